Source: an optimization exercise on an open RTL-to-GDS flow (aim: small area, a short achievable clock period and few clock cycles per item). Production flows keep margins and buffers that such runs may drop. Only simulation tests tie the RTL to the original design; equivalence was not proved. The runs stand in the order in which they began. Some may have run side by side, so a run need not build on the results above it, and the first need not be the original design. Not every run is shown, and edits may drop behaviour that the tests do not exercise. Power and IR drop assume default switching activity.

[config.mk]
export PLATFORM = sky130hd
export DESIGN_NAME = pimt_vec_mul
export DESIGN_NICKNAME = pimt_vec_mul
export VERILOG_FILES = /design/flow/design.v
export SDC_FILE = /design/flow/constraint.sdc
export NUM_CORES = 4
export LEC_CHECK = 0
export CAP_MARGIN = 20
export CORE_MARGIN = 2
export CORE_UTILIZATION = 40
export SLEW_MARGIN = 20
[constraint.sdc]
create_clock -name core_clock -period 11.0 [get_ports {clk}]
set_input_delay 2.2000 -clock core_clock [delete_from_list [all_inputs] [get_ports {clk}]]
set_output_delay 2.2000 -clock core_clock [all_outputs]
set_load 0.01 [all_outputs]
[design.v]
package pimt_pkg;
    localparam int DEF_DATA_W = 32;
    localparam int DEF_FRAC_W = 16;
    localparam int SR_MAX_W = 64;
    localparam int SR_PW    = 2 * SR_MAX_W;
    localparam logic signed [SR_PW-1:0] SR_ONE = {{(SR_PW-1){1'b0}}, 1'b1};
    function automatic logic [SR_MAX_W:0] sat_round(
        input logic signed [SR_PW-1:0] p,
        input int                      data_w,
        input int                      frac_w
    );
        logic signed [SR_PW-1:0] half;
        logic signed [SR_PW-1:0] r;
        logic signed [SR_PW-1:0] max_pos;
        logic signed [SR_PW-1:0] min_neg;
        half    = SR_ONE <<< (frac_w - 1);
        max_pos = (SR_ONE <<< (data_w - 1)) - SR_ONE;
        min_neg = -max_pos - SR_ONE;
        r       = (p + half) >>> frac_w;
        if (r > max_pos) begin
            sat_round = {1'b1, max_pos[SR_MAX_W-1:0]};
        end else if (r < min_neg) begin
            sat_round = {1'b1, min_neg[SR_MAX_W-1:0]};
        end else begin
            sat_round = {1'b0, r[SR_MAX_W-1:0]};
        end
    endfunction
    function automatic int LANE_SEL(input int lane, input int width);
        LANE_SEL = lane * width;
    endfunction
endpackage
module pimt_mul_lane
#(
    parameter int DATA_W = pimt_pkg::DEF_DATA_W,
    parameter int FRAC_W = pimt_pkg::DEF_FRAC_W,
    parameter int LAT    = 3
)(
    input  logic                     clk,
    input  logic                     rst_n,
    input  logic signed [DATA_W-1:0] a,
    input  logic signed [DATA_W-1:0] b,
    output logic        [DATA_W-1:0] result,
    output logic                     sat
);
    localparam int PW = pimt_pkg::SR_PW;
    logic signed [2*DATA_W-1:0] prod_p0;
    logic        [pimt_pkg::SR_MAX_W:0]   rounded;
    logic        [DATA_W:0]     res_p1 [LAT-1];
    assign rounded = pimt_pkg::sat_round(PW'(prod_p0), DATA_W, FRAC_W);
    generate
        if (DATA_W < pimt_pkg::SR_MAX_W) begin : g_unused_hi
            logic unused_rounded_hi;
            assign unused_rounded_hi = ^rounded[pimt_pkg::SR_MAX_W-1:DATA_W];
        end
    endgenerate
    always_ff @(posedge clk or negedge rst_n) begin
        if (!rst_n) begin
            prod_p0 <= '0;
            for (int i = 0; i < LAT - 1; i++) begin
                res_p1[i] <= '0;
            end
        end else begin
            prod_p0   <= (2*DATA_W)'(a) * (2*DATA_W)'(b);
            res_p1[0] <= {rounded[pimt_pkg::SR_MAX_W], rounded[DATA_W-1:0]};
            for (int i = 1; i < LAT - 1; i++) begin
                res_p1[i] <= res_p1[i-1];
            end
        end
    end
    assign {sat, result} = res_p1[LAT-2];
endmodule
module pimt_vec_mul
#(
    parameter int DATA_W     = pimt_pkg::DEF_DATA_W,
    parameter int FRAC_W     = pimt_pkg::DEF_FRAC_W,
    parameter int LANES      = 4,
    parameter int LAT        = 3,
    parameter int FIFO_DEPTH = 8
)(
    input  logic                      clk,
    input  logic                      rst_n,
    input  logic                      alphamulk_vld,
    output logic                      alphamulk_rdy,
    input  logic [LANES*DATA_W-1:0]   alpha_mul_k,
    input  logic [LANES*DATA_W-1:0]   pi_m_i,
    output logic [LANES*DATA_W-1:0]   pimt_result,
    output logic [LANES-1:0]          pimt_sat,
    output logic                      pimt_result_vld,
    input  logic                      pimt_result_rdy,
    output logic [15:0]               sat_cnt
);
    localparam int AW = $clog2(FIFO_DEPTH);
    localparam int CW = $clog2(FIFO_DEPTH + LAT) + 1;
    localparam int EW = LANES * DATA_W + LANES;
    logic                    accept;
    logic [LAT-1:0]          vld_p;
    logic [LANES*DATA_W-1:0] res_lanes;
    logic [LANES-1:0]        sat_lanes;
    logic [EW-1:0]           mem [FIFO_DEPTH];
    logic [AW-1:0]           wr_ptr;
    logic [AW-1:0]           rd_ptr;
    logic [AW:0]             fifo_count;
    logic [CW-1:0]           inflight;
    logic                    wr_en;
    logic                    rd_en;
    assign accept = alphamulk_vld & alphamulk_rdy;
    generate
        for (genvar g = 0; g < LANES; g++) begin : g_lane
            pimt_mul_lane #(
                .DATA_W (DATA_W),
                .FRAC_W (FRAC_W),
                .LAT    (LAT)
            ) u_lane (
                .clk    (clk),
                .rst_n  (rst_n),
                .a      (alpha_mul_k[pimt_pkg::LANE_SEL(g, DATA_W) +: DATA_W]),
                .b      (pi_m_i[pimt_pkg::LANE_SEL(g, DATA_W) +: DATA_W]),
                .result (res_lanes[pimt_pkg::LANE_SEL(g, DATA_W) +: DATA_W]),
                .sat    (sat_lanes[g])
            );
        end
    endgenerate
    always_ff @(posedge clk or negedge rst_n) begin
        if (!rst_n) begin
            vld_p <= '0;
        end else begin
            vld_p <= {vld_p[LAT-2:0], accept};
        end
    end
    always_comb begin
        inflight = '0;
        for (int i = 0; i < LAT; i++) begin
            inflight = inflight + CW'(vld_p[i]);
        end
    end
    assign alphamulk_rdy   = (CW'(fifo_count) + inflight) < CW'(FIFO_DEPTH);
    assign wr_en           = vld_p[LAT-1];
    assign pimt_result_vld = (fifo_count != '0);
    assign rd_en           = pimt_result_vld & pimt_result_rdy;
    assign {pimt_sat, pimt_result} = mem[rd_ptr];
    always_ff @(posedge clk or negedge rst_n) begin
        if (!rst_n) begin
            for (int i = 0; i < FIFO_DEPTH; i++) begin
                mem[i] <= '0;
            end
            wr_ptr     <= '0;
            rd_ptr     <= '0;
            fifo_count <= '0;
        end else begin
            if (wr_en) begin
                mem[wr_ptr] <= {sat_lanes, res_lanes};
                wr_ptr      <= wr_ptr + 1'b1;
            end
            if (rd_en) begin
                rd_ptr <= rd_ptr + 1'b1;
            end
            case ({wr_en, rd_en})
                2'b10:   fifo_count <= fifo_count + 1'b1;
                2'b01:   fifo_count <= fifo_count - 1'b1;
                default: fifo_count <= fifo_count;
            endcase
        end
    end
    always_ff @(posedge clk or negedge rst_n) begin
        if (!rst_n) begin
            sat_cnt <= '0;
        end else if (wr_en && (|sat_lanes) && (sat_cnt != 16'hFFFF)) begin
            sat_cnt <= sat_cnt + 16'd1;
        end
    end
endmodule
[run.sh]
#!/bin/bash
# synth_recipe.tcl (not shown) runs the flow's synth.tcl, then flattens the netlist and writes it again
# the make line also repeats each setting of config.mk as NAME=value (left out here)
make -C /OpenROAD-flow-scripts/flow DESIGN_CONFIG=/design/flow/config.mk WORK_HOME=/design/flow/orfs CLKGATE_MAP_FILE= SYNTH_SCRIPT=/design/flow/synth_recipe.tcl finish
==> impl_results.md, run 1 <==
- Run status: complete, no violations
- Fraction of layout cells with a size suffix above 1: around 11%
- Hold Vio Cnt, Final: 0
- HP Start: g_lane[0].u_lane.res_p1[0][17]
- Worst path slowest cell: clkdlybuf4s50_1
- Final HPWL DP: approximately 440000 µm
- Crit-path max FO: 11
- Clock transition at the registers of the reported paths: around 0.070 ns
- Largest cells by area after synthesis: fa_1 42%, dfrtp_1 19%, mux2_2 7.3%, inv_1 7.0%, and2_1 6.3%
- Avg Cell Area, Syn: roughly 10 µm²
- Top Ports: 410
- Area leader, netlist: fa_1
- Reg2reg end: g_lane[1].u_lane.res_p1[0][4]
- Area Growth Syn to Fin: 9.047%
- Die H: about 720 µm
- Nets@finish: 24910
- Post-synthesis simple-gate area fraction: about 13%
- Worst Hold End: g_lane[0].u_lane.res_p1[1][17]
- Register-to-Register Path Depth: 12
- Arrival time worst endpoint: around 11 ns
- Crit Path Class: in -> reg
- Maximum buffer depth of the clock tree: 4
- Fmax: just under 100 MHz
- CP peak stage delay: around 0.85 ns
- Postcts setup bufs: 0
- Reg-to-Reg Start: g_lane[1].u_lane.prod_p0[39]
- Final min period: ~10 ns
- TritonCTS buffer count: 160
- CTS Root Cell: clkbuf_16
- Layout Utilization: between 40% and 50%
- Number of synthesized flops with an enable pin: 0
- Maxcap violations: 0
- DR WL/cell: 20.79 µm
- Initial drt markers: approximately 8200
- Relative slew slack: 12.01%
- Yosys reg bits: about 1500
- Post_cts resized: 0
- Register area share after synthesis: approximately a fifth
- Global-route wire length before repair: 882000 µm
- Largest family of logic cells by synthesized area: adder cells
- Post-route clock period utilization: between 90% and 100%
- Post-synthesis cell area: between 0.2 and 0.25 mm²
- Synth cell types: 89
- Final-report max-slew violation count: 0
- Crit path max-delay family: adder cells
- CTS tree: done
- Placer Congestion: just under 0.9
- Setup violations, final: 0
- Fillers: a little under 50000
- H-tree levels: 4
- Initial antenna violation count: 37
- Xor/xnor share of the synthesized area: around 1.7%
- Hold-fix buffers, CTS: 0
- Mux contribution to synthesized area: 7.290%
- Vias per cell: roughly 5.1
- Critical path endpoint category: register
- Syn Inst Count: 19530
- Post-route ant nets: 0
- I/O Buffers: 409
- Post-Route Skew: between 0.1 and 0.15 ns
- Setup TNS: 0 ns
- Adder-cell area share of the yosys netlist: between 40% and 50%
- Startpoint Class: input pin
- WL final: between 500000 and 600000 µm
- Core ar.: about 0.51 mm²
- Die X: between 700 and 800 µm
- Share of the synthesized area in the top cell type: 42.29%
- CTS sink count: 1545
- Dpl cells: 26150
- Starting Density: roughly two fifths
- Synth Warn #: 4
- Fraction of registers with async set/reset: 100.0%
- Most common cell after layout, fill and taps aside: fa_1
- Internal reg-to-reg setup slack: around 6.2 ns
- Worst endpoint required time: around 12 ns
- Largest net degree at the start of global routing: roughly 170
- Most frequent cells in the layout: 4326 x fa_1, 3796 x inv_1, 2381 x nand2_1, 2053 x and2_1, 1544 x dfrtp_1
- Die Footprint: roughly 0.52 mm²
- DRT Pass-1 Iters: 9
- RSZ-0062 raised after global routing: false
- Vias in the first global route: approximately 150k
- Worst Hold Class: reg -> reg
- Skew-Pair Late Insertion Delay: 0.83 ns
- Compound-Gate Fraction of Synth Area: 3.417%
- Mapped Nets: 24860
- Detailed-route via count: around 140k
- Ys flop type: dfrtp_1
- CP Buf/Inv Count: 7
- Hold depth: 0
- Dpl cell area: 0.2181 mm²
- Worst Tran Pin Value: between 1 and 1.5 ns
- Total track usage: a little over a fifth
- Row count: 262
- Final Non-Filler Cells: between 20000 and 30000
- Total grt overflow: 0
- Cell mode on critical path: fa_1
- Post-Layout Inst Area: 0.2233 mm²
- Residual DRC count: 0
## state kept, by name, summed over array words and instances, names as in the netlist
name                   count
mem                     1056
g_lane.u_lane.res_p1     264
g_lane.u_lane.prod_p0    196
sat_cnt                   16
fifo_count                 4
rd_ptr                     3
vld_p                      3
wr_ptr                     3
## how the worst max path moves through the flow
| stage | from | endpoint | slack [ns] | depth (start not counted) |
|---|---|---|---|---|
| 6_report | pi_m_i[37] | g_lane[1].u_lane.prod_p0[63] | 0.90 | 28 |
| 5_1_grt | pi_m_i[7] | g_lane[0].u_lane.prod_p0[63] | 0.47 | 26 |
| 4_1_cts | alpha_mul_k[24] | g_lane[0].u_lane.prod_p0[63] | 0.95 | 24 |
| 3_5_place_dp | alpha_mul_k[24] | g_lane[0].u_lane.prod_p0[63] | 0.18 | 24 |
| 3_3_place_gp | alpha_mul_k[75] | g_lane[2].u_lane.prod_p0[47] | 0.27 | 26 |
| 2_1_floorplan | pi_m_i[34] | g_lane[1].u_lane.prod_p0[63] | 1.56 | 24 |
## Yosys cell counts, types with 7 or more instances
library cell	count
clkbuf_1	999
inv_1	3796
nor3_1	63
a41oi_1	135
o21ai_1	47
a211oi_1	18
nand4_1	76
a21o_1	114
nand3b_1	9
xnor2_1	233
fa_1	4326
a21oi_1	189
nor2b_1	40
nand2b_1	50
o21bai_1	18
and2_1	2054
o21ai_0	134
nor2_1	417
and4_1	27
o21a_1	28
ha_1	741
o21ai_2	31
nand3_1	126
o31ai_1	7
nand2_1	2384
a211o_1	8
a222oi_1	132
xor2_1	159
dfrtp_1	1545
o22ai_1	16
buf_1	47
or2_2	9
mux2_2	1324
a31oi_1	28
and3_1	55
nor4_1	18
or3_1	7
## worst reg2reg max path, stage by stage (launching register included)
cell     delay [ns]
dfrtp_1        0.48
and4_1         0.27
and3_1         0.23
and4_1         0.44
nand3_1        0.18
nor2_1         0.44
nand3_1        0.20
nor4_1         0.24
a31oi_1        0.09
o22ai_1        0.23
nand4_1        0.60
and2_1         0.64
o21ai_0        0.62
## area by class of cell
class	count	area [µm²]	share of cell area (%)
Sequential cell	1545	38670	17.32
Inverter	3798	14260	6.384
Clock buffer	224	4607	2.063
Tap cell	6732	8423	3.772
Clock inverter	46	505.5	0.2264
Multi-Input combinational cell	13130	148000	66.27
Timing Repair Buffer	951	8813	3.947
Antenna cell	17	42.54	0.01905
## metal layers
metal	wire length [µm]	GRT usage (%)	part of all wire (%)
met1	241800	30.15	44
met5	89	0	0.016
met3	27260	2.912	5.0
met2	263500	36.09	48
met4	17140	5.870	3.1
## through the flow
step / hold slack, ns / setup slack, ns
finish: 0.3038 / 0.9043
global route: 0.3138 / 0.4747
CTS: 0.3090 / 0.9535
detailed placement: 0.3347 / 0.1828
global placement: 0.3322 / 0.2715
floorplan: 0.3312 / 1.557
## cells by family (layout without fill, tap and decap cells)
logic type,after synthesis,in the layout
buffers and inverters,4859,5019
AOI/OAI and AO/OA,974,974
and+or+nand+nor,5371,5371
other,0,17
DFF,1545,1545
xor gates and xnor gates,392,392
muxes,1326,1326
adders and majority gates,5067,5067
Testbench counts, summed over its fixed seeds: cycles 8,016, items 8,000.
Power of run 1 is not shown: default switching activity piles up to over one toggle a cycle in this logic, so the estimate is an artifact.
==> run 2: too many edits to list; what changed since run 1 <==
design.v: 171 -> 3834 lines; modules unchanged: 0
  pimt_mul_lane: edited, 40 -> 3722 lines, shown in part
  pimt_vec_mul: edited, 100 -> 109 lines
  code outside the modules changed too, not shown
==> module pimt_mul_lane, changes in run 2, first 55 of 3760 lines <==
@@ -1,40 +1,3722 @@
-module pimt_mul_lane
-#(
-    parameter int DATA_W = pimt_pkg::DEF_DATA_W,
-    parameter int FRAC_W = pimt_pkg::DEF_FRAC_W,
-    parameter int LAT    = 3
-)(
-    input  logic                     clk,
-    input  logic                     rst_n,
-    input  logic signed [DATA_W-1:0] a,
-    input  logic signed [DATA_W-1:0] b,
-    output logic        [DATA_W-1:0] result,
-    output logic                     sat
+module pimt_mul_lane (
+    input  logic        clk,
+    input  logic [31:0] a,
+    input  logic [31:0] b,
+    output logic [31:0] result,
+    output logic        sat
 );
-    localparam int PW = pimt_pkg::SR_PW;
-    logic signed [2*DATA_W-1:0] prod_p0;
-    logic        [pimt_pkg::SR_MAX_W:0]   rounded;
-    logic        [DATA_W:0]     res_p1 [LAT-1];
-    assign rounded = pimt_pkg::sat_round(PW'(prod_p0), DATA_W, FRAC_W);
-    generate
-        if (DATA_W < pimt_pkg::SR_MAX_W) begin : g_unused_hi
-            logic unused_rounded_hi;
-            assign unused_rounded_hi = ^rounded[pimt_pkg::SR_MAX_W-1:DATA_W];
-        end
-    endgenerate
-    always_ff @(posedge clk or negedge rst_n) begin
-        if (!rst_n) begin
-            prod_p0 <= '0;
-            for (int i = 0; i < LAT - 1; i++) begin
-                res_p1[i] <= '0;
-            end
-        end else begin
-            prod_p0   <= (2*DATA_W)'(a) * (2*DATA_W)'(b);
-            res_p1[0] <= {rounded[pimt_pkg::SR_MAX_W], rounded[DATA_W-1:0]};
-            for (int i = 1; i < LAT - 1; i++) begin
-                res_p1[i] <= res_p1[i-1];
-            end
-        end
+    logic [15:0] bneg, bone, btwo;
+    logic aq0;
+    logic aq1;
+    logic aq2;
+    logic aq3;
+    logic aq4;
+    logic aq5;
+    logic aq6;
+    logic aq7;
+    logic aq8;
+    logic aq9;
==> module pimt_vec_mul as of run 2 <==
module pimt_vec_mul (
    input  logic           clk,
    input  logic           rst_n,
    input  logic           alphamulk_vld,
    output logic           alphamulk_rdy,
    input  logic [127:0]   alpha_mul_k,
    input  logic [127:0]   pi_m_i,
    output logic [127:0]   pimt_result,
    output logic [3:0]     pimt_sat,
    output logic           pimt_result_vld,
    input  logic           pimt_result_rdy,
    output logic [15:0]    sat_cnt
);
    localparam int LAT  = pimt_pkg::LANE_LAT;
    localparam int RING = 7;
    logic           accept;
    logic           deliver;
    logic [LAT-1:0] vld_p;
    logic [127:0]   res_lanes;
    logic [3:0]     sat_lanes;
    logic [131:0]   wr_data;
    logic           wr_en;
    logic [131:0]   head_q;
    logic           head_v;
    logic           head_take;
    logic [131:0]   ring [RING];
    logic [RING-1:0] ring_wp;        
    logic [RING-1:0] ring_rp;        
    logic           ring_ne;         
    logic [2:0]     ring_cnt;
    logic           ring_wr;
    logic           ring_rd;
    logic [131:0]   ring_out;
    logic [3:0]     occ;
    logic [3:0]     occ_n;
    logic           full_q;
    assign accept  = alphamulk_vld & alphamulk_rdy;
    assign deliver = head_v & pimt_result_rdy;
    generate
        for (genvar g = 0; g < 4; g++) begin : g_lane
            pimt_mul_lane u_lane (
                .clk    (clk),
                .a      (alpha_mul_k[32*g +: 32]),
                .b      (pi_m_i[32*g +: 32]),
                .result (res_lanes[32*g +: 32]),
                .sat    (sat_lanes[g])
            );
        end
    endgenerate
    always_ff @(posedge clk or negedge rst_n) begin
        if (!rst_n) vld_p <= '0;
        else        vld_p <= LAT'({vld_p, accept});
    end
    assign wr_en   = vld_p[LAT-1];
    assign wr_data = {sat_lanes, res_lanes};
    assign head_take = ~head_v | pimt_result_rdy;
    assign ring_wr   = wr_en;
    assign ring_rd   = head_take & (ring_ne | wr_en);
    always_comb begin
        ring_out = '0;
        for (int i = 0; i < RING; i++) begin
            ring_out = ring_out | (ring[i] & {132{ring_rp[i]}});
        end
    end
    always_ff @(posedge clk) begin
        if (head_take) head_q <= ring_ne ? ring_out : wr_data;
    end
    always_ff @(posedge clk) begin
        for (int i = 0; i < RING; i++) begin
            if (ring_wr && ring_wp[i]) ring[i] <= wr_data;
        end
    end
    always_ff @(posedge clk or negedge rst_n) begin
        if (!rst_n) begin
            head_v   <= 1'b0;
            ring_wp  <= RING'(1);
            ring_rp  <= RING'(1);
            ring_cnt <= '0;
            ring_ne  <= 1'b0;
            occ      <= '0;
            full_q   <= 1'b0;
        end else begin
            if (head_take) head_v <= ring_ne | wr_en;
            if (ring_wr) ring_wp <= {ring_wp[RING-2:0], ring_wp[RING-1]};
            if (ring_rd) ring_rp <= {ring_rp[RING-2:0], ring_rp[RING-1]};
            case ({ring_wr, ring_rd})
                2'b10: begin ring_cnt <= ring_cnt + 3'd1; ring_ne <= 1'b1;             end
                2'b01: begin ring_cnt <= ring_cnt - 3'd1; ring_ne <= (ring_cnt != 3'd1); end
                default: ;
            endcase
            occ    <= occ_n;
            full_q <= occ_n[3];
        end
    end
    assign occ_n = occ + {3'd0, accept} - {3'd0, deliver};
    assign alphamulk_rdy             = ~full_q;
    assign pimt_result_vld           = head_v;
    assign {pimt_sat, pimt_result}   = head_q;
    logic sat_seen;
    always_ff @(posedge clk or negedge rst_n) begin
        if (!rst_n) begin
            sat_seen <= 1'b0;
            sat_cnt  <= '0;
        end else begin
            sat_seen <= wr_en & (|sat_lanes);
            if (sat_seen && (sat_cnt != 16'hFFFF)) sat_cnt <= sat_cnt + 16'd1;
        end
    end
endmodule
removed: run.sh
==> flow/run.sh (new file) <==
#!/bin/bash
# Standard layout with two changes:
#  1. after the standard synthesis, flow/polarity.py removes the inverters
#     that Yosys leaves between full-adder cells (a full adder is self-dual,
#     so an adder can work on complemented signals instead); registers, ports
#     and all other cells are untouched;
#  2. the resizer's setup repair aims below the clock period
#     (SETUP_SLACK_MARGIN), so that the achieved period shrinks.
# Each tool's output goes to a log file in this folder (ORFS's own per-step
# logs are under orfs/logs).
set -euo pipefail
WH=$(grep -o 'WORK_HOME=[^ ]*' standard.sh | head -1 | cut -d= -f2)
R=$WH/results/sky130hd/pimt_vec_mul/base
bash standard.sh "$R/1_2_yosys.v" > synth.log 2>&1
cp "$R/1_2_yosys.v" 1_2_yosys.orig.v
python3 flow/polarity.py 1_2_yosys.orig.v "$R/1_2_yosys.v" > polarity.log 2>&1
bash standard.sh SETUP_SLACK_MARGIN=${MARGIN:-7} finish > standard_flow.log 2>&1
==> flow/polarity.py (new file) <==
#!/usr/bin/env python3
"""Remove inverters around full-adder cells in a flat Yosys netlist.

A full adder is self-dual: FA(~a, ~b, ~c) = (~sum, ~cout). Yosys's extract_fa
often builds adders with inverted inputs and outputs, which leaves an inverter
between most adders. This pass chooses, for each sky130 fa cell, whether to use
it on the complemented signals, so that as few signals as possible need an
inverter, then rewrites the netlist with one inverter per signal that still
needs its complement. Nothing else changes: every other cell, every register
and every port keeps its name and function.

usage: polarity.py IN.v OUT.v
"""
import re
import sys
from collections import defaultdict

src = open(sys.argv[1]).read()

m = re.search(r'\bmodule\s+(\S+)\s*\(', src)
start = m.start()
body_start = src.index(';', m.end()) + 1
end = src.rindex('endmodule')
head, body, tail = src[:body_start], src[body_start:end], src[end:]

# statements of the module body
stmts = [re.sub(r'\(\*.*?\*\)', '', s, flags=re.S) for s in re.split(r';', body)]
cell_re = re.compile(r'^\s*(sky130_fd_sc_hd__\w+)\s+(\\\S+\s|\S+)\s*\((.*)\)\s*$', re.S)
pin_re = re.compile(r'\.(\w+)\s*\(\s*((?:\\\S+\s)|[^()]*?)\s*\)', re.S)

INV = re.compile(r'sky130_fd_sc_hd__(clk)?inv_\d+$')
OUTPINS = {'X', 'Y', 'Q', 'Q_N', 'SUM', 'COUT', 'HI', 'LO'}


def norm(n):
    n = n.strip()
    return n


cells = []       # [type, name, {pin: net}, stmt index]
other = []       # statement indices that are not cells
port_nets = set()
for i, s in enumerate(stmts):
    mm = cell_re.match(s)
    if mm:
        typ, name, pins = mm.group(1), mm.group(2).strip(), mm.group(3)
        pd = {p: norm(n) for p, n in pin_re.findall(pins)}
        cells.append([typ, name, pd, i])
    else:
        t = s.strip()
        if t.startswith('output') or t.startswith('input'):
            # input [3:0] a  -> port names
            nm = t.split()[-1]
            port_nets.add(nm)

# expand port names to bit nets lazily: a net "a[3]" belongs to port "a"


def is_port(n):
    base = n.split('[')[0].strip()
    return base in port_nets or n in port_nets


driver = {}
for c in cells:
    typ, name, pd, _ = c
    for p, n in pd.items():
        if p in OUTPINS:
            driver[n] = c

# inverters we may remove: input and output internal nets
removable = []
for c in cells:
    typ, name, pd, _ = c
    if INV.match(typ) and not is_port(pd['Y']) and not pd['A'].startswith("1'"):
        removable.append(c)
rem_names = set(c[1] for c in removable)
inv_of = {c[2]['Y']: c[2]['A'] for c in removable}


def root(n):
    pol = 0
    seen = 0
    while n in inv_of:
        n = inv_of[n]
        pol ^= 1
        seen += 1
        if seen > 100:
            break
    return n, pol


fas = [c for c in cells if re.match(r'sky130_fd_sc_hd__fa_\d+$', c[0])]
fa_idx = {c[1]: i for i, c in enumerate(fas)}
flip = [0] * len(fas)

# consumers per root: list of (kind, ref, pol) where kind 'fa' -> ref is fa index
cons = defaultdict(list)     # root -> list of [fa_index or -1, pol]
for c in cells:
    typ, name, pd, _ = c
    if name in rem_names:
        continue
    fi = fa_idx.get(name, -1)
    for p, n in pd.items():
        if p in OUTPINS or n.startswith("1'"):
            continue
        r, pol = root(n)
        cons[r].append((fi, pol))
# nets used by assigns / ports (non-cell statements): fixed consumers
for i, s in enumerate(stmts):
    t = s.strip()
    if t.startswith('assign'):
        rhs = t.split('=', 1)[1]
        for tok in re.findall(r'\\\S+\s|[A-Za-z_][\w$]*(?:\s*\[\d+\])?', rhs):
            tok = tok.strip()
            if tok in inv_of or tok in driver:
                r, pol = root(tok)
                cons[r].append((-1, pol))
for n in list(inv_of) + list(driver):
    if is_port(n):
        r, pol = root(n)
        cons[r].append((-1, pol))

# physical polarity of a root: 1 when driven by a flipped FA output
out_of_fa = {}
for i, c in enumerate(fas):
    for p in ('SUM', 'COUT'):
        if p in c[2]:
            out_of_fa[c[2][p]] = i


def phys(r):
    i = out_of_fa.get(r)
    return flip[i] if i is not None else 0


def cost(r):
    ph = phys(r)
    need = set()
    for fi, pol in cons[r]:
        want = pol ^ (flip[fi] if fi >= 0 else 0)
        need.add(want ^ ph)
    return 1 if 1 in need else 0


roots_of_fa = []
for i, c in enumerate(fas):
    rs = set()
    for p in ('A', 'B', 'CIN'):
        rs.add(root(c[2][p])[0])
    for p in ('SUM', 'COUT'):
        if p in c[2]:
            rs.add(c[2][p])
    roots_of_fa.append(rs)

before = sum(cost(r) for r in cons)

# Start from a consistent assignment where one exists: union-find with parity
# over the adders, joining driver and consumer of each signal (fixed drivers
# and consumers are node -1, never flipped).
par = list(range(len(fas) + 1))
rel = [0] * (len(fas) + 1)        # parity to parent
FIXED = len(fas)


def find(x):
    if par[x] == x:
        return x, 0
    r, pp = find(par[x])
    par[x] = r
    rel[x] ^= pp
    return r, rel[x]


sys.setrecursionlimit(100000)
for r in cons:
    d = out_of_fa.get(r)
    dn = FIXED if d is None else d
    for fi, pol in cons[r]:
        cn = FIXED if fi < 0 else fi
        # want flip_c ^ flip_d == pol
        ra, pa = find(dn)
        rb, pb = find(cn)
        if ra == rb:
            continue
        # keep FIXED as a root
        if rb == FIXED:
            ra, rb, pa, pb = rb, ra, pb, pa
        par[rb] = ra
        rel[rb] = pa ^ pb ^ pol
for i in range(len(fas)):
    r_, pi = find(i)
    fr, fp = find(FIXED)
    flip[i] = pi ^ (fp if r_ == fr else 0) if r_ == fr else pi
init = sum(cost(r) for r in cons)
if init > before:
    flip = [0] * len(fas)
improved = True
passes = 0
while improved and passes < 50:
    improved = False
    passes += 1
    for i in range(len(fas)):
        rs = roots_of_fa[i]
        c0 = sum(cost(r) for r in rs)
        flip[i] ^= 1
        c1 = sum(cost(r) for r in rs)
        if c1 < c0:
            improved = True
        else:
            flip[i] ^= 1
after = sum(cost(r) for r in cons)

# ---- rewrite ---------------------------------------------------------------
newnet = {}
extra_decl = []
extra_cells = []
cnt = [0]


def comp_net(r):
    if r not in newnet:
        cnt[0] += 1
        n = f'_polinv_{cnt[0]}_'
        newnet[r] = n
        extra_decl.append(f'  wire {n};')
        extra_cells.append(f'  sky130_fd_sc_hd__inv_1 _polinv_cell_{cnt[0]}_ (\n    .A({r}),\n    .Y({n})\n  )')
    return newnet[r]


def fmt_cell(typ, name, pd):
    pins = ',\n'.join(f'    .{p}({n.strip() + " " if n.strip().startswith(chr(92)) else n})' for p, n in pd.items())
    return f'  {typ} {name} (\n{pins}\n  )'


out_stmts = list(stmts)
for c in cells:
    typ, name, pd, si = c
    if name in rem_names:
        out_stmts[si] = None
        continue
    fi = fa_idx.get(name, -1)
    f = flip[fi] if fi >= 0 else 0
    npd = {}
    for p, n in pd.items():
        if p in OUTPINS or n.startswith("1'"):
            npd[p] = n
            continue
        r, pol = root(n)
        want = pol ^ f
        if want == phys(r):
            npd[p] = r if not r.startswith('\\') else r + ' '
        else:
            npd[p] = comp_net(r if not r.startswith('\\') else r + ' ')
    out_stmts[si] = fmt_cell(typ, name, npd)

# assigns referencing removed inverter outputs: rewrite operands
for i, s in enumerate(out_stmts):
    if s is None:
        continue
    t = s.strip()
    if t.startswith('assign'):
        lhs, rhs = s.split('=', 1)

        def sub(mm):
            tok = mm.group(0)
            k = tok.strip()
            if k in inv_of:
                r, pol = root(k)
                rr = r if not r.startswith('\\') else r + ' '
                if pol == phys(r):
                    return rr
                return comp_net(rr)
            if k in out_of_fa and phys(k):
                return comp_net(k if not k.startswith('\\') else k + ' ')
            return tok
        rhs = re.sub(r'\\\S+\s|[A-Za-z_][\w$]*(?:\s*\[\d+\])?', sub, rhs)
        out_stmts[i] = lhs + '=' + rhs

# a flipped FA output that feeds a port or a removed-inverter chain ending in a
# port is handled through cons (fixed consumers); ports driven directly by a
# flipped FA output would change the port's value, so refuse that case.
for n in driver:
    if is_port(n) and n in out_of_fa and phys(n):
        sys.exit(f'port {n} driven by a flipped adder')

text = ';'.join(s for s in out_stmts if s is not None)
# insert declarations and cells before endmodule
text = text.rstrip() + '\n' + '\n'.join(extra_decl) + '\n' + ';\n'.join(extra_cells) + (';\n' if extra_cells else '')
open(sys.argv[2], 'w').write(head + text + tail)
print(f'fa {len(fas)} removed inverters {len(removable)} flipped {sum(flip)} '
      f'needed complements before {before} init {init} after {after} passes {passes}', file=sys.stderr)
==> standard.sh (new file) <==
#!/bin/bash
# synth_recipe.tcl (not shown) runs the flow's synth.tcl, then flattens the netlist and writes it again
# the make line also repeats each setting of config.mk as NAME=value (left out here)
make -C /OpenROAD-flow-scripts/flow DESIGN_CONFIG=/design/flow/config.mk WORK_HOME=/design/flow/orfs CLKGATE_MAP_FILE= SYNTH_SCRIPT=/design/flow/synth_recipe.tcl "${@:-finish}"
--- a/config.mk
+++ b/config.mk
@@ -6,4 +6,5 @@
 export NUM_CORES = 4
 export LEC_CHECK = 0
+export ABC_CLOCK_PERIOD_IN_PS = 4000
 export CAP_MARGIN = 20
 export CORE_MARGIN = 2
==> run 2 against run 1 <==
Wire length shrank 4.3%. Cell count shrank 29%. Largest cell class unchanged. Still clean. Register-to-register slack gained 0.68 ns. Clock skew shrank 0.012 ns.
==> impl_results.md, run 2 <==
- Crit Path Class: reg -> reg
- Post-synthesis cell area: 0.1567 mm² (-24%)
- Startpoint Class: register
- Final Non-Filler Cells: 18720 (-29%)
- Area Growth Syn to Fin: 11.90%
- Reg2reg end: g_lane[2].u_lane.sum_q[50]
- Vias per cell: 5.989 (+17%)
- Hold Vio Cnt, Final: 0 (unchanged)
- Global-route wire length before repair: 777000 µm (-12%)
- WL final: 526400 µm (-4.3%)
- Crit path max-delay family: compound AO/OA/AOI/OAI gates
- Synth Warn #: 3 (-1)
- DRT Pass-1 Iters: 10 (+1)
- Reg-to-Reg Start: g_lane[2].u_lane.r0_43_2
- Hold depth: 0 (unchanged)
- Fraction of layout cells with a size suffix above 1: 8.126% (-3.0 points)
- Dpl cell area: 0.1648 mm² (-24%)
- Register-to-Register Path Depth: 10 (-2)
- Total track usage: 25.95% (+4.2 points)
- Top Ports: 410 (unchanged)
- Initial drt markers: 12940 (+57%)
- DR WL/cell: 28.13 µm (+35%)
- Post-route ant nets: 0 (unchanged)
- Maximum buffer depth of the clock tree: 4 (unchanged)
- Largest net degree at the start of global routing: 161 (-6.4%)
- CTS tree: done
- Die Footprint: 0.3967 mm² (-23%)
- Cell mode on critical path: a21oi_1
- Setup violations, final: 0 (unchanged)
- Setup crit start: g_lane[2].u_lane.r0_43_2
- Setup TNS: 0 ns (unchanged)
- RSZ-0062 raised after global routing: true
- Final-report max-slew violation count: 0 (unchanged)
- Post-route clock period utilization: 37.51% (-54 points)
- CP Buf/Inv Count: 0 (-7)
- Worst path slowest cell: a21oi_1
- Worst Tran Pin Value: 1.189 ns (-0.1166 ns)
- VDD IR-drop max: 0.2513 mV
- Crit-path max FO: 6 (-5)
- Top flop regs: ring x924, g_lane.u_lane.sum_q x192, head_q x132
- Die H: 629.8 µm (-12%)
- Pwr Density: about 340 mW/mm²
- Mapped Nets: 15990 (-36%)
- Worst Hold Class: reg -> reg
- Fin worst setup slack: 6.873 ns (+5.969 ns)
- Internal reg-to-reg setup slack: 6.87 ns (+0.68 ns)
- Die X: 629.8 µm (-12%)
- Skew-Pair Late Insertion Delay: 0.96 ns (+0.13 ns)
- Final min period: 4.127 ns (-5.969 ns)
- Starting Density: 40.23% (about the same)
- Critical path depth in cells: 10 (-64%)
- Arrival time worst endpoint: 4.89 ns (-5.91 ns)
- Leak: roughly 68 nW
- CP Cell Sequence: fa_1 > ha_1 > a21oi_2 > o21ai_0 > a21oi_1 > o21bai_1 > a21o_1 > a21oi_1 > o31ai_1 > xnor2_1
- Core ar.: 0.3894 mm² (-24%)
- Run status: complete, no violations
- Most frequent cells in the layout: 2001 x a22oi_1, 1661 x fa_1, 1192 x xnor2_1, 1180 x xor2_1, 1056 x edfxtp_1
- Critical path endpoint: g_lane[2].u_lane.sum_q[50]
- Clock transition at the registers of the reported paths: 0.06 ns (about the same)
- Residual DRC count: 0 (unchanged)
- Maxcap violations: 0 (unchanged)
- Syn Inst Count: 13600 (-30%)
- Post-layout power: 59.13 mW
- Relative slew slack: 20.70% (+8.7 points)
- Nets@finish: 15680 (-37%)
- Post-Layout Inst Area: 0.1753 mm² (-21%)
- Final HPWL DP: 306700 µm (-30%)
- Most common cell after layout, fill and taps aside: a22oi_1
- Pre-CTS setup slack: 6.468 ns (+6.285 ns)
- TritonCTS buffer count: 278 (+74%)
- Critical path endpoint category: register
- Layout Utilization: 45.02% (+1.2 points)
- Vias in the first global route: 117000 (-22%)
- Top reg by flops: ring
- Placer Congestion: 0.8684 (-0.79%)
- Fmax: 242.3 MHz (+140%)
- I/O Buffers: 409 (unchanged)
- Worst endpoint required time: 11.77 ns (+0.06 ns)
- Max reg flops: 924 (-13%)
- Initial antenna violation count: 17 (-54%)
- CTS sink count: 2327 (+51%)
- Avg Cell Area, Syn: 11.52 µm² (+9.9%)
- H-tree levels: 5 (+1)
- CTS Root Cell: clkbuf_16
- CP peak stage delay: 0.62 ns (-0.23 ns)
- Hold slack: 0.3467 ns (+0.04285 ns)
- Row count: 229 (-13%)
- Total grt overflow: 0 (unchanged)
- Detailed-route via count: 112100 (-17%)
- Post-Route Skew: 0.08849 ns (-0.01247 ns)
- Dpl cells: 18170 (-31%)
[run 2: layer usage]
layer  global-route usage, %  wire [µm]  share of wire (%)
met5                 0.09662         70              0.013
met4                   11.93      28270                5.4
met2                   39.81     231000                 44
met1                   34.43     207700                 39
met3                   6.612      59370                 11
[run 2: worst min-delay path by stage]
stage,start,endpoint,slack [ns]
2_1_floorplan,g_lane[0].u_lane.nq0_0,g_lane[0].u_lane.r0_0_1,0.33
3_3_place_gp,vld_p[1],vld_p[2],0.34
3_5_place_dp,vld_p[1],vld_p[2],0.33
4_1_cts,vld_p[1],vld_p[2],0.35
5_1_grt,vld_p[1],vld_p[2],0.38
6_report,vld_p[1],vld_p[2],0.35
[run 2: power by group]
group          internal, mW  switching, mW  total, mW
combinational          14.7           21.6       36.2
sequential             12.2           1.40       13.5
clock                  5.44           3.90       9.35
total                  32.3           26.9       59.1
[run 2: final cells by class]
type | count | area, µm²
Fill cell | 35650 | 214100
Multi-Input combinational cell | 8946 | 90810
Sequential cell | 2327 | 57800
Clock buffer | 362 | 7697
Timing Repair Buffer | 733 | 7163
Tap cell | 5197 | 6502
Inverter | 999 | 3754
Clock inverter | 145 | 1546
Antenna cell | 7 | 17.52
[run 2: what timing repair did]
item                       in CTS  in global routing
setup endpoints to repair     314                127
hold buffers                    0                  0
pin swaps                       1                  8
setup buffers                   7                 28
gates resized for setup       336                162
[run 2: worst register-to-register path, delay by kind of cell (launching register included)]
family / cells / cell delay, ns
compound gates: 7 / 2.44
fa+ha+maj: 2 / 1.00
flops: 1 / 0.32
xor+xnor: 1 / 0.21
Testbench counts for the RTL of run 2, summed over its fixed seeds: cycles 8,016, items 8,000.
==> run 3: changes to the inputs <==
--- a/design.v
+++ b/design.v
@@ -4,4 +4,5 @@
 module pimt_mul_lane (
     input  logic        clk,
+    input  logic        en,        
     input  logic [31:0] a,
     input  logic [31:0] b,
@@ -1474,12 +1475,51 @@
     logic s1383;
     logic c1384;
+    logic s1385;
+    logic c1386;
+    logic s1387;
+    logic c1388;
+    logic s1389;
+    logic c1390;
+    logic s1391;
+    logic c1392;
+    logic s1393;
+    logic c1394;
+    logic s1395;
+    logic c1396;
+    logic s1397;
+    logic c1398;
+    logic s1399;
+    logic c1400;
+    logic s1401;
+    logic c1402;
+    logic s1403;
+    logic c1404;
+    logic s1405;
+    logic c1406;
+    logic s1407;
+    logic c1408;
+    logic s1409;
+    logic c1410;
+    logic s1411;
+    logic c1412;
+    logic s1413;
+    logic c1414;
+    logic s1415;
+    logic c1416;
+    logic s1417;
+    logic c1418;
+    logic s1419;
+    logic c1420;
+    logic s1421;
+    logic c1422;
+    logic s1423;
+    logic c1424;
     logic r0_0_0;
     logic r0_0_1;
     logic r0_1_0;
     logic r0_2_0;
-    logic r0_2_1;
-    logic r0_2_2;
     logic r0_3_0;
     logic r0_3_1;
+    logic r0_3_2;
     logic r0_4_0;
     logic r0_4_1;
@@ -1600,97 +1640,41 @@
     logic r0_42_2;
     logic r0_43_0;
-    logic r0_43_1;
-    logic r0_43_2;
     logic r0_44_0;
     logic r0_44_1;
-    logic r0_44_2;
     logic r0_45_0;
     logic r0_45_1;
-    logic r0_45_2;
     logic r0_46_0;
     logic r0_46_1;
-    logic r0_46_2;
     logic r0_47_0;
     logic r0_47_1;
-    logic r0_47_2;
     logic r0_48_0;
     logic r0_48_1;
-    logic r0_48_2;
     logic r0_49_0;
     logic r0_49_1;
-    logic r0_49_2;
     logic r0_50_0;
     logic r0_50_1;
-    logic r0_50_2;
     logic r0_51_0;
     logic r0_51_1;
-    logic r0_51_2;
     logic r0_52_0;
     logic r0_52_1;
-    logic r0_52_2;
     logic r0_53_0;
     logic r0_53_1;
-    logic r0_53_2;
     logic r0_54_0;
     logic r0_54_1;
-    logic r0_54_2;
     logic r0_55_0;
     logic r0_55_1;
-    logic r0_55_2;
     logic r0_56_0;
     logic r0_56_1;
-    logic r0_56_2;
     logic r0_57_0;
-    logic r0_57_2;
+    logic r0_57_1;
     logic r0_58_0;
     logic r0_58_1;
-    logic r0_58_2;
     logic r0_59_0;
-    logic r0_59_2;
+    logic r0_59_1;
     logic r0_60_0;
     logic r0_60_1;
-    logic r0_60_2;
     logic r0_61_0;
     logic r0_62_0;
-    logic s1385;
-    logic c1386;
-    logic s1387;
-    logic c1388;
-    logic s1389;
-    logic c1390;
-    logic s1391;
-    logic c1392;
-    logic s1393;
-    logic c1394;
-    logic s1395;
-    logic c1396;
-    logic s1397;
-    logic c1398;
-    logic s1399;
-    logic c1400;
-    logic s1401;
-    logic c1402;
-    logic s1403;
-    logic c1404;
-    logic s1405;
-    logic c1406;
-    logic s1407;
-    logic c1408;
-    logic s1409;
-    logic c1410;
-    logic s1411;
-    logic c1412;
-    logic s1413;
-    logic c1414;
-    logic s1415;
-    logic c1416;
-    logic s1417;
-    logic c1418;
-    logic s1419;
-    logic c1420;
-    logic s1421;
-    logic c1422;
-    logic s1423;
-    logic c1424;
+    logic r0_62_1;
     logic s1425;
     logic c1426;
@@ -3205,124 +3189,124 @@
     assign s1383 = pp508 ^ pp540;
     assign c1384 = pp508 & pp540;
-    assign s1385 = r0_2_0 ^ r0_2_1;
-    assign c1386 = r0_2_0 & r0_2_1;
-    assign s1387 = r0_3_0 ^ r0_3_1;
-    assign c1388 = r0_3_0 & r0_3_1;
-    assign s1389 = r0_4_0 ^ r0_4_1 ^ r0_4_2;
-    assign c1390 = (r0_4_0 & r0_4_1) | (r0_4_0 & r0_4_2) | (r0_4_1 & r0_4_2);
-    assign s1391 = r0_5_0 ^ r0_5_1 ^ r0_5_2;
-    assign c1392 = (r0_5_0 & r0_5_1) | (r0_5_0 & r0_5_2) | (r0_5_1 & r0_5_2);
-    assign s1393 = r0_6_0 ^ r0_6_1 ^ r0_6_2;
-    assign c1394 = (r0_6_0 & r0_6_1) | (r0_6_0 & r0_6_2) | (r0_6_1 & r0_6_2);
-    assign s1395 = r0_7_0 ^ r0_7_1 ^ r0_7_2;
-    assign c1396 = (r0_7_0 & r0_7_1) | (r0_7_0 & r0_7_2) | (r0_7_1 & r0_7_2);
-    assign s1397 = r0_8_0 ^ r0_8_1 ^ r0_8_2;
-    assign c1398 = (r0_8_0 & r0_8_1) | (r0_8_0 & r0_8_2) | (r0_8_1 & r0_8_2);
-    assign s1399 = r0_9_0 ^ r0_9_1 ^ r0_9_2;
-    assign c1400 = (r0_9_0 & r0_9_1) | (r0_9_0 & r0_9_2) | (r0_9_1 & r0_9_2);
-    assign s1401 = r0_10_0 ^ r0_10_1 ^ r0_10_2;
-    assign c1402 = (r0_10_0 & r0_10_1) | (r0_10_0 & r0_10_2) | (r0_10_1 & r0_10_2);
-    assign s1403 = r0_11_0 ^ r0_11_1 ^ r0_11_2;
-    assign c1404 = (r0_11_0 & r0_11_1) | (r0_11_0 & r0_11_2) | (r0_11_1 & r0_11_2);
-    assign s1405 = r0_12_0 ^ r0_12_1 ^ r0_12_2;
-    assign c1406 = (r0_12_0 & r0_12_1) | (r0_12_0 & r0_12_2) | (r0_12_1 & r0_12_2);
-    assign s1407 = r0_13_0 ^ r0_13_1 ^ r0_13_2;
-    assign c1408 = (r0_13_0 & r0_13_1) | (r0_13_0 & r0_13_2) | (r0_13_1 & r0_13_2);
-    assign s1409 = r0_14_0 ^ r0_14_1 ^ r0_14_2;
-    assign c1410 = (r0_14_0 & r0_14_1) | (r0_14_0 & r0_14_2) | (r0_14_1 & r0_14_2);
-    assign s1411 = r0_15_0 ^ r0_15_1 ^ r0_15_2;
-    assign c1412 = (r0_15_0 & r0_15_1) | (r0_15_0 & r0_15_2) | (r0_15_1 & r0_15_2);
-    assign s1413 = r0_16_0 ^ r0_16_1 ^ r0_16_2;
-    assign c1414 = (r0_16_0 & r0_16_1) | (r0_16_0 & r0_16_2) | (r0_16_1 & r0_16_2);
-    assign s1415 = r0_17_0 ^ r0_17_1 ^ r0_17_2;
-    assign c1416 = (r0_17_0 & r0_17_1) | (r0_17_0 & r0_17_2) | (r0_17_1 & r0_17_2);
-    assign s1417 = r0_18_0 ^ r0_18_1 ^ r0_18_2;
-    assign c1418 = (r0_18_0 & r0_18_1) | (r0_18_0 & r0_18_2) | (r0_18_1 & r0_18_2);
-    assign s1419 = r0_19_0 ^ r0_19_1 ^ r0_19_2;
-    assign c1420 = (r0_19_0 & r0_19_1) | (r0_19_0 & r0_19_2) | (r0_19_1 & r0_19_2);
-    assign s1421 = r0_20_0 ^ r0_20_1 ^ r0_20_2;
-    assign c1422 = (r0_20_0 & r0_20_1) | (r0_20_0 & r0_20_2) | (r0_20_1 & r0_20_2);
-    assign s1423 = r0_21_0 ^ r0_21_1 ^ r0_21_2;
-    assign c1424 = (r0_21_0 & r0_21_1) | (r0_21_0 & r0_21_2) | (r0_21_1 & r0_21_2);
-    assign s1425 = r0_22_0 ^ r0_22_1 ^ r0_22_2;
-    assign c1426 = (r0_22_0 & r0_22_1) | (r0_22_0 & r0_22_2) | (r0_22_1 & r0_22_2);
-    assign s1427 = r0_23_0 ^ r0_23_1 ^ r0_23_2;
-    assign c1428 = (r0_23_0 & r0_23_1) | (r0_23_0 & r0_23_2) | (r0_23_1 & r0_23_2);
-    assign s1429 = r0_24_0 ^ r0_24_1 ^ r0_24_2;
-    assign c1430 = (r0_24_0 & r0_24_1) | (r0_24_0 & r0_24_2) | (r0_24_1 & r0_24_2);
-    assign s1431 = r0_25_0 ^ r0_25_1 ^ r0_25_2;
-    assign c1432 = (r0_25_0 & r0_25_1) | (r0_25_0 & r0_25_2) | (r0_25_1 & r0_25_2);
-    assign s1433 = r0_26_0 ^ r0_26_1 ^ r0_26_2;
-    assign c1434 = (r0_26_0 & r0_26_1) | (r0_26_0 & r0_26_2) | (r0_26_1 & r0_26_2);
-    assign s1435 = r0_27_0 ^ r0_27_1 ^ r0_27_2;
-    assign c1436 = (r0_27_0 & r0_27_1) | (r0_27_0 & r0_27_2) | (r0_27_1 & r0_27_2);
-    assign s1437 = r0_28_0 ^ r0_28_1 ^ r0_28_2;
-    assign c1438 = (r0_28_0 & r0_28_1) | (r0_28_0 & r0_28_2) | (r0_28_1 & r0_28_2);
-    assign s1439 = r0_29_0 ^ r0_29_1 ^ r0_29_2;
-    assign c1440 = (r0_29_0 & r0_29_1) | (r0_29_0 & r0_29_2) | (r0_29_1 & r0_29_2);
-    assign s1441 = r0_30_0 ^ r0_30_1 ^ r0_30_2;
-    assign c1442 = (r0_30_0 & r0_30_1) | (r0_30_0 & r0_30_2) | (r0_30_1 & r0_30_2);
-    assign s1443 = r0_31_0 ^ r0_31_1 ^ r0_31_2;
-    assign c1444 = (r0_31_0 & r0_31_1) | (r0_31_0 & r0_31_2) | (r0_31_1 & r0_31_2);
-    assign s1445 = r0_32_0 ^ r0_32_1 ^ r0_32_2;
-    assign c1446 = (r0_32_0 & r0_32_1) | (r0_32_0 & r0_32_2) | (r0_32_1 & r0_32_2);
-    assign s1447 = r0_33_0 ^ r0_33_1 ^ r0_33_2;
-    assign c1448 = (r0_33_0 & r0_33_1) | (r0_33_0 & r0_33_2) | (r0_33_1 & r0_33_2);
-    assign s1449 = r0_34_0 ^ r0_34_1 ^ r0_34_2;
-    assign c1450 = (r0_34_0 & r0_34_1) | (r0_34_0 & r0_34_2) | (r0_34_1 & r0_34_2);
-    assign s1451 = r0_35_0 ^ r0_35_1 ^ r0_35_2;
-    assign c1452 = (r0_35_0 & r0_35_1) | (r0_35_0 & r0_35_2) | (r0_35_1 & r0_35_2);
-    assign s1453 = r0_36_0 ^ r0_36_1 ^ r0_36_2;
-    assign c1454 = (r0_36_0 & r0_36_1) | (r0_36_0 & r0_36_2) | (r0_36_1 & r0_36_2);
-    assign s1455 = r0_37_0 ^ r0_37_1 ^ r0_37_2;
-    assign c1456 = (r0_37_0 & r0_37_1) | (r0_37_0 & r0_37_2) | (r0_37_1 & r0_37_2);
-    assign s1457 = r0_38_0 ^ r0_38_1 ^ r0_38_2;
-    assign c1458 = (r0_38_0 & r0_38_1) | (r0_38_0 & r0_38_2) | (r0_38_1 & r0_38_2);
-    assign s1459 = r0_39_0 ^ r0_39_1 ^ r0_39_2;
-    assign c1460 = (r0_39_0 & r0_39_1) | (r0_39_0 & r0_39_2) | (r0_39_1 & r0_39_2);
-    assign s1461 = r0_40_0 ^ r0_40_1 ^ r0_40_2;
-    assign c1462 = (r0_40_0 & r0_40_1) | (r0_40_0 & r0_40_2) | (r0_40_1 & r0_40_2);
-    assign s1463 = r0_41_0 ^ r0_41_1 ^ r0_41_2;
-    assign c1464 = (r0_41_0 & r0_41_1) | (r0_41_0 & r0_41_2) | (r0_41_1 & r0_41_2);
-    assign s1465 = r0_42_0 ^ r0_42_1 ^ r0_42_2;
-    assign c1466 = (r0_42_0 & r0_42_1) | (r0_42_0 & r0_42_2) | (r0_42_1 & r0_42_2);
-    assign s1467 = r0_43_0 ^ r0_43_1 ^ r0_43_2;
-    assign c1468 = (r0_43_0 & r0_43_1) | (r0_43_0 & r0_43_2) | (r0_43_1 & r0_43_2);
-    assign s1469 = r0_44_0 ^ r0_44_1 ^ r0_44_2;
-    assign c1470 = (r0_44_0 & r0_44_1) | (r0_44_0 & r0_44_2) | (r0_44_1 & r0_44_2);
-    assign s1471 = r0_45_0 ^ r0_45_1 ^ r0_45_2;
-    assign c1472 = (r0_45_0 & r0_45_1) | (r0_45_0 & r0_45_2) | (r0_45_1 & r0_45_2);
-    assign s1473 = r0_46_0 ^ r0_46_1 ^ r0_46_2;
-    assign c1474 = (r0_46_0 & r0_46_1) | (r0_46_0 & r0_46_2) | (r0_46_1 & r0_46_2);
-    assign s1475 = r0_47_0 ^ r0_47_1 ^ r0_47_2;
-    assign c1476 = (r0_47_0 & r0_47_1) | (r0_47_0 & r0_47_2) | (r0_47_1 & r0_47_2);
-    assign s1477 = r0_48_0 ^ r0_48_1 ^ r0_48_2;
-    assign c1478 = (r0_48_0 & r0_48_1) | (r0_48_0 & r0_48_2) | (r0_48_1 & r0_48_2);
-    assign s1479 = r0_49_0 ^ r0_49_1 ^ r0_49_2;
-    assign c1480 = (r0_49_0 & r0_49_1) | (r0_49_0 & r0_49_2) | (r0_49_1 & r0_49_2);
-    assign s1481 = r0_50_0 ^ r0_50_1 ^ r0_50_2;
-    assign c1482 = (r0_50_0 & r0_50_1) | (r0_50_0 & r0_50_2) | (r0_50_1 & r0_50_2);
-    assign s1483 = r0_51_0 ^ r0_51_1 ^ r0_51_2;
-    assign c1484 = (r0_51_0 & r0_51_1) | (r0_51_0 & r0_51_2) | (r0_51_1 & r0_51_2);
-    assign s1485 = r0_52_0 ^ r0_52_1 ^ r0_52_2;
-    assign c1486 = (r0_52_0 & r0_52_1) | (r0_52_0 & r0_52_2) | (r0_52_1 & r0_52_2);
-    assign s1487 = r0_53_0 ^ r0_53_1 ^ r0_53_2;
-    assign c1488 = (r0_53_0 & r0_53_1) | (r0_53_0 & r0_53_2) | (r0_53_1 & r0_53_2);
-    assign s1489 = r0_54_0 ^ r0_54_1 ^ r0_54_2;
-    assign c1490 = (r0_54_0 & r0_54_1) | (r0_54_0 & r0_54_2) | (r0_54_1 & r0_54_2);
-    assign s1491 = r0_55_0 ^ r0_55_1 ^ r0_55_2;
-    assign c1492 = (r0_55_0 & r0_55_1) | (r0_55_0 & r0_55_2) | (r0_55_1 & r0_55_2);
-    assign s1493 = r0_56_0 ^ r0_56_1 ^ r0_56_2;
-    assign c1494 = (r0_56_0 & r0_56_1) | (r0_56_0 & r0_56_2) | (r0_56_1 & r0_56_2);
-    assign s1495 = r0_57_0 ^ r0_57_2 ^ 1'b1;
-    assign c1496 = (r0_57_0 & r0_57_2) | (r0_57_0 & 1'b1) | (r0_57_2 & 1'b1);
-    assign s1497 = r0_58_0 ^ r0_58_1 ^ r0_58_2;
-    assign c1498 = (r0_58_0 & r0_58_1) | (r0_58_0 & r0_58_2) | (r0_58_1 & r0_58_2);
-    assign s1499 = r0_59_0 ^ r0_59_2 ^ 1'b1;
-    assign c1500 = (r0_59_0 & r0_59_2) | (r0_59_0 & 1'b1) | (r0_59_2 & 1'b1);
-    assign s1501 = r0_60_0 ^ r0_60_1 ^ r0_60_2;
-    assign c1502 = (r0_60_0 & r0_60_1) | (r0_60_0 & r0_60_2) | (r0_60_1 & r0_60_2);
-    assign s1503 = r0_61_0 ^ 1'b1;
-    assign c1504 = r0_61_0 & 1'b1;
+    assign s1385 = pp3 ^ pp35 ^ nq1_0;
+    assign c1386 = (pp3 & pp35) | (pp3 & nq1_0) | (pp35 & nq1_0);
+    assign s1387 = pn510 ^ pp541 ^ c1384;
+    assign c1388 = (pn510 & pp541) | (pn510 & c1384) | (pp541 & c1384);
+    assign s1389 = pp542 ^ 1'b1 ^ c1388;
+    assign c1390 = (pp542 & 1'b1) | (pp542 & c1388) | (1'b1 & c1388);
+    assign s1391 = 1'b1 ^ s1383 ^ c1382;
+    assign c1392 = (1'b1 & s1383) | (1'b1 & c1382) | (s1383 & c1382);
+    assign s1393 = s1381 ^ c1272 ^ c1380;
+    assign c1394 = (s1381 & c1272) | (s1381 & c1380) | (c1272 & c1380);
+    assign s1395 = 1'b1 ^ s1379 ^ c1378;
+    assign c1396 = (1'b1 & s1379) | (1'b1 & c1378) | (s1379 & c1378);
+    assign s1397 = c1268 ^ s1377 ^ c1376;
+    assign c1398 = (c1268 & s1377) | (c1268 & c1376) | (s1377 & c1376);
+    assign s1399 = s1375 ^ c1264 ^ c1374;
+    assign c1400 = (s1375 & c1264) | (s1375 & c1374) | (c1264 & c1374);
+    assign s1401 = c1260 ^ s1373 ^ c1372;
+    assign c1402 = (c1260 & s1373) | (c1260 & c1372) | (s1373 & c1372);
+    assign s1403 = c1256 ^ s1371 ^ c1370;
+    assign c1404 = (c1256 & s1371) | (c1256 & c1370) | (s1371 & c1370);
+    assign s1405 = c1252 ^ s1369 ^ c1368;
+    assign c1406 = (c1252 & s1369) | (c1252 & c1368) | (s1369 & c1368);
+    assign s1407 = c1248 ^ s1367 ^ c1366;
+    assign c1408 = (c1248 & s1367) | (c1248 & c1366) | (s1367 & c1366);
+    assign s1409 = s1365 ^ c1244 ^ c1364;
+    assign c1410 = (s1365 & c1244) | (s1365 & c1364) | (c1244 & c1364);
+    assign s1411 = c1240 ^ s1363 ^ c1362;
+    assign c1412 = (c1240 & s1363) | (c1240 & c1362) | (s1363 & c1362);
+    assign s1413 = c1236 ^ s1361 ^ c1360;
+    assign c1414 = (c1236 & s1361) | (c1236 & c1360) | (s1361 & c1360);
+    assign s1415 = c1232 ^ s1359 ^ c1358;
+    assign c1416 = (c1232 & s1359) | (c1232 & c1358) | (s1359 & c1358);
+    assign s1417 = c1228 ^ s1357 ^ c1356;
+    assign c1418 = (c1228 & s1357) | (c1228 & c1356) | (s1357 & c1356);
+    assign s1419 = c1224 ^ s1355 ^ c1354;
+    assign c1420 = (c1224 & s1355) | (c1224 & c1354) | (s1355 & c1354);
+    assign s1421 = c1220 ^ s1353 ^ c1352;
+    assign c1422 = (c1220 & s1353) | (c1220 & c1352) | (s1353 & c1352);
+    assign s1423 = c1216 ^ s1351 ^ c1350;
+    assign c1424 = (c1216 & s1351) | (c1216 & c1350) | (s1351 & c1350);
+    assign s1425 = r0_3_0 ^ r0_3_1;
+    assign c1426 = r0_3_0 & r0_3_1;
+    assign s1427 = r0_4_0 ^ r0_4_1 ^ r0_4_2;
+    assign c1428 = (r0_4_0 & r0_4_1) | (r0_4_0 & r0_4_2) | (r0_4_1 & r0_4_2);
+    assign s1429 = r0_5_0 ^ r0_5_1 ^ r0_5_2;
+    assign c1430 = (r0_5_0 & r0_5_1) | (r0_5_0 & r0_5_2) | (r0_5_1 & r0_5_2);
+    assign s1431 = r0_6_0 ^ r0_6_1 ^ r0_6_2;
+    assign c1432 = (r0_6_0 & r0_6_1) | (r0_6_0 & r0_6_2) | (r0_6_1 & r0_6_2);
+    assign s1433 = r0_7_0 ^ r0_7_1 ^ r0_7_2;
+    assign c1434 = (r0_7_0 & r0_7_1) | (r0_7_0 & r0_7_2) | (r0_7_1 & r0_7_2);
+    assign s1435 = r0_8_0 ^ r0_8_1 ^ r0_8_2;
+    assign c1436 = (r0_8_0 & r0_8_1) | (r0_8_0 & r0_8_2) | (r0_8_1 & r0_8_2);
+    assign s1437 = r0_9_0 ^ r0_9_1 ^ r0_9_2;
+    assign c1438 = (r0_9_0 & r0_9_1) | (r0_9_0 & r0_9_2) | (r0_9_1 & r0_9_2);
+    assign s1439 = r0_10_0 ^ r0_10_1 ^ r0_10_2;
+    assign c1440 = (r0_10_0 & r0_10_1) | (r0_10_0 & r0_10_2) | (r0_10_1 & r0_10_2);
+    assign s1441 = r0_11_0 ^ r0_11_1 ^ r0_11_2;
+    assign c1442 = (r0_11_0 & r0_11_1) | (r0_11_0 & r0_11_2) | (r0_11_1 & r0_11_2);
+    assign s1443 = r0_12_0 ^ r0_12_1 ^ r0_12_2;
+    assign c1444 = (r0_12_0 & r0_12_1) | (r0_12_0 & r0_12_2) | (r0_12_1 & r0_12_2);
+    assign s1445 = r0_13_0 ^ r0_13_1 ^ r0_13_2;
+    assign c1446 = (r0_13_0 & r0_13_1) | (r0_13_0 & r0_13_2) | (r0_13_1 & r0_13_2);
+    assign s1447 = r0_14_0 ^ r0_14_1 ^ r0_14_2;
+    assign c1448 = (r0_14_0 & r0_14_1) | (r0_14_0 & r0_14_2) | (r0_14_1 & r0_14_2);
+    assign s1449 = r0_15_0 ^ r0_15_1 ^ r0_15_2;
+    assign c1450 = (r0_15_0 & r0_15_1) | (r0_15_0 & r0_15_2) | (r0_15_1 & r0_15_2);
+    assign s1451 = r0_16_0 ^ r0_16_1 ^ r0_16_2;
+    assign c1452 = (r0_16_0 & r0_16_1) | (r0_16_0 & r0_16_2) | (r0_16_1 & r0_16_2);
+    assign s1453 = r0_17_0 ^ r0_17_1 ^ r0_17_2;
+    assign c1454 = (r0_17_0 & r0_17_1) | (r0_17_0 & r0_17_2) | (r0_17_1 & r0_17_2);
+    assign s1455 = r0_18_0 ^ r0_18_1 ^ r0_18_2;
+    assign c1456 = (r0_18_0 & r0_18_1) | (r0_18_0 & r0_18_2) | (r0_18_1 & r0_18_2);
+    assign s1457 = r0_19_0 ^ r0_19_1 ^ r0_19_2;
+    assign c1458 = (r0_19_0 & r0_19_1) | (r0_19_0 & r0_19_2) | (r0_19_1 & r0_19_2);
+    assign s1459 = r0_20_0 ^ r0_20_1 ^ r0_20_2;
+    assign c1460 = (r0_20_0 & r0_20_1) | (r0_20_0 & r0_20_2) | (r0_20_1 & r0_20_2);
+    assign s1461 = r0_21_0 ^ r0_21_1 ^ r0_21_2;
+    assign c1462 = (r0_21_0 & r0_21_1) | (r0_21_0 & r0_21_2) | (r0_21_1 & r0_21_2);
+    assign s1463 = r0_22_0 ^ r0_22_1 ^ r0_22_2;
+    assign c1464 = (r0_22_0 & r0_22_1) | (r0_22_0 & r0_22_2) | (r0_22_1 & r0_22_2);
+    assign s1465 = r0_23_0 ^ r0_23_1 ^ r0_23_2;
+    assign c1466 = (r0_23_0 & r0_23_1) | (r0_23_0 & r0_23_2) | (r0_23_1 & r0_23_2);
+    assign s1467 = r0_24_0 ^ r0_24_1 ^ r0_24_2;
+    assign c1468 = (r0_24_0 & r0_24_1) | (r0_24_0 & r0_24_2) | (r0_24_1 & r0_24_2);
+    assign s1469 = r0_25_0 ^ r0_25_1 ^ r0_25_2;
+    assign c1470 = (r0_25_0 & r0_25_1) | (r0_25_0 & r0_25_2) | (r0_25_1 & r0_25_2);
+    assign s1471 = r0_26_0 ^ r0_26_1 ^ r0_26_2;
+    assign c1472 = (r0_26_0 & r0_26_1) | (r0_26_0 & r0_26_2) | (r0_26_1 & r0_26_2);
+    assign s1473 = r0_27_0 ^ r0_27_1 ^ r0_27_2;
+    assign c1474 = (r0_27_0 & r0_27_1) | (r0_27_0 & r0_27_2) | (r0_27_1 & r0_27_2);
+    assign s1475 = r0_28_0 ^ r0_28_1 ^ r0_28_2;
+    assign c1476 = (r0_28_0 & r0_28_1) | (r0_28_0 & r0_28_2) | (r0_28_1 & r0_28_2);
+    assign s1477 = r0_29_0 ^ r0_29_1 ^ r0_29_2;
+    assign c1478 = (r0_29_0 & r0_29_1) | (r0_29_0 & r0_29_2) | (r0_29_1 & r0_29_2);
+    assign s1479 = r0_30_0 ^ r0_30_1 ^ r0_30_2;
+    assign c1480 = (r0_30_0 & r0_30_1) | (r0_30_0 & r0_30_2) | (r0_30_1 & r0_30_2);
+    assign s1481 = r0_31_0 ^ r0_31_1 ^ r0_31_2;
+    assign c1482 = (r0_31_0 & r0_31_1) | (r0_31_0 & r0_31_2) | (r0_31_1 & r0_31_2);
+    assign s1483 = r0_32_0 ^ r0_32_1 ^ r0_32_2;
+    assign c1484 = (r0_32_0 & r0_32_1) | (r0_32_0 & r0_32_2) | (r0_32_1 & r0_32_2);
+    assign s1485 = r0_33_0 ^ r0_33_1 ^ r0_33_2;
+    assign c1486 = (r0_33_0 & r0_33_1) | (r0_33_0 & r0_33_2) | (r0_33_1 & r0_33_2);
+    assign s1487 = r0_34_0 ^ r0_34_1 ^ r0_34_2;
+    assign c1488 = (r0_34_0 & r0_34_1) | (r0_34_0 & r0_34_2) | (r0_34_1 & r0_34_2);
+    assign s1489 = r0_35_0 ^ r0_35_1 ^ r0_35_2;
+    assign c1490 = (r0_35_0 & r0_35_1) | (r0_35_0 & r0_35_2) | (r0_35_1 & r0_35_2);
+    assign s1491 = r0_36_0 ^ r0_36_1 ^ r0_36_2;
+    assign c1492 = (r0_36_0 & r0_36_1) | (r0_36_0 & r0_36_2) | (r0_36_1 & r0_36_2);
+    assign s1493 = r0_37_0 ^ r0_37_1 ^ r0_37_2;
+    assign c1494 = (r0_37_0 & r0_37_1) | (r0_37_0 & r0_37_2) | (r0_37_1 & r0_37_2);
+    assign s1495 = r0_38_0 ^ r0_38_1 ^ r0_38_2;
+    assign c1496 = (r0_38_0 & r0_38_1) | (r0_38_0 & r0_38_2) | (r0_38_1 & r0_38_2);
+    assign s1497 = r0_39_0 ^ r0_39_1 ^ r0_39_2;
+    assign c1498 = (r0_39_0 & r0_39_1) | (r0_39_0 & r0_39_2) | (r0_39_1 & r0_39_2);
+    assign s1499 = r0_40_0 ^ r0_40_1 ^ r0_40_2;
+    assign c1500 = (r0_40_0 & r0_40_1) | (r0_40_0 & r0_40_2) | (r0_40_1 & r0_40_2);
+    assign s1501 = r0_41_0 ^ r0_41_1 ^ r0_41_2;
+    assign c1502 = (r0_41_0 & r0_41_1) | (r0_41_0 & r0_41_2) | (r0_41_1 & r0_41_2);
+    assign s1503 = r0_42_0 ^ r0_42_1 ^ r0_42_2;
+    assign c1504 = (r0_42_0 & r0_42_1) | (r0_42_0 & r0_42_2) | (r0_42_1 & r0_42_2);
     logic [63:0] opS, opC;
     assign opS[0] = r0_0_0;
@@ -3330,126 +3314,126 @@
     assign opS[1] = r0_1_0;
     assign opC[1] = 1'b0;
-    assign opS[2] = s1385;
-    assign opC[2] = r0_2_2;
-    assign opS[3] = s1387;
-    assign opC[3] = c1386;
-    assign opS[4] = s1389;
-    assign opC[4] = c1388;
-    assign opS[5] = s1391;
-    assign opC[5] = c1390;
-    assign opS[6] = s1393;
-    assign opC[6] = c1392;
-    assign opS[7] = s1395;
-    assign opC[7] = c1394;
-    assign opS[8] = s1397;
-    assign opC[8] = c1396;
-    assign opS[9] = s1399;
-    assign opC[9] = c1398;
-    assign opS[10] = s1401;
-    assign opC[10] = c1400;
-    assign opS[11] = s1403;
-    assign opC[11] = c1402;
-    assign opS[12] = s1405;
-    assign opC[12] = c1404;
-    assign opS[13] = s1407;
-    assign opC[13] = c1406;
-    assign opS[14] = s1409;
-    assign opC[14] = c1408;
-    assign opS[15] = s1411;
-    assign opC[15] = c1410;
-    assign opS[16] = s1413;
-    assign opC[16] = c1412;
-    assign opS[17] = s1415;
-    assign opC[17] = c1414;
-    assign opS[18] = s1417;
-    assign opC[18] = c1416;
-    assign opS[19] = s1419;
-    assign opC[19] = c1418;
-    assign opS[20] = s1421;
-    assign opC[20] = c1420;
-    assign opS[21] = s1423;
-    assign opC[21] = c1422;
-    assign opS[22] = s1425;
-    assign opC[22] = c1424;
-    assign opS[23] = s1427;
-    assign opC[23] = c1426;
-    assign opS[24] = s1429;
-    assign opC[24] = c1428;
-    assign opS[25] = s1431;
-    assign opC[25] = c1430;
-    assign opS[26] = s1433;
-    assign opC[26] = c1432;
-    assign opS[27] = s1435;
-    assign opC[27] = c1434;
-    assign opS[28] = s1437;
-    assign opC[28] = c1436;
-    assign opS[29] = s1439;
-    assign opC[29] = c1438;
-    assign opS[30] = s1441;
-    assign opC[30] = c1440;
-    assign opS[31] = s1443;
-    assign opC[31] = c1442;
-    assign opS[32] = s1445;
-    assign opC[32] = c1444;
-    assign opS[33] = s1447;
-    assign opC[33] = c1446;
-    assign opS[34] = s1449;
-    assign opC[34] = c1448;
-    assign opS[35] = s1451;
-    assign opC[35] = c1450;
-    assign opS[36] = s1453;
-    assign opC[36] = c1452;
-    assign opS[37] = s1455;
-    assign opC[37] = c1454;
-    assign opS[38] = s1457;
-    assign opC[38] = c1456;
-    assign opS[39] = s1459;
-    assign opC[39] = c1458;
-    assign opS[40] = s1461;
-    assign opC[40] = c1460;
-    assign opS[41] = s1463;
-    assign opC[41] = c1462;
-    assign opS[42] = s1465;
-    assign opC[42] = c1464;
-    assign opS[43] = s1467;
-    assign opC[43] = c1466;
-    assign opS[44] = s1469;
-    assign opC[44] = c1468;
-    assign opS[45] = s1471;
-    assign opC[45] = c1470;
-    assign opS[46] = s1473;
-    assign opC[46] = c1472;
-    assign opS[47] = s1475;
-    assign opC[47] = c1474;
-    assign opS[48] = s1477;
-    assign opC[48] = c1476;
-    assign opS[49] = s1479;
-    assign opC[49] = c1478;
-    assign opS[50] = s1481;
-    assign opC[50] = c1480;
-    assign opS[51] = s1483;
-    assign opC[51] = c1482;
-    assign opS[52] = s1485;
-    assign opC[52] = c1484;
-    assign opS[53] = s1487;
-    assign opC[53] = c1486;
-    assign opS[54] = s1489;
-    assign opC[54] = c1488;
-    assign opS[55] = s1491;
-    assign opC[55] = c1490;
-    assign opS[56] = s1493;
-    assign opC[56] = c1492;
-    assign opS[57] = s1495;
-    assign opC[57] = c1494;
-    assign opS[58] = s1497;
-    assign opC[58] = c1496;
-    assign opS[59] = s1499;
-    assign opC[59] = c1498;
-    assign opS[60] = s1501;
-    assign opC[60] = c1500;
-    assign opS[61] = s1503;
-    assign opC[61] = c1502;
+    assign opS[2] = r0_2_0;
+    assign opC[2] = 1'b0;
+    assign opS[3] = s1425;
+    assign opC[3] = r0_3_2;
+    assign opS[4] = s1427;
+    assign opC[4] = c1426;
+    assign opS[5] = s1429;
+    assign opC[5] = c1428;
+    assign opS[6] = s1431;
+    assign opC[6] = c1430;
+    assign opS[7] = s1433;
+    assign opC[7] = c1432;
+    assign opS[8] = s1435;
+    assign opC[8] = c1434;
+    assign opS[9] = s1437;
+    assign opC[9] = c1436;
+    assign opS[10] = s1439;
+    assign opC[10] = c1438;
+    assign opS[11] = s1441;
+    assign opC[11] = c1440;
+    assign opS[12] = s1443;
+    assign opC[12] = c1442;
+    assign opS[13] = s1445;
+    assign opC[13] = c1444;
+    assign opS[14] = s1447;
+    assign opC[14] = c1446;
+    assign opS[15] = s1449;
+    assign opC[15] = c1448;
+    assign opS[16] = s1451;
+    assign opC[16] = c1450;
+    assign opS[17] = s1453;
+    assign opC[17] = c1452;
+    assign opS[18] = s1455;
+    assign opC[18] = c1454;
+    assign opS[19] = s1457;
+    assign opC[19] = c1456;
+    assign opS[20] = s1459;
+    assign opC[20] = c1458;
+    assign opS[21] = s1461;
+    assign opC[21] = c1460;
+    assign opS[22] = s1463;
+    assign opC[22] = c1462;
+    assign opS[23] = s1465;
+    assign opC[23] = c1464;
+    assign opS[24] = s1467;
+    assign opC[24] = c1466;
+    assign opS[25] = s1469;
+    assign opC[25] = c1468;
+    assign opS[26] = s1471;
+    assign opC[26] = c1470;
+    assign opS[27] = s1473;
+    assign opC[27] = c1472;
+    assign opS[28] = s1475;
+    assign opC[28] = c1474;
+    assign opS[29] = s1477;
+    assign opC[29] = c1476;
+    assign opS[30] = s1479;
+    assign opC[30] = c1478;
+    assign opS[31] = s1481;
+    assign opC[31] = c1480;
+    assign opS[32] = s1483;
+    assign opC[32] = c1482;
+    assign opS[33] = s1485;
+    assign opC[33] = c1484;
+    assign opS[34] = s1487;
+    assign opC[34] = c1486;
+    assign opS[35] = s1489;
+    assign opC[35] = c1488;
+    assign opS[36] = s1491;
+    assign opC[36] = c1490;
+    assign opS[37] = s1493;
+    assign opC[37] = c1492;
+    assign opS[38] = s1495;
+    assign opC[38] = c1494;
+    assign opS[39] = s1497;
+    assign opC[39] = c1496;
+    assign opS[40] = s1499;
+    assign opC[40] = c1498;
+    assign opS[41] = s1501;
+    assign opC[41] = c1500;
+    assign opS[42] = s1503;
+    assign opC[42] = c1502;
+    assign opS[43] = r0_43_0;
+    assign opC[43] = c1504;
+    assign opS[44] = r0_44_0;
+    assign opC[44] = r0_44_1;
+    assign opS[45] = r0_45_0;
+    assign opC[45] = r0_45_1;
+    assign opS[46] = r0_46_0;
+    assign opC[46] = r0_46_1;
+    assign opS[47] = r0_47_0;
+    assign opC[47] = r0_47_1;
+    assign opS[48] = r0_48_0;
+    assign opC[48] = r0_48_1;
+    assign opS[49] = r0_49_0;
+    assign opC[49] = r0_49_1;
+    assign opS[50] = r0_50_0;
+    assign opC[50] = r0_50_1;
+    assign opS[51] = r0_51_0;
+    assign opC[51] = r0_51_1;
+    assign opS[52] = r0_52_0;
+    assign opC[52] = r0_52_1;
+    assign opS[53] = r0_53_0;
+    assign opC[53] = r0_53_1;
+    assign opS[54] = r0_54_0;
+    assign opC[54] = r0_54_1;
+    assign opS[55] = r0_55_0;
+    assign opC[55] = r0_55_1;
+    assign opS[56] = r0_56_0;
+    assign opC[56] = r0_56_1;
+    assign opS[57] = r0_57_0;
+    assign opC[57] = r0_57_1;
+    assign opS[58] = r0_58_0;
+    assign opC[58] = r0_58_1;
+    assign opS[59] = r0_59_0;
+    assign opC[59] = r0_59_1;
+    assign opS[60] = r0_60_0;
+    assign opC[60] = r0_60_1;
+    assign opS[61] = r0_61_0;
+    assign opC[61] = 1'b0;
     assign opS[62] = r0_62_0;
-    assign opC[62] = c1504;
+    assign opC[62] = r0_62_1;
     assign opS[63] = 1'b1;
     assign opC[63] = 1'b0;
@@ -3538,9 +3522,8 @@
         r0_0_1 <= nq0_0;
         r0_1_0 <= pp2;
-        r0_2_0 <= pp3;
-        r0_2_1 <= pp35;
-        r0_2_2 <= nq1_0;
+        r0_2_0 <= s1385;
         r0_3_0 <= pp4;
         r0_3_1 <= pp36;
+        r0_3_2 <= c1386;
         r0_4_0 <= s1273;
         r0_4_1 <= pp69;
@@ -3660,58 +3643,42 @@
         r0_42_1 <= c1212;
         r0_42_2 <= c1348;
-        r0_43_0 <= s1351;
-        r0_43_1 <= c1216;
-        r0_43_2 <= c1350;
-        r0_44_0 <= s1353;
-        r0_44_1 <= c1220;
-        r0_44_2 <= c1352;
-        r0_45_0 <= s1355;
-        r0_45_1 <= c1224;
-        r0_45_2 <= c1354;
-        r0_46_0 <= s1357;
-        r0_46_1 <= c1228;
-        r0_46_2 <= c1356;
-        r0_47_0 <= s1359;
-        r0_47_1 <= c1232;
-        r0_47_2 <= c1358;
-        r0_48_0 <= s1361;
-        r0_48_1 <= c1236;
-        r0_48_2 <= c1360;
-        r0_49_0 <= s1363;
-        r0_49_1 <= c1240;
-        r0_49_2 <= c1362;
-        r0_50_0 <= s1365;
-        r0_50_1 <= c1244;
-        r0_50_2 <= c1364;
-        r0_51_0 <= s1367;
-        r0_51_1 <= c1248;
-        r0_51_2 <= c1366;
-        r0_52_0 <= s1369;
-        r0_52_1 <= c1252;
-        r0_52_2 <= c1368;
-        r0_53_0 <= s1371;
-        r0_53_1 <= c1256;
-        r0_53_2 <= c1370;
-        r0_54_0 <= s1373;
-        r0_54_1 <= c1260;
-        r0_54_2 <= c1372;
-        r0_55_0 <= s1375;
-        r0_55_1 <= c1264;
-        r0_55_2 <= c1374;
-        r0_56_0 <= s1377;
-        r0_56_1 <= c1268;
-        r0_56_2 <= c1376;
-        r0_57_0 <= s1379;
-        r0_57_2 <= c1378;
-        r0_58_0 <= s1381;
-        r0_58_1 <= c1272;
-        r0_58_2 <= c1380;
-        r0_59_0 <= s1383;
-        r0_59_2 <= c1382;
-        r0_60_0 <= pn510;
-        r0_60_1 <= pp541;
-        r0_60_2 <= c1384;
-        r0_61_0 <= pp542;
+        r0_43_0 <= s1423;
+        r0_44_0 <= s1421;
+        r0_44_1 <= c1424;
+        r0_45_0 <= s1419;
+        r0_45_1 <= c1422;
+        r0_46_0 <= s1417;
+        r0_46_1 <= c1420;
+        r0_47_0 <= s1415;
+        r0_47_1 <= c1418;
+        r0_48_0 <= s1413;
+        r0_48_1 <= c1416;
+        r0_49_0 <= s1411;
+        r0_49_1 <= c1414;
+        r0_50_0 <= s1409;
+        r0_50_1 <= c1412;
+        r0_51_0 <= s1407;
+        r0_51_1 <= c1410;
+        r0_52_0 <= s1405;
+        r0_52_1 <= c1408;
+        r0_53_0 <= s1403;
+        r0_53_1 <= c1406;
+        r0_54_0 <= s1401;
+        r0_54_1 <= c1404;
+        r0_55_0 <= s1399;
+        r0_55_1 <= c1402;
+        r0_56_0 <= s1397;
+        r0_56_1 <= c1400;
+        r0_57_0 <= s1395;
+        r0_57_1 <= c1398;
+        r0_58_0 <= s1393;
+        r0_58_1 <= c1396;
+        r0_59_0 <= s1391;
+        r0_59_1 <= c1394;
+        r0_60_0 <= s1387;
+        r0_60_1 <= c1392;
+        r0_61_0 <= s1389;
         r0_62_0 <= pn544;
+        r0_62_1 <= c1390;
     end
     logic [63:0] sum;
@@ -3719,5 +3686,5 @@
     assign sum    = opS + opC;
     logic [63:16] sum_q;
-    always_ff @(posedge clk) sum_q <= sum[63:16];
+    always_ff @(posedge clk) if (en) sum_q <= sum[63:16];
     assign ovf    = ~((&sum_q[63:47]) | ~(|sum_q[63:47]));
     assign sat    = ovf;
@@ -3738,8 +3705,13 @@
 );
     localparam int LAT  = pimt_pkg::LANE_LAT;
-    localparam int RING = 7;
+    localparam int RING = 6;
     logic           accept;
     logic           deliver;
-    logic [LAT-1:0] vld_p;
+    logic [LAT-2:0] vld_p;           
+    logic           s3_v;            
+    logic           s3_en;           
+    logic [2:0]     fcnt;            
+    logic [2:0]     fcnt_n;
+    logic           fifo_full;
     logic [127:0]   res_lanes;
     logic [3:0]     sat_lanes;
@@ -3747,4 +3719,6 @@
     logic           wr_en;
     logic [131:0]   head_q;
+    logic [131:0]   head_c;
+    logic [131:0]   head_in;
     logic           head_v;
     logic           head_take;
@@ -3759,6 +3733,8 @@
     logic [3:0]     occ;
     logic [3:0]     occ_n;
-    logic           full_q;
-    assign accept  = alphamulk_vld & alphamulk_rdy;
+    logic           full_q;          
+    logic           rdy_q;           
+    logic           head_vo;         
+    assign accept  = alphamulk_vld & ~full_q;
     assign deliver = head_v & pimt_result_rdy;
     generate
@@ -3766,4 +3742,5 @@
             pimt_mul_lane u_lane (
                 .clk    (clk),
+                .en     (s3_en),
                 .a      (alpha_mul_k[32*g +: 32]),
                 .b      (pi_m_i[32*g +: 32]),
@@ -3773,9 +3750,15 @@
         end
     endgenerate
+    assign wr_en = s3_v & (~fifo_full | pimt_result_rdy);
+    assign s3_en = ~s3_v | wr_en;
     always_ff @(posedge clk or negedge rst_n) begin
-        if (!rst_n) vld_p <= '0;
-        else        vld_p <= LAT'({vld_p, accept});
+        if (!rst_n) begin
+            vld_p <= '0;
+            s3_v  <= 1'b0;
+        end else begin
+            vld_p <= (LAT-1)'({vld_p, accept});
+            if (s3_en) s3_v <= vld_p[LAT-2];
+        end
     end
-    assign wr_en   = vld_p[LAT-1];
     assign wr_data = {sat_lanes, res_lanes};
     assign head_take = ~head_v | pimt_result_rdy;
@@ -3788,6 +3771,8 @@
         end
     end
+    assign head_in = ring_ne ? ring_out : wr_data;
     always_ff @(posedge clk) begin
-        if (head_take) head_q <= ring_ne ? ring_out : wr_data;
+        head_q <= head_take ? head_in : head_c;
+        head_c <= head_take ? head_in : head_q;
     end
     always_ff @(posedge clk) begin
@@ -3799,4 +3784,5 @@
         if (!rst_n) begin
             head_v   <= 1'b0;
+            head_vo  <= 1'b0;
             ring_wp  <= RING'(1);
             ring_rp  <= RING'(1);
@@ -3804,7 +3790,11 @@
             ring_ne  <= 1'b0;
             occ      <= '0;
+            fcnt     <= '0;
+            fifo_full <= 1'b0;
             full_q   <= 1'b0;
+            rdy_q    <= 1'b1;
         end else begin
-            if (head_take) head_v <= ring_ne | wr_en;
+            head_v   <= head_take ? (ring_ne | wr_en) : head_vo;
+            head_vo  <= head_take ? (ring_ne | wr_en) : head_v;
             if (ring_wr) ring_wp <= {ring_wp[RING-2:0], ring_wp[RING-1]};
             if (ring_rd) ring_rp <= {ring_rp[RING-2:0], ring_rp[RING-1]};
@@ -3814,11 +3804,15 @@
                 default: ;
             endcase
+            fcnt      <= fcnt_n;
+            fifo_full <= (fcnt_n == 3'd7);
             occ    <= occ_n;
             full_q <= occ_n[3];
+            rdy_q  <= ~occ_n[3];
         end
     end
     assign occ_n = occ + {3'd0, accept} - {3'd0, deliver};
-    assign alphamulk_rdy             = ~full_q;
-    assign pimt_result_vld           = head_v;
+    assign fcnt_n = fcnt + {2'd0, wr_en} - {2'd0, deliver};
+    assign alphamulk_rdy             = rdy_q;
+    assign pimt_result_vld           = head_vo;
     assign {pimt_sat, pimt_result}   = head_q;
     logic sat_seen;
--- a/flow/run.sh
+++ b/flow/run.sh
@@ -15,3 +15,3 @@
 cp "$R/1_2_yosys.v" 1_2_yosys.orig.v
 python3 flow/polarity.py 1_2_yosys.orig.v "$R/1_2_yosys.v" > polarity.log 2>&1
-bash standard.sh SETUP_SLACK_MARGIN=${MARGIN:-7} finish > standard_flow.log 2>&1
+bash standard.sh SETUP_SLACK_MARGIN=${MARGIN:-7.2} finish > standard_flow.log 2>&1
--- a/flow/polarity.py
+++ b/flow/polarity.py
@@ -5,7 +5,8 @@
 often builds adders with inverted inputs and outputs, which leaves an inverter
 between most adders. This pass chooses, for each sky130 fa cell, whether to use
-it on the complemented signals, so that as few signals as possible need an
-inverter, then rewrites the netlist with one inverter per signal that still
-needs its complement. Nothing else changes: every other cell, every register
+it on the complemented signals, and for each xor2/xnor2 cell which of the two
+to use, so that as few signals as possible need an inverter (greedy search,
+then simulated annealing with a fixed seed), then rewrites the netlist with one
+inverter per signal that still needs its complement. Nothing else changes: every other cell, every register
 and every port keeps its name and function.
 
@@ -135,5 +136,16 @@
 
 
-def cost(r):
+# signals driven by an xor2/xnor2 cell can take either polarity for free
+# (swap the cell between xor2 and xnor2)
+SWAP = {'sky130_fd_sc_hd__xor2_1': 'sky130_fd_sc_hd__xnor2_1',
+        'sky130_fd_sc_hd__xnor2_1': 'sky130_fd_sc_hd__xor2_1'}
+free = set()
+for c in cells:
+    o = c[2].get('X', c[2].get('Y'))
+    if c[0] in SWAP and c[1] not in rem_names and o is not None and not is_port(o):
+        free.add(o)
+
+
+def needs(r):
     ph = phys(r)
     need = set()
@@ -141,4 +153,11 @@
         want = pol ^ (flip[fi] if fi >= 0 else 0)
         need.add(want ^ ph)
+    return need
+
+
+def cost(r):
+    need = needs(r)
+    if r in free:
+        return 1 if len(need) > 1 else 0
     return 1 if 1 in need else 0
 
@@ -210,4 +229,30 @@
         else:
             flip[i] ^= 1
+# Simulated annealing from the greedy result (fixed seed: deterministic).
+import random
+import math
+rng = random.Random(12345)
+cur = sum(cost(r) for r in cons)
+best = cur
+best_flip = list(flip)
+n_fa = len(fas)
+ITER = 400000
+T0, T1 = 1.5, 0.05
+for it in range(ITER if n_fa else 0):
+    T = T0 * (T1 / T0) ** (it / ITER)
+    i = rng.randrange(n_fa)
+    rs = roots_of_fa[i]
+    c0 = sum(cost(r) for r in rs)
+    flip[i] ^= 1
+    c1 = sum(cost(r) for r in rs)
+    d = c1 - c0
+    if d <= 0 or rng.random() < math.exp(-d / T):
+        cur += d
+        if cur < best:
+            best = cur
+            best_flip = list(flip)
+    else:
+        flip[i] ^= 1
+flip = best_flip
 after = sum(cost(r) for r in cons)
 
@@ -234,4 +279,12 @@
 
 
+swapped = set(r for r in free if needs(r) == {1})
+_phys0 = phys
+
+
+def phys(r):
+    return _phys0(r) ^ (1 if r in swapped else 0)
+
+
 out_stmts = list(stmts)
 for c in cells:
@@ -242,4 +295,8 @@
     fi = fa_idx.get(name, -1)
     f = flip[fi] if fi >= 0 else 0
+    if typ in SWAP and pd.get('X', pd.get('Y')) in swapped:
+        typ = SWAP[typ]
+        opin = 'X' if 'X' in pd else 'Y'
+        pd = {('Y' if p == 'X' else 'X') if p == opin else p: n for p, n in pd.items()}
     npd = {}
     for p, n in pd.items():
@@ -289,4 +346,4 @@
 text = text.rstrip() + '\n' + '\n'.join(extra_decl) + '\n' + ';\n'.join(extra_cells) + (';\n' if extra_cells else '')
 open(sys.argv[2], 'w').write(head + text + tail)
-print(f'fa {len(fas)} removed inverters {len(removable)} flipped {sum(flip)} '
+print(f'swapped xor {len(swapped)} fa {len(fas)} removed inverters {len(removable)} flipped {sum(flip)} '
       f'needed complements before {before} init {init} after {after} passes {passes}', file=sys.stderr)
--- a/config.mk
+++ b/config.mk
@@ -9,4 +9,5 @@
 export CAP_MARGIN = 20
 export CORE_MARGIN = 2
-export CORE_UTILIZATION = 40
+export CORE_UTILIZATION = 55
+export PLACE_DENSITY = 0.65
 export SLEW_MARGIN = 20
==> run 3 against run 2 <==
Still clean on timing, DRC and antenna. First-iteration DRC count grew 18%. Combinational power shrank 2%. Worst hold slack improved by 0.014 ns. Setup slack improved by 0.21 ns. Synthesized cell count shrank 4.1%. Global-route usage rose by 9.2 points. Sequential power up 3%. Fmax grew 5.3%. Non-clock buffer count up 270.
==> impl_results.md, run 3 <==
- Run status: complete, no violations
- Placer Congestion: 0.9089 (+4.7%)
- Startpoint Class: register
- Die X: 532.3 µm (-15%)
- Worst Tran Pin Value: 1.102 ns (-0.08785 ns)
- Global-route wire length before repair: 757200 µm (-2.5%)
- Most frequent cells in the layout: 2338 x a22oi_1, 2006 x xnor2_1, 1641 x fa_1, 984 x edfxtp_1, 917 x dfxtp_1
- Hold Vio Cnt, Final: 0 (unchanged)
- TritonCTS buffer count: 241 (-13%)
- Die H: 532.3 µm (-15%)
- Final min period: 3.917 ns (-0.2091 ns)
- H-tree levels: 4 (-1)
- Starting Density: 55.41% (+15 points)
- Final-report max-slew violation count: 0 (unchanged)
- Top flop regs: ring x792, g_lane.u_lane.sum_q x192
- VDD IR-drop max: 0.3217 mV (+28%)
- Crit Path Class: reg -> reg
- Initial antenna violation count: 25 (+8)
- Setup TNS: 0 ns (unchanged)
- Layout Utilization: 63.34% (+18 points)
- CP peak stage delay: 0.58 ns (-0.04 ns)
- Total grt overflow: 0 (unchanged)
- CP Cell Sequence: buf_12 > buf_6 > a22oi_1 > xnor2_1 > fa_1 > fa_1 > fa_2 > fa_1 > fa_1
- Initial drt markers: 15270 (+18%)
- Fillers: 20930 (-41%)
- Synth Warn #: 3 (unchanged)
- Die Footprint: 0.2833 mm² (-29%)
- Cell mode on critical path: fa_1
- Fraction of layout cells with a size suffix above 1: 12.90% (+4.8 points)
- Skew-Pair Late Insertion Delay: 0.98 ns (+0.02 ns)
- Vias per cell: 6.831 (+14%)
- Avg Cell Area, Syn: 11.76 µm² (+2.1%)
- Post-layout power: 57.86 mW (-2.1%)
- Pwr Density: 329.8 mW/mm² (-2.2%)
- Worst endpoint required time: 11.79 ns (+0.02 ns)
- Syn Inst Count: 13050 (-4.1%)
- Top Ports: 410 (unchanged)
- Most common cell after layout, fill and taps aside: a22oi_1
- Largest net degree at the start of global routing: 164 (+1.9%)
- Nets@finish: 15360 (-2.0%)
- Post-Route Skew: 0.1044 ns (+0.01593 ns)
- Hold-fix buffers, CTS: 0 (unchanged)
- Post-synthesis cell area: 0.1535 mm² (-2.0%)
- Clock transition at the registers of the reported paths: 0.07 ns (about the same)
- Final HPWL DP: 289800 µm (-5.5%)
- Vias in the first global route: 120600 (+3.1%)
- Maximum buffer depth of the clock tree: 4 (unchanged)
- Fmax: 255.3 MHz (+5.3%)
- Mapped Nets: 15440 (-3.5%)
- CTS Root Cell: clkbuf_16
- Setup violations, final: 0 (unchanged)
- Residual DRC count: 0 (unchanged)
- WL final: 519800 µm (-1.3%)
- DR WL/cell: 30.76 µm (+9.4%)
- I/O Buffers: 409 (unchanged)
- Row count: 193 (-16%)
- CTS tree: done
- Crit-path max FO: 6 (unchanged)
- Max reg flops: 792 (-14%)
- CTS sink count: 2263 (-2.8%)
- Relative slew slack: 26.56% (+5.9 points)
- Post-route ant nets: 0 (unchanged)
- DRT Pass-1 Iters: 11 (+1)
- Area Growth Syn to Fin: 14.32%
- Core ar.: 0.2770 mm² (-29%)
- Post-route clock period utilization: 35.61% (-1.9 points)
- Top reg by flops: ring
- Maxcap violations: 0 (unchanged)
- Critical path endpoint category: register
- Worst path slowest cell: fa_1
- Arrival time worst endpoint: 4.71 ns (-0.18 ns)
- Leak: 64.19 nW (-5.5%)
- RSZ-0062 raised after global routing: true
- Detailed-route via count: 115500 (+3.0%)
- Total track usage: 35.13% (+9.2 points)
- Worst Hold Class: reg -> reg
## run 3: path summary, 6_finish.rpt
kind,from,to,slack (ns),cells after the start
max,g_lane[2].u_lane.aq24,g_lane[2].u_lane.r0_36_0,7.08,9
min,vld_p[0],vld_p[1],0.36,0
max reg2reg,g_lane[2].u_lane.aq24,g_lane[2].u_lane.r0_36_0,7.08,9
min reg2reg,vld_p[0],vld_p[1],0.36,0
max in group asynchronous,rst_n,ring_rp[4],9.25,1
min in group asynchronous,rst_n,sat_seen,1.26,1
## run 3: repair_timing
action / CTS / global route
resized for setup: 1068 / 334
setup buffers: 137 / 217
pin swaps: 38 / 167
endpoints found under the setup margin: 1002 / 415
cloned: 8 / 19
## run 3: routing by layer
metal | GRT usage, % | up-vias | wire length (µm)
met5 | 0.05061 | - | 315
met4 | 22.49 | 24 | 41220
met3 | 10.32 | 2691 | 66220
met2 | 53.32 | 8729 | 225900
met1 | 43.91 | 57510 | 186200
li1 | - | 46500 | -
## run 3: critical path, delay by kind of cell, from the launching register on
family,cells,cell delay (ns)
adders and majority gates,5,2.61
DFF,1,0.42
buffers and inverters,2,0.38
xor gates and xnor gates,1,0.24
AOI/OAI and AO/OA,1,0.11
## run 3: area by class of cell
class                           count  area (µm²)  area share, %
Multi-Input combinational cell   9156       93290          53.17
Timing Repair Buffer             1003       11700          6.667
Antenna cell                       13       32.53        0.01854
Sequential cell                  2263       56250          32.06
Tap cell                         3705        4636          2.642
Clock buffer                      333        6912          3.939
Clock inverter                    118        1449         0.8258
Inverter                          310        1186         0.6761
## run 3: per-stage QoR
step / cells / worst slack (ns) / hold slack [ns] / instance area [µm²]
final: 16900 / 7.083 / 0.3610 / 175500
after global routing: 16890 / 7.027 / 0.3759 / 175400
after CTS: 16650 / 7.072 / 0.3637 / 171100
after detailed placement: 16060 / 5.121 / 0.3476 / 159400
after global placement: 16060 / 5.193 / 0.3370 / 159400
after floorplan: 13050 / 2.540 / 0.3290 / 153500
## run 3: power breakdown
group | switching (mW) | internal, mW
sequential | 1.48 | 12.5
clock | 3.57 | 4.94
combinational | 20.2 | 15.2
Testbench counts for the RTL of run 3, summed over its fixed seeds: cycles 8,016, items 8,000.
==> run 4: changes to the inputs <==
--- a/config.mk
+++ b/config.mk
@@ -9,5 +9,4 @@
 export CAP_MARGIN = 20
 export CORE_MARGIN = 2
-export CORE_UTILIZATION = 55
-export PLACE_DENSITY = 0.65
+export CORE_UTILIZATION = 45
 export SLEW_MARGIN = 20
==> run 4 against run 3 <==
Still clean. Power up 0.79%. Register-to-register slack got worse by 0.09 ns. Worst hold slack got worse by 0.0078 ns. Non-clock buffer count increased by 49. Fmax down 2.2%. Sequential share of layout area shrank 0.40 points. Critical path depth up 4. Cell count increased by 5.4%. Critical path type unchanged. Critical endpoint is now g_lane[2].u_lane.sum_q[60]. Largest cell class unchanged. Largest power group unchanged.
==> impl_results.md, run 4 <==
- Skew-Pair Late Insertion Delay: 0.93 ns (-0.05 ns)
- H-tree levels: 5 (+1)
- Startpoint Class: register
- Top Ports: 410 (unchanged)
- Dpl cells: 16880 (+5.1%)
- Global-route wire length before repair: 787500 µm (+4.0%)
- Largest net degree at the start of global routing: 198 (+21%)
- Die Footprint: 0.3458 mm² (+22%)
- Post-route clock period utilization: 36.40% (+0.78 points)
- Crit-path max FO: 3 (-3)
- Fin worst setup slack: 6.996 ns (-0.08614 ns)
- Internal reg-to-reg setup slack: 7.00 ns (-0.09 ns)
- Reg2reg end: g_lane[2].u_lane.sum_q[60]
- Worst endpoint required time: 11.65 ns (-0.14 ns)
- CTS Root Cell: clkbuf_16
- Layout Utilization: 52.32% (-11 points)
- Relative slew slack: 20.82% (-5.7 points)
- Synth Warn #: 3 (unchanged)
- Fmax: 249.8 MHz (-2.2%)
- Detailed-route via count: 115100 (-0.34%)
- Run status: complete, no violations
- Mapped Nets: 15440 (unchanged)
- Top flop regs: ring x792, g_lane.u_lane.sum_q x192
- Worst Tran Pin Value: 1.188 ns (+0.08613 ns)
- Post-Layout Inst Area: 0.1776 mm² (+1.2%)
- Vias in the first global route: 121500 (+0.69%)
- Register-to-Register Path Depth: 13 (+4)
- VDD IR-drop max: 0.2519 mV (-22%)
- Dpl cell area: 0.1603 mm² (+0.62%)
- Crit Path Class: reg -> reg
- Hold Vio Cnt, Final: 0 (unchanged)
- Area Growth Syn to Fin: 15.73%
- Most common cell after layout, fill and taps aside: a22oi_1
- RSZ-0062 raised after global routing: true
- Avg Cell Area, Syn: 11.76 µm² (unchanged)
- Max reg flops: 792 (unchanged)
- Post-layout power: 58.32 mW (+0.79%)
- Initial drt markers: 14540 (-4.8%)
- Worst Hold End: vld_p[1]
- Hold depth: 0 (unchanged)
- Placer Congestion: 0.8968 (-1.3%)
- Post-synthesis cell area: 0.1535 mm² (unchanged)
- Maximum buffer depth of the clock tree: 4 (unchanged)
- I/O Buffers: 409 (unchanged)
- Vias per cell: 6.460 (-5.4%)
- Core ar.: 0.3395 mm² (+23%)
- CTS tree: done
- Arrival time worst endpoint: 4.65 ns (-0.06 ns)
- HP Start: vld_p[0]
- CTS sink count: 2263 (unchanged)
- Nets@finish: 15440 (+0.48%)
- Initial antenna violation count: 12 (-52%)
- Die H: 588.0 µm (+10%)
- Fillers: 28840 (+38%)
- Row count: 214 (+11%)
- DRT Pass-1 Iters: 7 (-4)
- Fraction of layout cells with a size suffix above 1: 12.71% (-0.19 points)
- DR WL/cell: 30.65 µm (-0.34%)
- Top reg by flops: ring
- WL final: 545900 µm (+5.0%)
- Starting Density: 45.21% (-10 points)
- Clock transition at the registers of the reported paths: 0.06 ns (about the same)
- Total track usage: 30.12% (-5.0 points)
- Final-report max-slew violation count: 0 (unchanged)
- Die X: 588.0 µm (+10%)
- Final Non-Filler Cells: 17810 (+5.4%)
- Worst Hold Class: reg -> reg
- Critical path endpoint category: register
- Pre-CTS setup slack: 5.145 ns (+0.02449 ns)
- Hold slack: 0.3532 ns (-0.007830 ns)
- Hold-fix buffers, CTS: 0 (unchanged)
- Final HPWL DP: 300800 µm (+3.8%)
- Maxcap violations: 0 (unchanged)
- Setup TNS: 0 ns (unchanged)
- Setup violations, final: 0 (unchanged)
- Leak: 64.85 nW (+1.0%)
- Post-route ant nets: 0 (unchanged)
- Post-Route Skew: 0.04789 ns (-0.05653 ns)
- Most frequent cells in the layout: 2353 x a22oi_1, 2004 x xnor2_1, 1651 x fa_1, 984 x edfxtp_1, 926 x dfxtp_1
- Pwr Density: 328.3 mW/mm² (-0.44%)
- Final min period: 4.004 ns (+0.08614 ns)
- Residual DRC count: 0 (unchanged)
- Total grt overflow: 0 (unchanged)
- Reg-to-Reg Start: g_lane[2].u_lane.r0_4_2
- TritonCTS buffer count: 266 (+10%)
- Syn Inst Count: 13050 (unchanged)
==> run 4: cell count changes in the layout (fill, tap and decap cells not counted), sizes merged, moves of 3 or more <==
| cell | change |
|---|---|
| clkbuf | +16 |
| clkinv | +9 |
| diode | -8 |
| bufinv | -3 |
| dlygate4sd2 | +7 |
| buf | +42 |
| clkdlybuf4s15 | +13 |
==> run 4: timing repair <==
| item | CTS | global route |
|---|---|---|
| setup buffers | 143 | 273 |
| setup endpoints to repair | 1017 | 474 |
| pin swaps | 44 | 100 |
| gates cloned | 8 | 17 |
| gates resized for setup | 947 | 303 |
| endpoints found under the hold margin | 0 | 0 |
==> run 4: power breakdown <==
part	switching [mW]	leakage, nW	total (mW)	internal [mW]
clock network	3.74	4.34	8.99	5.25
logic	20.4	40.1	35.4	15.0
registers	1.47	20.4	13.9	12.5
total	25.6	64.9	58.3	32.7
==> run 4: final cells by class <==
cell class	instances	area (µm²)	area share [%]
Antenna cell	5	12.51	0.007044
Clock buffer	363	7433	4.185
Sequential cell	2263	56240	31.66
Clock inverter	124	1468	0.8263
Multi-Input combinational cell	9156	93060	52.39
Inverter	310	1182	0.6657
Tap cell	4536	5675	3.195
Timing Repair Buffer	1052	12560	7.069
==> run 4: worst max-delay path by stage <==
stage,to,cells past startpoint,startpoint,slack [ns]
after global routing,g_lane[2].u_lane.sum_q[60],13,g_lane[2].u_lane.r0_4_2,6.89
after floorplan,g_lane[0].u_lane.sum_q[16],1,pimt_result_rdy,2.54
after global placement,ring[1][65],5,pimt_result_rdy,5.21
after detailed placement,ring[1][65],5,pimt_result_rdy,5.15
after CTS,g_lane[2].u_lane.sum_q[60],13,g_lane[2].u_lane.r0_4_0,6.94
final,g_lane[2].u_lane.sum_q[60],13,g_lane[2].u_lane.r0_4_2,7.00
==> run 4: routing by layer <==
layer,GRT usage [%],vias up,wire length (µm)
met2,45.51,8055,236500
met1,37.67,58010,201600
li1,-,46620,-
met3,9.825,2355,68640
met5,0.2189,-,227
met4,17.75,20,38920
==> run 4: critical path, cell delays in order (launching register included) <==
cell and delay (ns):
dfxtp_2 0.32, fa_1 0.58, ha_4 0.22, a211oi_4 0.21, o21ai_1 0.10, nor4b_2 0.16, buf_4 0.17, o311ai_4 0.60
a211oi_4 0.16, or3_4 0.39, a221oi_4 0.32, o21bai_2 0.11, a221oi_2 0.28, xnor2_1 0.09
==> run 5: changes to the inputs <==
--- a/flow/run.sh
+++ b/flow/run.sh
@@ -6,5 +6,7 @@
 #     and all other cells are untouched;
 #  2. the resizer's setup repair aims below the clock period
-#     (SETUP_SLACK_MARGIN), so that the achieved period shrinks.
+#     (SETUP_SLACK_MARGIN), so that the achieved period shrinks;
+#  3. every port is still buffered, with a plain buf_2 as the port buffer
+#     (BUFFER_PORTS_ARGS) instead of the delay cells buffer_ports picks.
 # Each tool's output goes to a log file in this folder (ORFS's own per-step
 # logs are under orfs/logs).
@@ -15,3 +17,4 @@
 cp "$R/1_2_yosys.v" 1_2_yosys.orig.v
 python3 flow/polarity.py 1_2_yosys.orig.v "$R/1_2_yosys.v" > polarity.log 2>&1
-bash standard.sh SETUP_SLACK_MARGIN=${MARGIN:-7.2} finish > standard_flow.log 2>&1
+bash standard.sh SETUP_SLACK_MARGIN=${MARGIN:-7.2} \
+    "BUFFER_PORTS_ARGS=-buffer_cell sky130_fd_sc_hd__buf_2" finish > standard_flow.log 2>&1
--- a/config.mk
+++ b/config.mk
@@ -9,4 +9,5 @@
 export CAP_MARGIN = 20
 export CORE_MARGIN = 2
-export CORE_UTILIZATION = 45
+export CORE_UTILIZATION = 55
+export PLACE_DENSITY = 0.65
 export SLEW_MARGIN = 20
==> run 5 against run 4 <==
Worst hold slack improved by 0.0034 ns. Area after synthesis unchanged. Via count increased by 0.16%. Still clean. Combinational power about the same. Largest cell class unchanged. Synthesized cell count unchanged. Clock power decreased by 4.2%. Clock-buffer cell count decreased by 46. Design area decreased by 2.1%. Critical path type unchanged. Highest routed layer unchanged. Cell count decreased by 4.9%. Critical path depth unchanged. First-iteration DRC count increased by 7.7%. Register-to-register slack got worse by 0.05 ns.
==> impl_results.md, run 5 <==
- Fmax: 247.0 MHz (-1.1%)
- Pwr Density: 333.7 mW/mm² (+1.6%)
- Dpl cell area: 0.1573 mm² (-1.9%)
- Top reg by flops: ring
- Area of the multi-input gates: 0.09301 mm² (about the same)
- Most common cell after layout, fill and taps aside: a22oi_1
- Worst Hold Class: reg -> reg
- Fin worst setup slack: 6.951 ns (-0.04549 ns)
- Flop pwr share: 23.9% (about the same)
- Vias per cell: 6.804 (+5.3%)
- Clk pwr share: 14.8% (-0.6 points)
- CTS Root Cell: clkbuf_16
- Total grt overflow: 0 (unchanged)
- Crit-path max FO: 3 (unchanged)
- Grt met1 use: 43.09% (+5.4 points)
- Starting Density: 55.41% (+10 points)
- Reg area: 0.05616 mm² (-0.14%)
- CTS sink count: 2263 (unchanged)
- Core ar.: 0.2770 mm² (-18%)
- Worst endpoint required time: 11.67 ns (+0.02 ns)
- H-tree levels: 4 (-1)
- Busiest grt layer: met2
- Post-synthesis cell area: 0.1535 mm² (unchanged)
- Initial drt markers: 15660 (+7.7%)
- Die Footprint: 0.2833 mm² (-18%)
- Reg-to-Reg Start: g_lane[2].u_lane.r0_4_2
- Startpoint Class: register
- Switch share: 43.64% (-0.20 points)
- Setup violations, final: 0 (unchanged)
- Global-route wire length before repair: 753800 µm (-4.3%)
- Fraction of layout cells with a size suffix above 1: 14.84% (+2.1 points)
- VDD IR-drop max: 0.3343 mV (+33%)
- Total track usage: 34.98% (+4.9 points)
- Area Growth Syn to Fin: 13.35%
- CTS tree: done
- Mapped Nets: 15440 (unchanged)
- Maximum buffer depth of the clock tree: 4 (unchanged)
- Pre-CTS setup slack: 6.161 ns (+1.016 ns)
- Final HPWL DP: 289300 µm (-3.8%)
- Post-Layout Inst Area: 0.1740 mm² (-2.1%)
- Worst Hold End: vld_p[1]
- Post-Route Skew: 0.05900 ns (+0.01112 ns)
- Clock transition at the registers of the reported paths: 0.06 ns (about the same)
- WL final: 519300 µm (-4.9%)
- TritonCTS buffer count: 242 (-9.0%)
- Crit Path Class: reg -> reg
- DRT Pass-1 Iters: 12 (+5)
- RSZ-0062 raised after global routing: true
- Initial antenna violation count: 9 (-3)
- Combinational share of power: 61.3% (+0.6 points)
- Run status: complete, no violations
- Max reg flops: 792 (unchanged)
- Top Ports: 410 (unchanged)
- Reg2reg end: g_lane[2].u_lane.sum_q[60]
- Row count: 193 (-9.8%)
- Most frequent cells in the layout: 2364 x a22oi_1, 2006 x xnor2_1, 1653 x fa_1, 984 x edfxtp_1, 932 x dfxtp_1
- Met2 usage: 52.86% (+7.3 points)
- Post-route clock period utilization: 36.81% (+0.41 points)
- Sw Pwr: 25.34 mW (-0.91%)
- Final-report max-slew violation count: 0 (unchanged)
- Nets@finish: 15410 (-0.21%)
- Die X: 532.3 µm (-9.5%)
- Leak: 64.44 nW (-0.64%)
- Die H: 532.3 µm (-9.5%)
- Relative slew slack: 13.34% (-7.5 points)
- Setup crit start: g_lane[2].u_lane.r0_4_2
- I/O Buffers: 409 (unchanged)
- Final min period: 4.049 ns (+0.04549 ns)
- Top flop regs: ring x792, g_lane.u_lane.sum_q x192
- Critical path endpoint category: register
- Hold Vio Cnt, Final: 0 (unchanged)
- Skew-Pair Late Insertion Delay: 0.95 ns (+0.02 ns)
- Avg Cell Area, Syn: 11.76 µm² (unchanged)
- Hold depth: 0 (unchanged)
- HP Start: vld_p[0]
- Synth Warn #: 3 (unchanged)
- Vias in the first global route: 120700 (-0.62%)
- Syn Inst Count: 13050 (unchanged)
- Internal power: 32.72 mW (about the same)
- Fillers: 21140 (-27%)
- Worst Tran Pin Value: 1.300 ns (+0.1122 ns)
- Detailed-route via count: 115200 (+0.16%)
- Post-route ant nets: 0 (unchanged)
- Met3 Use GR: 10.68% (+0.85 points)
- Setup TNS: 0 ns (unchanged)
- Largest net degree at the start of global routing: 178 (-10%)
- Internal reg-to-reg setup slack: 6.95 ns (-0.05 ns)
- Placer Congestion: 0.9110 (+1.6%)
- Arrival time worst endpoint: 4.72 ns (+0.07 ns)
- Residual DRC count: 0 (unchanged)
- DR WL/cell: 30.66 µm (about the same)
- Register-to-Register Path Depth: 13 (unchanged)
- Maxcap violations: 0 (unchanged)
[run 5: timing repair]
| item | in CTS | in global routing |
|---|---|---|
| setup buffers | 118 | 291 |
| pin swaps | 39 | 115 |
| hold buffers | 0 | 0 |
| gates cloned | 0 | 16 |
| gates resized for setup | 376 | 330 |
| setup endpoints to repair | 365 | 195 |
[run 5: stage by stage]
stage | util, % | hold WS, ns | std cells | total power, mW
after floorplan | - | 0.3290 | 13050 | 35.99
after global placement | 56.79 | 0.3489 | 16050 | 46.10
after detailed placement | 56.80 | 0.3378 | 16050 | 46.98
after CTS | 61.09 | 0.3565 | 16620 | 56.73
after global routing | 62.81 | 0.3575 | 16930 | 62.32
final | 62.81 | 0.3566 | 16940 | 58.06
[run 5: area by class of cell]
cell class,count,share of cell area [%]
timing repair buffer,1050,6.002
tap,3705,2.665
multi-input combinational,9149,53.46
clock inverter,136,0.9702
clock buffer,317,3.926
sequential,2263,32.28
inverter,310,0.6818
antenna,7,0.01007
[run 5: worst max-delay path by stage]
| stage | endpoint | depth (start not counted) | slack [ns] |
|---|---|---|---|
| floorplan | g_lane[0].u_lane.sum_q[16] | 1 | 2.54 |
| global placement | g_lane[2].u_lane.sum_q[60] | 11 | 6.13 |
| detailed placement | g_lane[1].u_lane.sum_q[54] | 13 | 6.16 |
| CTS | g_lane[2].u_lane.sum_q[60] | 13 | 7.02 |
| global route | g_lane[2].u_lane.sum_q[60] | 13 | 6.84 |
| finish | g_lane[2].u_lane.sum_q[60] | 13 | 6.95 |
[run 5: worst max-delay path, cell delays in order (launching register included)]
cell,delay (ns)
dfxtp_2,0.32
fa_1,0.59
ha_4,0.23
a211oi_4,0.26
o21ai_1,0.11
nor4b_4,0.14
buf_4,0.17
o311ai_4,0.56
a211oi_2,0.20
or3_4,0.39
a221oi_4,0.32
o21bai_2,0.11
a221oi_2,0.27
xnor2_1,0.09
[run 5: per-layer routing]
layer	routed length, µm	part of all wire [%]	up-vias
met5	46	0.0089	-
met4	42870	8.3	5
met3	67020	13	2604
met2	225600	43	8757
met1	183700	35	57360
li1	-	-	46520
[run 5: power by group through the flow]
| stage | clock [mW] | combinational, mW | sequential [mW] |
|---|---|---|---|
| finish | 8.61 | 35.6 | 13.9 |
| global route | 9.08 | 39.2 | 14.0 |
| CTS | 8.75 | 34.0 | 14.0 |
| detailed placement | 0 | 32.8 | 14.2 |
| global placement | 0 | 31.9 | 14.2 |
| floorplan | 0 | 22.6 | 13.4 |
==> run 6: changes to the inputs <==
--- a/flow/run.sh
+++ b/flow/run.sh
@@ -1,4 +1,4 @@
 #!/bin/bash
-# Standard layout with two changes:
+# Standard layout with three changes:
 #  1. after the standard synthesis, flow/polarity.py removes the inverters
 #     that Yosys leaves between full-adder cells (a full adder is self-dual,
@@ -17,4 +17,4 @@
 cp "$R/1_2_yosys.v" 1_2_yosys.orig.v
 python3 flow/polarity.py 1_2_yosys.orig.v "$R/1_2_yosys.v" > polarity.log 2>&1
-bash standard.sh SETUP_SLACK_MARGIN=${MARGIN:-7.2} \
+bash standard.sh SETUP_SLACK_MARGIN=${MARGIN:-7.0} \
     "BUFFER_PORTS_ARGS=-buffer_cell sky130_fd_sc_hd__buf_2" finish > standard_flow.log 2>&1
==> run 6 against run 5 <==
Register-to-register slack improved by 0.02 ns. Critical path depth decreased by 5. Sequential share of layout area increased by 1.0 points. Flip-flop and latch count unchanged. Global-route usage decreased by 0.82 points. Cell count decreased by 2.1%. Die area unchanged. Sequential power about the same. Still clean. Core utilization decreased by 2.1 points. Non-clock buffer count decreased by 355. Setup slack improved by 0.021 ns.
==> impl_results.md, run 6 <==
- Setup violations, final: 0 (unchanged)
- Hold-fix buffers, CTS: 0 (unchanged)
- VDD IR-drop max: 0.2860 mV (-14%)
- Fin worst setup slack: 6.972 ns (+0.02087 ns)
- HP Start: vld_p[0]
- Die H: 532.3 µm (unchanged)
- DRT Pass-1 Iters: 7 (-5)
- Initial antenna violation count: 15 (+6)
- Worst endpoint required time: 11.79 ns (+0.12 ns)
- I/O Buffers: 409 (unchanged)
- Total track usage: 34.16% (-0.82 points)
- Post-layout power: 56.76 mW (-2.2%)
- Syn Inst Count: 13050 (unchanged)
- Combinational share of power: 60.5% (-0.8 points)
- Most frequent cells in the layout: 2366 x a22oi_1, 2010 x xnor2_1, 1661 x fa_1, 984 x edfxtp_1, 977 x dfxtp_1
- Switch share: 44.08% (+0.44 points)
- Residual DRC count: 0 (unchanged)
- Run status: complete, no violations
- Total grt overflow: 0 (unchanged)
- Clock transition at the registers of the reported paths: 0.07 ns (about the same)
- Arrival time worst endpoint: 4.82 ns (+0.10 ns)
- Die Footprint: 0.2833 mm² (unchanged)
- Vias in the first global route: 120100 (-0.48%)
- Die X: 532.3 µm (unchanged)
- Final-report max-slew violation count: 0 (unchanged)
- Hold Vio Cnt, Final: 0 (unchanged)
- Top Ports: 410 (unchanged)
- Top flop regs: ring x792, g_lane.u_lane.sum_q x192
- Setup TNS: 0 ns (unchanged)
- Largest net degree at the start of global routing: 161 (-9.6%)
- Dpl cell area: 0.1571 mm² (-0.14%)
- Max reg flops: 792 (unchanged)
- CP peak stage delay: 0.56 ns (-0.03 ns)
- Maximum buffer depth of the clock tree: 4 (unchanged)
- Dpl cells: 16030 (-0.15%)
- Register-to-Register Path Depth: 8 (-5)
- TritonCTS buffer count: 240 (-0.83%)
- CTS tree: done
- Global-route wire length before repair: 740000 µm (-1.8%)
- Reg-to-Reg Start: g_lane[3].u_lane.aq15
- Post-synthesis cell area: 0.1535 mm² (unchanged)
- Cell mode on critical path: fa_1
- Reg2reg end: g_lane[3].u_lane.r0_32_2
- Synth Warn #: 3 (unchanged)
- Startpoint Class: register
- Flop pwr share: 24.7% (+0.8 points)
- Relative slew slack: 24.55% (+11 points)
- Avg Cell Area, Syn: 11.76 µm² (unchanged)
- RSZ-0062 raised after global routing: true
- Post-Layout Inst Area: 0.1682 mm² (-3.3%)
- Placer Congestion: 0.9170 (+0.66%)
- Crit Path Class: reg -> reg
- Fmax: 248.3 MHz (+0.52%)
- Internal reg-to-reg setup slack: 6.97 ns (+0.02 ns)
- CTS sink count: 2263 (unchanged)
- Leak: 61.71 nW (-4.2%)
- Post-route ant nets: 0 (unchanged)
- Crit-path max FO: 32 (+29)
- Critical path endpoint category: register
- Area Growth Syn to Fin: 9.601%
- Maxcap violations: 0 (unchanged)
- Final Non-Filler Cells: 16580 (-2.1%)
- Pwr Density: 337.4 mW/mm² (+1.1%)
- Pre-CTS setup slack: 5.655 ns (-0.5064 ns)
- Final HPWL DP: 287200 µm (-0.75%)
- DR WL/cell: 30.28 µm (-1.2%)
- Fraction of layout cells with a size suffix above 1: 11.44% (-3.4 points)
- Starting Density: 55.41% (unchanged)
- Row count: 193 (unchanged)
- Vias per cell: 6.800 (about the same)
- CTS Root Cell: clkbuf_16
- Worst path slowest cell: fa_1
- Top reg by flops: ring
- H-tree levels: 4 (unchanged)
- CP Cell Sequence: buf_4 > a22oi_1 > xnor2_1 > fa_1 > fa_1 > fa_1 > fa_1 > fa_1
- Clk pwr share: 14.8% (about the same)
- Detailed-route via count: 112700 (-2.2%)
- WL final: 502000 µm (-3.3%)
- Sw Pwr: 25.02 mW (-1.3%)
- Worst Tran Pin Value: 1.132 ns (-0.1682 ns)
- Final min period: 4.028 ns (-0.02087 ns)
- Internal power: 31.74 mW (-3.0%)
- Core ar.: 0.2770 mm² (unchanged)
- Post-route clock period utilization: 36.62% (-0.19 points)
- Nets@finish: 15050 (-2.3%)
- Skew-Pair Late Insertion Delay: 0.98 ns (+0.03 ns)
- Post-Route Skew: 0.07721 ns (+0.01821 ns)
- Worst Hold Class: reg -> reg
- Most common cell after layout, fill and taps aside: a22oi_1
- Mapped Nets: 15440 (unchanged)
- Worst Hold End: vld_p[1]
- Hold depth: 0 (unchanged)
- Initial drt markers: 14200 (-9.3%)
## run 6: layer usage
layer / vias up / wire, µm / global-route usage [%]
met1: 56380 / 179700 / 42.21
met3: 2362 / 61890 / 9.587
met2: 8167 / 223000 / 52.96
met5: - / 100 / 0
met4: 14 / 37300 / 21.40
li1: 45830 / - / -
## run 6: how the worst max path moves through the flow
| stage | start | endpoint | slack [ns] | depth (start not counted) |
|---|---|---|---|---|
| floorplan | pimt_result_rdy | g_lane[0].u_lane.sum_q[16] | 2.54 | 1 |
| global placement | pimt_result_rdy | ring[1][58] | 5.71 | 5 |
| detailed placement | pimt_result_rdy | ring[1][60] | 5.65 | 5 |
| CTS | g_lane[1].u_lane.r0_24_2 | g_lane[1].u_lane.sum_q[54] | 6.91 | 12 |
| global route | g_lane[3].u_lane.r0_11_2 | g_lane[3].u_lane.sum_q[56] | 6.92 | 14 |
| finish | g_lane[3].u_lane.aq15 | g_lane[3].u_lane.r0_32_2 | 6.97 | 8 |
## run 6: area by class of cell
| type | count | area [µm²] |
|---|---|---|
| fillers | 21730 | 108800 |
| multi-input cells | 9150 | 92480 |
| flip-flops and latches | 2263 | 56070 |
| clock buffers | 335 | 6887 |
| repair buffers | 695 | 5595 |
| well taps | 3705 | 4636 |
| clock inverters | 114 | 1351 |
| inverters | 310 | 1179 |
| diodes | 9 | 22.52 |
## run 6: power by group through the flow
stage | logic (mW) | clock network, mW | registers [mW]
final | 34.4 | 8.38 | 14.0
after global routing | 37.9 | 8.84 | 14.2
after CTS | 33.5 | 8.52 | 14.1
after detailed placement | 33.0 | 0 | 14.2
after global placement | 32.3 | 0 | 14.2
after floorplan | 22.6 | 0 | 13.4
## run 6: per-stage QoR
step / utilization (%) / hold slack (ns)
after detailed placement: 56.72 / 0.3435
after floorplan: - / 0.3290
after global routing: 60.73 / 0.3773
after CTS: 59.95 / 0.3650
after global placement: 56.71 / 0.3400
final: 60.73 / 0.3632
## run 6: timing repair
item / CTS / global route
pin swaps: 12 / 16
setup endpoints to repair: 267 / 171
setup buffers: 16 / 76
gates cloned: 1 / 0
gates resized for setup: 181 / 142
## run 6: worst max-delay path, delay by kind of cell (launching register included)
| family | cells | cell delay [ns] |
|---|---|---|
| AO/OA/AOI/OAI | 1 | 0.21 |
| buffers and inverters | 1 | 0.49 |
| XOR/XNOR | 1 | 0.23 |
| adder cells (fa/ha/maj) | 5 | 2.60 |
| flip-flops | 1 | 0.31 |
==> run 7: changes to the inputs <==
--- a/flow/run.sh
+++ b/flow/run.sh
@@ -17,4 +17,4 @@
 cp "$R/1_2_yosys.v" 1_2_yosys.orig.v
 python3 flow/polarity.py 1_2_yosys.orig.v "$R/1_2_yosys.v" > polarity.log 2>&1
-bash standard.sh SETUP_SLACK_MARGIN=${MARGIN:-7.0} \
+bash standard.sh SETUP_SLACK_MARGIN=${MARGIN:-7.2} \
     "BUFFER_PORTS_ARGS=-buffer_cell sky130_fd_sc_hd__buf_2" finish > standard_flow.log 2>&1
--- a/config.mk
+++ b/config.mk
@@ -9,5 +9,5 @@
 export CAP_MARGIN = 20
 export CORE_MARGIN = 2
-export CORE_UTILIZATION = 55
-export PLACE_DENSITY = 0.65
+export CORE_UTILIZATION = 62
+export PLACE_DENSITY = 0.72
 export SLEW_MARGIN = 20
==> run 7 against run 6 <==
Non-clock buffer count is 299 higher. Area after synthesis stayed put. Clock skew is 0.021 ns lower. Setup slack better by 0.075 ns. First-iteration DRC count is 26% higher. Fmax is 1.9% higher. Largest cell class unchanged. Highest routed layer unchanged.
==> impl_results.md, run 7 <==
- Run status: complete, no violations
- CTS tree: done
- Vias in the first global route: 121200 (+0.91%)
- CP peak stage delay: 1.00 ns (+0.44 ns)
- Worst endpoint required time: 11.78 ns (about the same)
- Core ar.: 0.2459 mm² (-11%)
- Top reg by flops: ring
- Startpoint Class: register
- Placer Congestion: 0.9314 (+1.6%)
- WL final: 512400 µm (+2.1%)
- Leak: 63.94 nW (+3.6%)
- CP Cell Sequence: a22oi_1 > xnor2_1 > fa_1 > fa_1 > fa_1 > fa_1
- Worst Tran Pin Value: 1.282 ns (+0.1500 ns)
- Detailed-route via count: 117100 (+3.8%)
- Pwr Density: 335.2 mW/mm² (-0.66%)
- Final HPWL DP: 283200 µm (-1.4%)
- Maximum buffer depth of the clock tree: 3 (-1)
- I/O Buffers: 409 (unchanged)
- Setup violations, final: 0 (unchanged)
- Crit path max-delay family: adder cells
- Final min period: 3.953 ns (-0.07476 ns)
- Skew-Pair Late Insertion Delay: 0.91 ns (-0.07 ns)
- Cell mode on critical path: fa_1
- CTS sink count: 2263 (unchanged)
- Relative slew slack: 14.55% (-10 points)
- Post-route clock period utilization: 35.94% (-0.68 points)
- Arrival time worst endpoint: 4.73 ns (-0.09 ns)
- CP Buf/Inv Count: 0 (-1)
- Most common cell after layout, fill and taps aside: a22oi_1
- Post-Route Skew: 0.05597 ns (-0.02124 ns)
- Critical path endpoint category: register
- Initial drt markers: 17950 (+26%)
- Total track usage: 39.08% (+4.9 points)
- Post-synthesis cell area: 0.1535 mm² (unchanged)
- Syn Inst Count: 13050 (unchanged)
- Top Ports: 410 (unchanged)
- VDD IR-drop max: 0.2953 mV (+3.2%)
- Most frequent cells in the layout: 2347 x a22oi_1, 2006 x xnor2_1, 1640 x fa_1, 984 x edfxtp_1, 961 x dfxtp_1
- Max reg flops: 792 (unchanged)
- Hold-fix buffers, CTS: 0 (unchanged)
- CTS Root Cell: clkbuf_16
- Total grt overflow: 0 (unchanged)
- Post-layout power: 57.90 mW (+2.0%)
- H-tree levels: 4 (unchanged)
- Crit-path max FO: 32 (unchanged)
- Die X: 501.5 µm (-5.8%)
- Largest net degree at the start of global routing: 189 (+17%)
- DRT Pass-1 Iters: 17 (+10)
- Row count: 182 (-5.7%)
- DR WL/cell: 31.25 µm (+3.2%)
- Die Footprint: 0.2515 mm² (-11%)
- Area Growth Syn to Fin: 12.54%
- Avg Cell Area, Syn: 11.76 µm² (unchanged)
- Post-route ant nets: 0 (unchanged)
- Clock transition at the registers of the reported paths: 0.07 ns (about the same)
- Global-route wire length before repair: 742800 µm (+0.37%)
- Fmax: 252.9 MHz (+1.9%)
- Top flop regs: ring x792, g_lane.u_lane.sum_q x192
- Maxcap violations: 0 (unchanged)
- Worst path slowest cell: dfxtp_2
- Crit Path Class: reg -> reg
- Mapped Nets: 15440 (unchanged)
- Fraction of layout cells with a size suffix above 1: 14.42% (+3.0 points)
- Nets@finish: 15350 (+2.0%)
- Initial antenna violation count: 24 (+9)
- Vias per cell: 7.141 (+5.0%)
- Hold Vio Cnt, Final: 0 (unchanged)
- TritonCTS buffer count: 234 (-2.5%)
- Synth Warn #: 3 (unchanged)
- Residual DRC count: 0 (unchanged)
- Worst Hold Class: reg -> reg
- RSZ-0062 raised after global routing: true
- Die H: 501.5 µm (-5.8%)
- Setup TNS: 0 ns (unchanged)
- Final-report max-slew violation count: 0 (unchanged)
- Starting Density: 62.41% (+7.0 points)
[run 7: area by class of cell]
class	instances	area [µm²]
clock buffer	301	6392
clock inverter	142	1657
antenna	13	32.53
timing repair buffer	994	10080
fill	16930	73210
sequential	2263	56140
tap	3220	4029
multi-input combinational	9153	93220
inverter	310	1182
[run 7: power by group]
part | switching [mW] | internal, mW | total (mW)
logic | 20.6 | 15.2 | 35.8
clock network | 3.52 | 4.68 | 8.20
registers | 1.44 | 12.4 | 13.9
total | 25.5 | 32.3 | 57.9
[run 7: metrics by stage]
| step | utilization [%] | worst slack, ns | cell area [µm²] | hold WS [ns] | instances |
|---|---|---|---|---|---|
| 3_3_place_gp | 63.67 | 5.737 | 156600 | 0.3364 | 15550 |
| 3_5_place_dp | 63.67 | 5.672 | 156600 | 0.3465 | 15550 |
| 5_1_grt | 70.22 | 6.990 | 172700 | 0.3673 | 16390 |
| 2_1_floorplan | - | 2.540 | 153500 | 0.3290 | 13050 |
| 6_report | 70.23 | 7.047 | 172700 | 0.3677 | 16400 |
| 4_1_cts | 68.37 | 7.054 | 168100 | 0.3667 | 16130 |
[run 7: final timing paths]
path / start / endpoint / slack [ns] / depth (start not counted)
worst min-delay path: vld_p[0] / vld_p[1] / 0.37 / 0
max in group asynchronous: rst_n / ring_rp[5] / 9.05 / 2
worst max-delay path: g_lane[3].u_lane.aq6 / g_lane[3].u_lane.r0_36_0 / 7.05 / 6
worst min register to register: vld_p[0] / vld_p[1] / 0.37 / 0
worst max register to register: g_lane[3].u_lane.aq6 / g_lane[3].u_lane.r0_36_0 / 7.05 / 6
min in group asynchronous: rst_n / sat_cnt[5] / 1.41 / 2
[run 7: what timing repair did]
item,CTS,global route
pin swaps,43,108
setup endpoints to repair,474,411
gates resized for setup,369,417
setup buffers,129,236
gates cloned,2,19
[run 7: per-layer routing]
metal | track usage, % | routed length (µm)
met1 | 48.18 | 174400
met2 | 58.80 | 222700
met3 | 13.23 | 72920
met4 | 25.16 | 42170
met5 | 0.4052 | 154
==> run 8: changes to the inputs <==
--- a/flow/run.sh
+++ b/flow/run.sh
@@ -17,4 +17,4 @@
 cp "$R/1_2_yosys.v" 1_2_yosys.orig.v
 python3 flow/polarity.py 1_2_yosys.orig.v "$R/1_2_yosys.v" > polarity.log 2>&1
-bash standard.sh SETUP_SLACK_MARGIN=${MARGIN:-7.2} \
+bash standard.sh SETUP_SLACK_MARGIN=${MARGIN:-6.8} \
     "BUFFER_PORTS_ARGS=-buffer_cell sky130_fd_sc_hd__buf_2" finish > standard_flow.log 2>&1
--- a/config.mk
+++ b/config.mk
@@ -9,5 +9,5 @@
 export CAP_MARGIN = 20
 export CORE_MARGIN = 2
-export CORE_UTILIZATION = 62
-export PLACE_DENSITY = 0.72
+export CORE_UTILIZATION = 55
+export PLACE_DENSITY = 0.65
 export SLEW_MARGIN = 20
==> run 8 against run 7 <==
Power shrank 3.1%. Sequential share of layout area grew 1.1 points. Still clean on timing, DRC and antenna. Core utilization down 10 points. Wire length shrank 4.4%.
==> impl_results.md, run 8 <==
- Fraction of layout cells with a size suffix above 1: 10.80% (-3.6 points)
- H-tree levels: 4 (unchanged)
- CTS Root Cell: clkbuf_16
- Most common cell after layout, fill and taps aside: a22oi_1
- Post-Route Skew: 0.1003 ns (+0.04435 ns)
- Startpoint Class: register
- Nets@finish: 14990 (-2.3%)
- Top reg by flops: ring
- Leak: 61.11 nW (-4.4%)
- Maximum buffer depth of the clock tree: 4 (+1)
- VDD IR-drop max: 0.2539 mV (-14%)
- Switch share: 43.64% (-0.49 points)
- Starting Density: 55.41% (-7.0 points)
- Core ar.: 0.2770 mm² (+13%)
- Setup crit start: g_lane[0].u_lane.aq30
- Die H: 532.3 µm (+6.1%)
- Worst endpoint required time: 11.76 ns (-0.02 ns)
- Vias per cell: 6.760 (-5.3%)
- Relative slew slack: 23.26% (+8.7 points)
- Grt met1 use: 42.02% (-6.2 points)
- Top flop regs: ring x792, g_lane.u_lane.sum_q x192
- Post-route clock period utilization: 38.37% (+2.4 points)
- Largest net degree at the start of global routing: 158 (-16%)
- Crit-path max FO: 32 (unchanged)
- Critical path endpoint: g_lane[0].u_lane.r0_32_0
- CTS tree: done
- Most frequent cells in the layout: 2366 x a22oi_1, 2010 x xnor2_1, 1662 x fa_1, 987 x dfxtp_1, 984 x edfxtp_1
- Final min period: 4.220 ns (+0.2670 ns)
- WL final: 490100 µm (-4.4%)
- Final-report max-slew violation count: 0 (unchanged)
- Worst Hold Class: reg -> reg
- Die Footprint: 0.2833 mm² (+13%)
- Avg Cell Area, Syn: 11.76 µm² (unchanged)
- CP Cell Sequence: a22oi_1 > xnor2_1 > fa_1 > fa_1 > fa_1 > fa_1 > fa_1
- Hold-fix buffers, CTS: 0 (unchanged)
- Post-synthesis cell area: 0.1535 mm² (unchanged)
- DRT Pass-1 Iters: 7 (-10)
- DR WL/cell: 29.67 µm (-5.1%)
- Top Ports: 410 (unchanged)
- Post-route ant nets: 0 (unchanged)
- Register-to-Register Path Depth: 7 (+1)
- Sw Pwr: 24.49 mW (-4.1%)
- Residual DRC count: 0 (unchanged)
- Worst Tran Pin Value: 1.151 ns (-0.1306 ns)
- Reg-to-Reg Start: g_lane[0].u_lane.aq30
- Worst path slowest cell: dfxtp_2
- Global-route wire length before repair: 736000 µm (-0.91%)
- Detailed-route via count: 111700 (-4.6%)
- Post-layout power: 56.12 mW (-3.1%)
- Placer Congestion: 0.9022 (-3.1%)
- Internal reg-to-reg setup slack: 6.78 ns (-0.27 ns)
- RSZ-0062 raised after global routing: true
- Skew-Pair Late Insertion Delay: 0.94 ns (+0.03 ns)
- Run status: complete, no violations
- Vias in the first global route: 119500 (-1.4%)
- Cell mode on critical path: fa_1
- Post-Layout Inst Area: 0.1665 mm² (-3.6%)
- Setup violations, final: 0 (unchanged)
- TritonCTS buffer count: 241 (+3.0%)
- Busiest grt layer: met2
- Total grt overflow: 0 (unchanged)
- Synth Warn #: 3 (unchanged)
- Final HPWL DP: 288000 µm (+1.7%)
- Mapped Nets: 15440 (unchanged)
- Total track usage: 33.87% (-5.2 points)
- Initial drt markers: 13640 (-24%)
- Maxcap violations: 0 (unchanged)
- I/O Buffers: 409 (unchanged)
- Clock transition at the registers of the reported paths: 0.06 ns (about the same)
- Reg2reg end: g_lane[0].u_lane.r0_32_0
- Clk pwr share: 15.3% (+1.1 points)
- Syn Inst Count: 13050 (unchanged)
- Crit Path Class: reg -> reg
- Met2 usage: 53.52% (-5.3 points)
- Flop pwr share: 25.1% (+1.1 points)
- Die X: 532.3 µm (+6.1%)
- Hold Vio Cnt, Final: 0 (unchanged)
- Pre-CTS setup slack: 6.110 ns (+0.4377 ns)
- Combinational share of power: 59.6% (-2.2 points)
- Max reg flops: 792 (unchanged)
- Dpl cell area: 0.1572 mm² (+0.35%)
- Setup TNS: 0 ns (unchanged)
- CP peak stage delay: 0.97 ns (-0.03 ns)
- Pwr Density: 337.0 mW/mm² (+0.53%)
- Arrival time worst endpoint: 4.98 ns (+0.25 ns)
- Initial antenna violation count: 13 (-46%)
- Area Growth Syn to Fin: 8.504%
- Fmax: 236.9 MHz (-6.3%)
- Critical path endpoint category: register
- Met3 Use GR: 8.834% (-4.4 points)
- CTS sink count: 2263 (unchanged)
- Row count: 193 (+6.0%)
- Fin worst setup slack: 6.780 ns (-0.2670 ns)
- Internal power: 31.63 mW (-2.2%)
-- run 8: layout make-up --
type / instances / area (µm²)
inverter: 310 / 1179
clock buffer: 327 / 6920
clock inverter: 129 / 1602
timing repair buffer: 632 / 3990
multi-input combinational: 9149 / 92230
fill: 22190 / 110400
antenna: 5 / 12.51
sequential: 2263 / 55970
tap: 3705 / 4636
-- run 8: repair_timing --
action	4_1_cts	5_1_grt
setup buffers	5	10
pin swaps	1	6
resized for setup	64	84
setup endpoints to repair	89	140
-- run 8: worst min path at each step --
| stage | from | to | depth (start not counted) |
|---|---|---|---|
| final | head_q[61] | head_c[61] | 1 |
| after global placement | head_c[31] | head_q[31] | 2 |
| after detailed placement | vld_p[0] | vld_p[1] | 0 |
| after CTS | head_q[61] | head_c[61] | 1 |
| after floorplan | g_lane[0].u_lane.nq0_0 | g_lane[0].u_lane.r0_0_1 | 0 |
| after global routing | head_q[53] | head_c[53] | 1 |
-- run 8: worst max-delay path: cells and delay by family (launching register included) --
| family | cells | cell delay, ns |
|---|---|---|
| adder cells (fa/ha/maj) | 5 | 2.63 |
| flip-flops | 1 | 0.97 |
| AO/OA/AOI/OAI | 1 | 0.21 |
| XOR/XNOR | 1 | 0.22 |
-- run 8: power groups by stage --
stage | sequential [mW] | combinational, mW | clock [mW]
after floorplan | 13.4 | 22.6 | 0
after global placement | 14.1 | 32.1 | 0
after detailed placement | 14.2 | 32.8 | 0
after CTS | 14.0 | 33.1 | 8.74
after global routing | 14.2 | 37.2 | 9.07
final | 14.1 | 33.5 | 8.59
-- run 8: per-layer routing --
metal	wire length, µm	share of wire (%)
met1	177900	36
met2	222700	45
met3	56350	11
met4	33020	6.7
met5	149	0.030
-- run 8: stage by stage --
stage | std cells | hold WS, ns | utilization (%)
after global placement | 16040 | 0.4094 | 56.73
after floorplan | 13050 | 0.3290 | -
final | 16520 | 0.3763 | 60.12
after detailed placement | 16040 | 0.3963 | 56.74
after global routing | 16520 | 0.3956 | 60.12
after CTS | 16500 | 0.3738 | 59.90

==> static timing again, ports no longer ideal <==
The results above use ideal ports. As a check the final layouts listed here were re-extracted and re-timed, cells and wires unchanged.
Step 1 (the two cells are an assumption about what drives the block):
set clk [get_ports {clk}]
set_driving_cell -lib_cell sky130_fd_sc_hd__clkbuf_16 $clk
set_driving_cell -lib_cell sky130_fd_sc_hd__buf_2 [delete_from_list [all_inputs] $clk]
Step 2 moves the port delays by t, midway between the first and last clock arrival at a register: inputs arrive t later, outputs are due t later. That takes back most of the time a late clock gives input paths.
Three values: ideal, step 1, step 2; two values: the first two.
run | t (ns) | setup slack, ns | worst setup path after step 2 | worst data-port slew with drivers (ns) | pins driven straight from the clock port
run 1 | 0.867 | 0.904 / 0.963 / 0.096 | input to register | 0.16 | 1
run 2 | 1.022 | 6.873 / 6.873 / 6.701 | input to register | 0.08 | 1
run 3 | 1.031 | 7.083 / 7.083 / 6.506 | input to register | 0.07 | 1
run 4 | 1.004 | 6.996 / 6.996 / 6.531 | input to register | 0.07 | 1
run 5 | 1.024 | 6.951 / 6.951 / 6.342 | input to register | 0.06 | 1
run 6 | 1.036 | 6.972 / 6.972 / 5.978 | input to register | 0.20 | 1
run 7 | 0.989 | 7.047 / 7.047 / 6.375 | input to register | 0.07 | 1
run 8 | 0.988 | 6.780 / 6.780 / 6.239 | input to register | 0.22 | 1
After both steps every run listed still meets setup and hold. For run 6, which loses most, drivers alone change the setup slack by 0.000 ns; drivers and shift together by -0.994 ns.
